This is an optimization exercise on Yosys and OpenROAD, whose aim is small area, a short achievable clock period and few clock cycles per item, not a production implementation.
RTL that was checked went through simulation tests only; none was proved equivalent to the original.
Order is by start time. A run may have started before the one above it ended, and the first run may already hold edits.
Not every run is shown, and edits may drop behaviour that the tests do not exercise.
For run 3, only the layout was checked, not whether the RTL still works.
No activity file was given, so power comes from the tool's default toggle rates.

**flow/run.sh**
```bash
#!/bin/bash
# synth_recipe.tcl (not shown) runs the flow's synth.tcl, then flattens the netlist and writes it again
# the make line also repeats each setting of config.mk as NAME=value (left out here)
make -C /OpenROAD-flow-scripts/flow DESIGN_CONFIG=/design/flow/config.mk WORK_HOME=/design/flow/orfs CLKGATE_MAP_FILE= SYNTH_SCRIPT=/design/flow/synth_recipe.tcl finish
```
**flow/config.mk**
```make
export PLATFORM = sky130hd
export DESIGN_NAME = merge_unit
export DESIGN_NICKNAME = merge_unit
export VERILOG_FILES = /design/flow/design.v
export SDC_FILE = /design/flow/constraint.sdc
export NUM_CORES = 4
export LEC_CHECK = 0
export CAP_MARGIN = 20
export CORE_MARGIN = 2
export CORE_UTILIZATION = 40
export SLEW_MARGIN = 20
```
**flow/constraint.sdc**
```tcl
create_clock -name core_clock -period 5.0 [get_ports {CLK}]
set_input_delay 1.0000 -clock core_clock [delete_from_list [all_inputs] [get_ports {CLK}]]
set_output_delay 1.0000 -clock core_clock [all_outputs]
set_load 0.01 [all_outputs]
```
**flow/design.v**
```verilog
`default_nettype none
package merge_rec_pkg;
  localparam int KEY_W = 32;
  localparam int PAY_W = 32;
  localparam int REC_W = KEY_W + PAY_W;   
  localparam int FIFO_LOG   = 2;
  localparam int FIFO_DEPTH = 1 << FIFO_LOG;
endpackage
`default_nettype wire
`timescale 1ns/1ps
`default_nettype none
module srl_fifo #(
  parameter int WIDTH = 256
) (
  input  wire              CLK,
  input  wire              RST,
  input  wire              enq,
  input  wire              deq,
  input  wire  [WIDTH-1:0] din,
  output logic [WIDTH-1:0] dout,
  output logic             emp,
  output logic             full
);
  localparam int FIFO_LOG   = merge_rec_pkg::FIFO_LOG;
  localparam int FIFO_DEPTH = merge_rec_pkg::FIFO_DEPTH;
  localparam logic [FIFO_LOG:0] CNT_FULL = {1'b1, {FIFO_LOG{1'b0}}};
  logic [WIDTH-1:0]    mem [FIFO_DEPTH];
  logic [FIFO_LOG-1:0] head;   
  logic [FIFO_LOG:0]   cnt;
  assign dout = mem[head];
  assign emp  = (cnt == '0);
  assign full = (cnt == CNT_FULL);
  always_ff @(posedge CLK) begin
    if (RST) begin
      cnt  <= '0;
      head <= '1;
    end else begin
      case ({enq, deq})
        2'b10: begin
          cnt  <= cnt + 1'b1;
          head <= head + 1'b1;
        end
        2'b01: begin
          cnt  <= cnt - 1'b1;
          head <= head - 1'b1;
        end
        default: ;   
      endcase
    end
  end
  always_ff @(posedge CLK) begin
    if (enq) begin
      mem[0] <= din;
      for (int i = 1; i < FIFO_DEPTH; i++) begin
        mem[i] <= mem[i-1];
      end
    end
  end
endmodule
`default_nettype wire
`timescale 1ns/1ps
`default_nettype none
module block_selector #(
  parameter int E_LOG = 2
) (
  input  wire                                          CLK,
  input  wire                                          RST,
  input  wire                                          stall,
  input  wire  [(1<<E_LOG)*merge_rec_pkg::REC_W-1:0]   head_a,
  input  wire                                          emp_a,
  input  wire  [(1<<E_LOG)*merge_rec_pkg::REC_W-1:0]   head_b,
  input  wire                                          emp_b,
  output logic                                         deq_a,
  output logic                                         deq_b,
  output logic [(1<<E_LOG)*merge_rec_pkg::REC_W-1:0]   sel_blk,
  output logic                                         sel_en
);
  localparam int E     = 1 << E_LOG;
  localparam int KEY_W = merge_rec_pkg::KEY_W;
  localparam int BLK_W = E * merge_rec_pkg::REC_W;
  localparam logic [1:0] SEL_FILL_A = 2'd0;
  localparam logic [1:0] SEL_FILL_B = 2'd1;
  localparam logic [1:0] SEL_MERGE  = 2'd2;
  logic [1:0] state;
  logic       fill_cnt;   
  logic       choice;     
  logic       flip;       
  logic [BLK_W-1:0] a0, a1;   
  logic [BLK_W-1:0] b0, b1;
  logic deq_fill_a, deq_fill_b;
  logic deq_mrg_a, deq_mrg_b;
  logic cmp_lt, cmp_eq;
  assign deq_fill_a = (state == SEL_FILL_A) && !emp_a && !stall;
  assign deq_fill_b = (state == SEL_FILL_B) && !emp_b && !stall;
  assign deq_mrg_a  = (state == SEL_MERGE) && choice && !emp_a && !stall;
  assign deq_mrg_b  = (state == SEL_MERGE) && !choice && !emp_b && !stall;
  assign deq_a   = deq_fill_a || deq_mrg_a;
  assign deq_b   = deq_fill_b || deq_mrg_b;
  assign sel_en  = deq_mrg_a || deq_mrg_b;
  assign sel_blk = choice ? a1 : b1;
  always_ff @(posedge CLK) begin
    if (deq_a) begin
      a0 <= head_a;
      a1 <= a0;
    end
  end
  always_ff @(posedge CLK) begin
    if (deq_b) begin
      b0 <= head_b;
      b1 <= b0;
    end
  end
  always_comb begin
    if (choice) begin
      cmp_lt = (a0[KEY_W-1:0] < b1[KEY_W-1:0]);
      cmp_eq = (a0[KEY_W-1:0] == b1[KEY_W-1:0]);
    end else begin
      cmp_lt = (a1[KEY_W-1:0] < b0[KEY_W-1:0]);
      cmp_eq = (a1[KEY_W-1:0] == b0[KEY_W-1:0]);
    end
  end
  always_ff @(posedge CLK) begin
    if (RST) begin
      state    <= SEL_FILL_A;
      fill_cnt <= 1'b0;
      choice   <= 1'b0;
      flip     <= 1'b0;
    end else begin
      case (state)
        SEL_FILL_A: begin
          if (deq_fill_a) begin
            fill_cnt <= ~fill_cnt;
            if (fill_cnt) state <= SEL_FILL_B;
          end
        end
        SEL_FILL_B: begin
          if (deq_fill_b) begin
            fill_cnt <= ~fill_cnt;
            if (fill_cnt) begin
              state  <= SEL_MERGE;
              choice <= cmp_lt;   
            end
          end
        end
        SEL_MERGE: begin
          if (sel_en) begin
            if (cmp_eq) begin
              choice <= flip;
              flip   <= ~flip;
            end else begin
              choice <= cmp_lt;
            end
          end
        end
        default: state <= SEL_FILL_A;
      endcase
    end
  end
endmodule
`default_nettype wire
`timescale 1ns/1ps
`default_nettype none
module sort_stage #(
  parameter int E_LOG = 2
) (
  input  wire                                          CLK,
  input  wire                                          RST,
  input  wire                                          stall,
  input  wire  [(1<<E_LOG)*merge_rec_pkg::REC_W-1:0]   din,
  input  wire                                          din_en,
  output logic [(1<<E_LOG)*merge_rec_pkg::REC_W-1:0]   dout,
  output logic                                         dout_en
);
  localparam int E     = 1 << E_LOG;
  localparam int KEY_W = merge_rec_pkg::KEY_W;
  localparam int REC_W = merge_rec_pkg::REC_W;
  localparam int BLK_W = E * REC_W;
  logic [BLK_W-1:0] blk_a;
  logic             en_a;
  logic [REC_W-1:0] fb;     
  logic [E-1:0]     lt_a;   
  always_ff @(posedge CLK) begin
    if (!stall) blk_a <= din;
  end
  always_ff @(posedge CLK) begin
    if (RST) en_a <= 1'b0;
    else if (!stall) en_a <= din_en;
  end
  always_comb begin
    for (int i = 0; i < E; i++) begin
      lt_a[i] = (blk_a[i*REC_W +: KEY_W] < fb[KEY_W-1:0]);
    end
  end
  always_ff @(posedge CLK) begin
    if (RST) fb <= '0;
    else if (!stall && en_a) fb <= lt_a[E-1] ? fb : blk_a[(E-1)*REC_W +: REC_W];
  end
  logic [BLK_W-1:0] blk_b;
  logic [REC_W-1:0] fb_b;
  logic [E-1:0]     lt_b;
  logic             en_b;
  always_ff @(posedge CLK) begin
    if (!stall) begin
      blk_b <= blk_a;
      fb_b  <= fb;
      lt_b  <= lt_a;
    end
  end
  always_ff @(posedge CLK) begin
    if (RST) en_b <= 1'b0;
    else if (!stall) en_b <= en_a;
  end
  always_comb begin
    dout[0 +: REC_W] = lt_b[0] ? blk_b[0 +: REC_W] : fb_b;
    for (int i = 1; i < E; i++) begin
      if (!lt_b[i-1]) dout[i*REC_W +: REC_W] = blk_b[(i-1)*REC_W +: REC_W];
      else if (lt_b[i]) dout[i*REC_W +: REC_W] = blk_b[i*REC_W +: REC_W];
      else dout[i*REC_W +: REC_W] = fb_b;
    end
  end
  assign dout_en = en_b;
endmodule
`default_nettype wire
`timescale 1ns/1ps
`default_nettype none
module merge_network #(
  parameter int E_LOG = 2
) (
  input  wire                                          CLK,
  input  wire                                          RST,
  input  wire                                          stall,
  input  wire  [(1<<E_LOG)*merge_rec_pkg::REC_W-1:0]   din,
  input  wire                                          din_en,
  output logic [(1<<E_LOG)*merge_rec_pkg::REC_W-1:0]   dout,
  output logic                                         dout_en
);
  localparam int E     = 1 << E_LOG;
  localparam int BLK_W = E * merge_rec_pkg::REC_W;
  logic [BLK_W-1:0] chain_blk [E+1];
  logic             chain_en  [E+1];
  logic             ejected;   
  assign chain_blk[0] = din;
  assign chain_en[0]  = din_en;
  for (genvar i = 0; i < E; i++) begin : g_stage
    sort_stage #(
      .E_LOG(E_LOG)
    ) u_stage (
      .CLK     (CLK),
      .RST     (RST),
      .stall   (stall),
      .din     (chain_blk[i]),
      .din_en  (chain_en[i]),
      .dout    (chain_blk[i+1]),
      .dout_en (chain_en[i+1])
    );
  end
  always_ff @(posedge CLK) begin
    if (RST) ejected <= 1'b0;
    else if (chain_en[E] && !stall) ejected <= 1'b1;
  end
  assign dout    = chain_blk[E];
  assign dout_en = chain_en[E] && ejected && !stall;
endmodule
`default_nettype wire
`timescale 1ns/1ps
`default_nettype none
module merge_unit #(
  parameter int E_LOG = 2
) (
  input  wire                                          CLK,
  input  wire                                          RST,
  input  wire                                          enq_a,
  input  wire  [(1<<E_LOG)*merge_rec_pkg::REC_W-1:0]   din_a,
  input  wire                                          enq_b,
  input  wire  [(1<<E_LOG)*merge_rec_pkg::REC_W-1:0]   din_b,
  input  wire                                          in_full,
  output logic                                         full_a,
  output logic                                         full_b,
  output logic [(1<<E_LOG)*merge_rec_pkg::REC_W-1:0]   dout,
  output logic                                         dout_en
);
  localparam int E     = 1 << E_LOG;
  localparam int BLK_W = E * merge_rec_pkg::REC_W;
  logic             stall;
  logic [BLK_W-1:0] head_a, head_b;
  logic             emp_a, emp_b;
  logic             deq_a, deq_b;
  logic [BLK_W-1:0] sel_blk;
  logic             sel_en;
  always_ff @(posedge CLK) begin
    if (RST) stall <= 1'b0;
    else stall <= in_full;   
  end
  srl_fifo #(.WIDTH(BLK_W)) fifo_a (
    .CLK(CLK), .RST(RST), .enq(enq_a), .deq(deq_a), .din(din_a), .dout(head_a),
    .emp(emp_a), .full(full_a)
  );
  srl_fifo #(.WIDTH(BLK_W)) fifo_b (
    .CLK(CLK), .RST(RST), .enq(enq_b), .deq(deq_b), .din(din_b), .dout(head_b),
    .emp(emp_b), .full(full_b)
  );
  block_selector #(.E_LOG(E_LOG)) u_sel (
    .CLK     (CLK),
    .RST     (RST),
    .stall   (stall),
    .head_a  (head_a),
    .emp_a   (emp_a),
    .head_b  (head_b),
    .emp_b   (emp_b),
    .deq_a   (deq_a),
    .deq_b   (deq_b),
    .sel_blk (sel_blk),
    .sel_en  (sel_en)
  );
  merge_network #(.E_LOG(E_LOG)) u_net (
    .CLK(CLK), .RST(RST), .stall(stall),
    .din(sel_blk), .din_en(sel_en), .dout(dout), .dout_en(dout_en)
  );
endmodule
`default_nettype wire
```
==> qor.csv, run 1 <==
stage,metric,value,unit
outcome,run_status,timing/DRC/antenna clean,
detailed_routing,remaining_routing_drc_violations,0,
worst_setup_path,required,4000,ps
synth,dominant_combinational_cell_family_by_area_after_synthesis,multiplexers,
sta,period_utilization,0.878,
detailed_routing,dr.pass1.iters,10,
synth,post_synth_and_or_nand_nor_area_fraction,0.0339,
sta,hold_vio_cnt_final,0,
pwr,p_sw,0.0335,W
synth,post_synth_inst_count,13164,
placement,routabilityCongestion,0.823,
detailed_routing,wl,549000,µm
synth,seq_area_frac_synth,0.760,
floorplan,die_width,747,µm
synth,share_of_flip_flops_with_an_asynchronous_set_or_reset_after_synthesis,0,
final_layout,syn_to_final_growth,16.6,%
sta,fin_hold_ws,380,ps
grt,antenna_found_initial,71,
grt,pin_count_of_the_biggest_net_entering_global_routing,176,
pwr,power-per-cell-area,494,nW/µm²
worst_setup_path,critical_path.reg2reg.startpoint,u_net.g_stage[1].u_stage.blk_a[203],
synth,postSynthNetCount,14253,
synth,yosysWarnings,10,
worst_setup_path,path_max_fanout,93,
clocking,clock_latency_late_sink,1090,ps
pwr,sw_frac_of_total,0.264,
clocking,cts_hold_buffers,0,
sta,worst_slew_margin_rel,0.248,
synth,dominantRegCellSynth,sky130_fd_sc_hd__edfxtp_1,
synth,post_synth_design_cell_area,221000,µm²
clocking,tritoncts,done,
floorplan,floorplan.initialDensity,0.402,
synth,synth.ff_latch_count,5673,
synth,synth-adder-area-share,0.0325,
worst_hold_path,min-delay-path-class,reg -> reg,
clocking,post_cts_resized,0,
sta,setup_viol_count_final,0,
worst_setup_path,worstSetupPathType,reg -> out,
synth,synth_most_common_cell,sky130_fd_sc_hd__edfxtp_1,
worst_setup_path,worst-r2r-cell-count,9,
pwr,pwr-share-comb,0.146,
synth,synth_edf_count,5392,
detailed_routing,drt-wirelength-per-cell,25.1,µm
placement,place_hpwl,373000,µm
floorplan,floorplan.die.height,747,µm
clocking,root_buffer_cell,sky130_fd_sc_hd__clkbuf_16,
placement,detailed_place.area,238000,µm²
detailed_routing,vias,115219,
floorplan,pin_count,776,
placement,place.port_buffers,775,
synth,synth.cells.most_frequent,"5392 x sky130_fd_sc_hd__edfxtp_1, 1477 x sky130_fd_sc_hd__mux2i_1, 1064 x sky130_fd_sc_hd__nor2_1",
sta,postLayoutSetupSlackWorst,609,ps
clocking,clk_pin_slew,60,ps
clocking,tritoncts.num_buffers,597,
floorplan,die-area,557000,µm²
placement,dpl_worst_slack,1570,ps
sta,slew_violations,0,
pwr,internal_power,0.0936,W
pwr,reg_power_frac,0.508,
sta,timing.clock.skew,74.7,ps
detailed_routing,dr.first_iter.drc_count,14014,
worst_setup_path,timing.rr.end,u_net.g_stage[1].u_stage.fb[44],
grt,grt.overflow.total,0,
detailed_routing,antenna_left,0,
worst_setup_path,crit_end,dout[48],
worst_setup_path,crit_start,u_net.g_stage[3].u_stage.lt_b[0],
floorplan,design.core.area,549000,µm²
pwr,ir_worst_vdd,0.364,mV
sta,maxClockFrequency,0.228,GHz
synth,synth_top_area_cell,sky130_fd_sc_hd__edfxtp_1,
run,drv.max_cap_violation_count,0,
synth,synth_mux_area_frac,0.0916,
worst_setup_path,cp_data_arrival_time,3390,ps
pwr,clockPowerShare,0.346,
grt,first_global_vias,110106,
final_layout,final_cell_area,257000,µm²
synth,synth.distinct_cells,62,
sta,finalWorstPathRequiredPeriod,4390,ps
worst_setup_path,reg2reg_slack,1490,ps
clocking,cts_setup_buffers,0,
worst_setup_path,worstSetupEndpointType,primary output,
synth,synth_compound_gate_area_share,0.0579,
sta,finalSetupTns,0,ps
pwr,static-leakage-power,91.4,nW
detailed_routing,post_drt_via_cell_ratio,5.27,
synth,yosys-top-cells-area,"sky130_fd_sc_hd__edfxtp_1 73%, sky130_fd_sc_hd__mux2i_1 6.7%, sky130_fd_sc_hd__ha_1 3.2%",
floorplan,row_count,272,
clocking,cts_max_path_buffers,4,
sta,rsz0062_at_grt,false,
synth,post-synth-top-area-fraction,0.734,
synth,synthXorXnorAreaFrac,0.000357,
final_layout,fillCellCount,46436,
final_layout,finish.net_count,15185,
worst_setup_path,startpoint_type,register,
grt,grt_first_pass_wirelength,792000,µm
sta,worst_pin_slew,1130,ps
synth,synthesis.area_per_instance,16.8,µm²
clocking,htree_num_levels,6,
final_layout,drive_above_1_share,0.107,
grt,total_grt_usage,0.191,
clocking,cts_sinks,5673,
==> per-stage QoR <==
step / cells / util / total power, W
2_1_floorplan: 13164 / - / 0.0737
3_3_place_gp: 20757 / 0.433 / 0.0839
3_5_place_dp: 20758 / 0.433 / 0.0843
4_1_cts: 21840 / 0.468 / 0.128
5_1_grt: 21848 / 0.468 / 0.132
6_report: 21862 / 0.469 / 0.127
==> logic make-up after synthesis <==
group,after synthesis
buffers and inverters,1364
AOI/OAI and AO/OA,1888
xor gates and xnor gates,9
muxes,1958
and+or+nand+nor,1700
DFF,5673
adders and majority gates,572
==> worst min-delay path by stage <==
stage	startpoint	to	slack [ps]	cells after the start
after floorplan	u_net.g_stage[0].u_stage.blk_a[100]	u_net.g_stage[0].u_stage.blk_b[100]	400	0
after global placement	u_sel.a0[154]	u_sel.a1[154]	400	0
after detailed placement	u_net.g_stage[1].u_stage.blk_a[102]	u_net.g_stage[1].u_stage.blk_b[102]	400	0
after CTS	RST	u_net.g_stage[0].u_stage.fb[45]	330	4
after global routing	din_b[210]	fifo_b.mem[0][210]	390	1
final	u_sel.a0[180]	u_sel.a1[180]	380	0
==> critical path, cell delays in order, from the launching register on <==
cell and delay (ps):
sky130_fd_sc_hd__edfxtp_1 890, sky130_fd_sc_hd__buf_12 400, sky130_fd_sc_hd__mux2_2 390, sky130_fd_sc_hd__clkdlybuf4s50_1 500
==> power groups by stage <==
stage	logic, W	registers, W	clock network, W
detailed placement	0.0187	0.0656	0
CTS	0.0188	0.0646	0.0450
global route	0.0204	0.0653	0.0468
floorplan	0.0105	0.0631	0
finish	0.0186	0.0646	0.0439
global placement	0.0186	0.0654	0
==> cells in the final DEF, fill, tap and decap left out, types with 22 or more instances in the layout <==
cell type	netlist	final
sky130_fd_sc_hd__clkinv_1	0	101
sky130_fd_sc_hd__nor3b_1	69	69
sky130_fd_sc_hd__edfxtp_1	5392	5392
sky130_fd_sc_hd__clkinv_2	0	88
sky130_fd_sc_hd__dfxtp_1	281	279
sky130_fd_sc_hd__nor3_1	25	25
sky130_fd_sc_hd__nand3_1	154	154
sky130_fd_sc_hd__clkbuf_1	500	138
sky130_fd_sc_hd__buf_12	7	86
sky130_fd_sc_hd__mux2i_1	1477	1477
sky130_fd_sc_hd__nor2b_1	62	62
sky130_fd_sc_hd__a21o_1	120	120
sky130_fd_sc_hd__clkbuf_16	0	603
sky130_fd_sc_hd__o21ai_0	126	126
sky130_fd_sc_hd__clkinv_16	0	24
sky130_fd_sc_hd__nand2b_1	29	29
sky130_fd_sc_hd__a22oi_1	65	65
sky130_fd_sc_hd__clkbuf_8	0	27
sky130_fd_sc_hd__a222oi_1	512	512
sky130_fd_sc_hd__diode_2	0	22
sky130_fd_sc_hd__a21oi_1	971	971
sky130_fd_sc_hd__mux2_2	481	481
sky130_fd_sc_hd__bufinv_16	0	45
sky130_fd_sc_hd__clkdlybuf4s50_1	0	771
sky130_fd_sc_hd__ha_1	570	562
sky130_fd_sc_hd__nor2_1	1064	1064
sky130_fd_sc_hd__nand4_1	97	97
sky130_fd_sc_hd__inv_1	724	723
sky130_fd_sc_hd__nand2_1	156	155
sky130_fd_sc_hd__buf_4	12	112
==> registers in the layout, summed over array words and instances (netlist names), 1024 cells and up <==
name                         cells
fifo_a.mem                    1024
fifo_b.mem                    1024
u_net.g_stage.u_stage.blk_a   1024
u_net.g_stage.u_stage.blk_b   1024
==> final cells by class <==
cell class	instances	area (µm²)	area share
Tap cell	7261	9080	0.0353
Clock buffer	768	16000	0.0621
Multi-Input combinational cell	6127	47900	0.186
Clock inverter	314	3560	0.0138
Sequential cell	5673	168000	0.651
Inverter	724	2720	0.0106
Antenna cell	22	55.1	0.000214
Timing Repair Buffer	973	10400	0.0403
==> metal layers <==
layer | global-route usage | up-vias | part of all wire
li1 | - | 53078 | -
met1 | 0.310 | 57389 | 0.50
met2 | 0.271 | 4040 | 0.42
met3 | 0.0246 | 710 | 0.061
met4 | 0.0431 | 2 | 0.024
met5 | 0 | - | 0.000022
Testbench counts, summed over its fixed seeds: cycles 3,884, records 12,128.
==> run 2, diff against run 1 <==
==> flow/design.v (replaced) <==
`default_nettype none
package merge_rec_pkg;
  localparam int KEY_W = 32;
  localparam int PAY_W = 32;
  localparam int REC_W = KEY_W + PAY_W;   
  localparam int FIFO_LOG   = 2;
  localparam int FIFO_DEPTH = 1 << FIFO_LOG;
endpackage
`default_nettype wire
`timescale 1ns/1ps
`default_nettype none
module merge_unit #(
  parameter int E_LOG = 2
) (
  input  wire                                          CLK,
  input  wire                                          RST,
  input  wire                                          enq_a,
  input  wire  [(1<<E_LOG)*merge_rec_pkg::REC_W-1:0]   din_a,
  input  wire                                          enq_b,
  input  wire  [(1<<E_LOG)*merge_rec_pkg::REC_W-1:0]   din_b,
  input  wire                                          in_full,
  output logic                                         full_a,
  output logic                                         full_b,
  output logic [(1<<E_LOG)*merge_rec_pkg::REC_W-1:0]   dout,
  output logic                                         dout_en
);
  localparam int E     = 1 << E_LOG;
  localparam int KEY_W = merge_rec_pkg::KEY_W;
  localparam int REC_W = merge_rec_pkg::REC_W;
  localparam int BLK_W = E * REC_W;
  localparam int D     = merge_rec_pkg::FIFO_DEPTH;   
  logic stall;
  always_ff @(posedge CLK) begin
    if (RST) stall <= 1'b0;
    else stall <= in_full;   
  end
  logic [D-1:0][BLK_W-1:0] mem_a;
  logic [D-1:0][BLK_W-1:0] mem_b;
  logic [2:0]       wp_a, wp_b;          
  logic [2:0]       rp_a [E];            
  logic [2:0]       rp_b [E];
  logic [2:0]       rc_a [E];            
  logic [2:0]       rc_b [E];
  logic [E-1:0]     lf_a, lf_b;          
  always_comb begin
    for (int i = 0; i < E; i++) begin
      lf_a[i] = (wp_a[1:0] == rc_a[i][1:0]) && (wp_a[2] != rc_a[i][2]);
      lf_b[i] = (wp_b[1:0] == rc_b[i][1:0]) && (wp_b[2] != rc_b[i][2]);
    end
  end
  assign full_a = |lf_a;
  assign full_b = |lf_b;
  always_ff @(posedge CLK) begin
    if (RST) wp_a <= '0;
    else if (enq_a) wp_a <= wp_a + 3'd1;
  end
  always_ff @(posedge CLK) begin
    if (RST) wp_b <= '0;
    else if (enq_b) wp_b <= wp_b + 3'd1;
  end
  always_ff @(posedge CLK) begin
    for (int s = 0; s < D; s++) begin
      if (!full_a && wp_a[1:0] == s[1:0]) mem_a[s] <= din_a;
      if (!full_b && wp_b[1:0] == s[1:0]) mem_b[s] <= din_b;
    end
  end
  logic [KEY_W-1:0] key_a [E];
  logic [KEY_W-1:0] key_b [E];
  logic [E-1:0]     ne_a, ne_b;
  logic             fire;
  logic [E*E-1:0]   le;    
  logic [E-1:0]     take_a;   
  always_comb begin
    for (int i = 0; i < E; i++) begin
      key_a[i] = mem_a[rp_a[i][1:0]][i*REC_W +: KEY_W];
      key_b[i] = mem_b[rp_b[i][1:0]][i*REC_W +: KEY_W];
      ne_a[i]  = (rp_a[i] != wp_a);
      ne_b[i]  = (rp_b[i] != wp_b);
    end
    for (int i = 0; i < E; i++) begin
      for (int l = 0; l < E; l++) begin
        le[i*E+l] = (key_a[i] <= key_b[l]);
      end
    end
    for (int i = 0; i < E; i++) begin
      take_a[i] = le[i*E + (E-1-i)];
    end
  end
  assign fire = !stall && (&ne_a) && (&ne_b);
  always_ff @(posedge CLK) begin
    if (RST) begin
      for (int i = 0; i < E; i++) begin
        rp_a[i] <= '0;
        rp_b[i] <= '0;
      end
    end else if (fire) begin
      for (int i = 0; i < E; i++) begin
        if (take_a[i]) rp_a[i] <= rp_a[i] + 3'd1;
        else rp_b[E-1-i] <= rp_b[E-1-i] + 3'd1;
      end
    end
  end
  logic             v1;
  logic [E*E-1:0]   le1;
  logic [1:0]       sa1 [E];   
  logic [1:0]       sb1 [E];
  always_ff @(posedge CLK) begin
    if (RST) v1 <= 1'b0;
    else if (!stall) v1 <= fire;
  end
  always_ff @(posedge CLK) begin
    if (!stall) begin
      le1 <= le;
      for (int i = 0; i < E; i++) begin
        sa1[i] <= rp_a[i][1:0];
        sb1[i] <= rp_b[i][1:0];
      end
    end
  end
  logic [E-1:0] t1;   
  always_comb begin
    for (int i = 0; i < E; i++) t1[i] = le1[i*E + (E-1-i)];
  end
  always_ff @(posedge CLK) begin
    if (RST) begin
      for (int i = 0; i < E; i++) begin
        rc_a[i] <= '0;
        rc_b[i] <= '0;
      end
    end else if (v1 && !stall) begin
      for (int i = 0; i < E; i++) begin
        if (t1[i]) rc_a[i] <= rc_a[i] + 3'd1;
        else rc_b[E-1-i] <= rc_b[E-1-i] + 3'd1;
      end
    end
  end
  logic [1:0]       rot;         
  logic [1:0]       rank [E];    
  logic [REC_W-1:0] c [E];       
  logic [BLK_W-1:0] ord;
  always_comb begin
    rot = 2'((sa1[0] != sa1[3])) + 2'((sa1[1] != sa1[3])) + 2'((sa1[2] != sa1[3]));
    for (int i = 0; i < E; i++) begin
      if (t1[i]) begin
        rank[i] = 2'(i) - rot;
        for (int l = 0; l < E; l++) begin
          if (!t1[E-1-l] && !le1[i*E+l]) rank[i] = rank[i] + 2'd1;
        end
        c[i] = mem_a[sa1[i]][i*REC_W +: REC_W];
      end else begin
        rank[i] = 2'(E-1-i) + rot;
        for (int a = 0; a < E; a++) begin
          if (t1[a] && le1[a*E+(E-1-i)]) rank[i] = rank[i] + 2'd1;
        end
        c[i] = mem_b[sb1[E-1-i]][(E-1-i)*REC_W +: REC_W];
      end
    end
    ord = '0;
    for (int p = 0; p < E; p++) begin
      for (int i = 0; i < E; i++) begin
        if (rank[i] == 2'(p)) ord[p*REC_W +: REC_W] = ord[p*REC_W +: REC_W] | c[i];
      end
    end
  end
  logic             vo;
  logic [BLK_W-1:0] dq;
  always_ff @(posedge CLK) begin
    if (RST) vo <= 1'b0;
    else if (!stall) vo <= v1;
  end
  always_ff @(posedge CLK) begin
    if (!stall) dq <= ord;
  end
  assign dout    = dq;
  assign dout_en = vo && !stall;
endmodule
`default_nettype wire
==> qor.csv, run 2 <==
stage,metric,value,unit
final_layout,seqCellArea,71300,µm²
floorplan,die-area,287000,µm²
sta,worst_slew_margin_rel,0.245,
synth,synth_top_area_cell,sky130_fd_sc_hd__edfxtp_1,
synth,seq_area_frac_synth,0.630,
clocking,tritoncts,done,
final_layout,multi_input_combinational_cell_area,40000,µm²
synth,yosysWarnings,11,
grt,antenna_found_initial,130,
sta,slew_violations,0,
clocking,cts_max_path_buffers,4,
sta,setup_viol_count_final,0,
detailed_routing,antenna_left,0,
pwr,power-per-cell-area,535,nW/µm²
detailed_routing,dr.pass1.iters,9,
clocking,clock_latency_late_sink,920,ps
pwr,ir_worst_vdd,0.864,mV
synth,synth.distinct_cells,70,
clocking,clk_pin_slew,60,ps
worst_hold_path,holdPathEnd,vo,
detailed_routing,remaining_routing_drc_violations,0,
floorplan,die_width,536,µm
synth,synth.ff_latch_count,2393,
pwr,clockPowerShare,0.271,
worst_setup_path,worst-r2r-cell-count,9,
final_layout,finalCoreUtilization,0.482,
detailed_routing,wl,436000,µm
sta,period_utilization,0.971,
clocking,post_cts_resized,0,
worst_setup_path,crit_start,rp_a[1][0],
detailed_routing,dr_wl_met3,46400,µm
clocking,cts_sinks,2393,
clocking,root_buffer_cell,sky130_fd_sc_hd__clkbuf_16,
placement,numPlacedInstances,11048,
pwr,static-leakage-power,47.0,nW
detailed_routing,wl_met2,202000,µm
final_layout,drive_above_1_share,0.198,
synth,synth_most_common_cell,sky130_fd_sc_hd__edfxtp_1,
worst_hold_path,timing.hold.worst_path_depth,2,
detailed_routing,drt-wirelength-per-cell,37.7,µm
worst_setup_path,worstSetupPathType,reg -> reg,
floorplan,pin_count,776,
worst_hold_path,hp-start,vo,
detailed_routing,vias,73000,
synth,yosys-top-cells-area,"sky130_fd_sc_hd__edfxtp_1 62%, sky130_fd_sc_hd__mux4_2 15%, sky130_fd_sc_hd__ha_1 5.9%",
clocking,tritoncts.num_buffers,270,
detailed_routing,route.top_layer_used,met5,
final_layout,layout_commonest_cell,sky130_fd_sc_hd__edfxtp_1,
worst_setup_path,critical_path.reg2reg.startpoint,rp_a[1][0],
floorplan,design.core.area,282000,µm²
worst_setup_path,cp_data_arrival_time,5520,ps
grt,grt_first_pass_wirelength,590000,µm
final_layout,instances_no_fill,11562,
placement,dpl_worst_slack,254,ps
detailed_routing,post_drt_via_cell_ratio,6.31,
synth,post_synth_design_cell_area,113000,µm²
pwr,sw_frac_of_total,0.358,
placement,place_hpwl,313000,µm
grt,total_grt_usage,0.299,
sta,worst_pin_slew,1100,ps
synth,post-synth-top-area-fraction,0.620,
synth,post_synth_inst_count,6635,
worst_setup_path,required,5670,ps
final_layout,layout.cells.most_common_list,"2336 x sky130_fd_sc_hd__edfxtp_1, 774 x sky130_fd_sc_hd__clkdlybuf4s50_1, 768 x sky130_fd_sc_hd__mux4_2",
synth,postSynthNetCount,7689,
floorplan,floorplan.die.height,536,µm
clocking,cts_hold_buffers,0,
final_layout,syn_to_final_growth,20.1,%
placement,routabilityCongestion,0.942,
worst_setup_path,worstSetupEndpointType,register,
synth,synth_edf_count,2336,
synth,dominantRegCellSynth,sky130_fd_sc_hd__edfxtp_1,
floorplan,floorplan.initialDensity,0.402,
pwr,pwr-share-comb,0.349,
grt,first_global_vias,71301,
worst_setup_path,timing.rr.end,le1[4],
detailed_routing,wl_met1,163000,µm
sta,timing.clock.skew,80.9,ps
outcome,run_status,timing/DRC/antenna clean,
final_layout,registers_with_the_highest_flip_flop_counts,"mem_a (1024), mem_b (1024), dq (256)",
worst_setup_path,startpoint_type,register,
pwr,p_sw,0.0260,W
detailed_routing,dr.first_iter.drc_count,9471,
grt,pin_count_of_the_biggest_net_entering_global_routing,109,
synth,synthesis.area_per_instance,17.1,µm²
worst_setup_path,reg2reg_slack,150,ps
grt,grt.overflow.total,0,
sta,hold_vio_cnt_final,0,
placement,place.port_buffers,775,
run,drv.max_cap_violation_count,0,
floorplan,row_count,195,
pwr,internal_power,0.0467,W
worst_setup_path,path_max_fanout,30,
worst_hold_path,min-delay-path-class,reg -> reg,
synth,synth.cells.most_frequent,"2336 x sky130_fd_sc_hd__edfxtp_1, 768 x sky130_fd_sc_hd__mux4_2, 536 x sky130_fd_sc_hd__ha_1",
sta,finalWorstPathRequiredPeriod,4850,ps
sta,postLayoutSetupSlackWorst,145,ps
pwr,reg_power_frac,0.380,
clocking,htree_num_levels,5,
sta,fin_hold_ws,462,ps
final_layout,fillCellCount,23558,
sta,maxClockFrequency,0.206,GHz
final_layout,finish.net_count,8631,
synth,share_of_flip_flops_with_an_asynchronous_set_or_reset_after_synthesis,0,
clocking,cts_setup_buffers,0,
sta,rsz0062_at_grt,false,
-- run 2: cell types whose count changed in the layout (fill, tap and decap cells not counted), sizes merged, moves of 224 or more --
cell    previous run  this run
mux4               0       768
dfxtp            281        57
a222oi           512         0
clkbuf           768       333
mux2             481        68
mux2i           1477       206
inv              749       169
nor2            1064       385
a21oi            971       156
edfxtp          5392      2336
-- run 2: area by class of cell --
cell class / count / area share
clock buffer: 333 / 0.0524
inverter: 152 / 0.00426
antenna: 39 / 0.000718
sequential: 2393 / 0.525
tap: 3743 / 0.0345
timing repair buffer: 1041 / 0.0783
clock inverter: 142 / 0.0108
multi-input combinational: 3719 / 0.294
-- run 2: metal layers --
metal,global-route usage,up-vias
met2,0.473,4472
li1,-,29475
met4,0.140,126
met3,0.0815,989
met5,0,-
met1,0.381,37938
-- run 2: worst max-delay path, stage by stage (launching register included) --
cell	delay, ps
sky130_fd_sc_hd__dfxtp_4	830
sky130_fd_sc_hd__mux4_2	750
sky130_fd_sc_hd__ha_1	370
sky130_fd_sc_hd__nand4_1	320
sky130_fd_sc_hd__nor4_1	830
sky130_fd_sc_hd__buf_4	260
sky130_fd_sc_hd__nand4_1	190
sky130_fd_sc_hd__a21oi_1	440
sky130_fd_sc_hd__a2111oi_0	230
sky130_fd_sc_hd__or2_2	330
-- run 2: worst max path at each step --
stage / to / cells after the start
after floorplan: mem_a[512] / 5
after global placement: rp_a[1][2] / 9
after detailed placement: le1[4] / 9
after CTS: le1[4] / 9
after global routing: le1[4] / 9
final: le1[4] / 9
-- run 2: stage by stage --
stage | cell area, µm² | setup TNS, ps | total power, W
6_report | 136000 | 0 | 0.0728
5_1_grt | 136000 | 0 | 0.0747
4_1_cts | 136000 | 0 | 0.0724
3_5_place_dp | 127000 | 0 | 0.0526
3_3_place_gp | 127000 | 0 | 0.0522
2_1_floorplan | 113000 | -1406310 | 0.0401
-- run 2: kinds of logic after synthesis --
kind of cell / synth area share
buf+inv: 0.0189
compound gates: 0.0627
fa+ha+maj: 0.0595
xor+xnor: 0.00872
flops: 0.630
mux: 0.178
simple gates: 0.0426
-- run 2: power groups by stage --
stage	registers, W	logic, W	clock network, W
after detailed placement	0.0279	0.0247	0
after CTS	0.0276	0.0248	0.0200
after global routing	0.0277	0.0262	0.0207
after floorplan	0.0275	0.0126	0
final	0.0276	0.0254	0.0197
after global placement	0.0279	0.0243	0
Testbench counts for the RTL of run 2, summed over its fixed seeds: cycles 3,480, records 12,128.
==> run 3, diff against run 2 <==
--- a/flow/design.v
+++ b/flow/design.v
@@ -30,4 +30,16 @@
   localparam int BLK_W = E * REC_W;
   localparam int D     = merge_rec_pkg::FIFO_DEPTH;   
+  function automatic logic key_le(input logic [KEY_W-1:0] a, input logic [KEY_W-1:0] b);
+    logic [KEY_W-1:0] lt, gt;
+    lt = ~a & b;
+    gt = a & ~b;
+    for (int w = 1; w < KEY_W; w = w * 2) begin
+      for (int k = 0; k + w < KEY_W; k = k + 2 * w) begin
+        lt[k] = lt[k+w] | (~gt[k+w] & lt[k]);
+        gt[k] = gt[k+w] | (~lt[k+w] & gt[k]);
+      end
+    end
+    key_le = !gt[0];
+  endfunction
   logic stall;
   always_ff @(posedge CLK) begin
@@ -43,4 +55,6 @@
   logic [2:0]       rc_b [E];
   logic [E-1:0]     lf_a, lf_b;          
+  logic [D-1:0]     oh_a [E];            
+  logic [D-1:0]     oh_b [E];
   always_comb begin
     for (int i = 0; i < E; i++) begin
@@ -73,6 +87,10 @@
   always_comb begin
     for (int i = 0; i < E; i++) begin
-      key_a[i] = mem_a[rp_a[i][1:0]][i*REC_W +: KEY_W];
-      key_b[i] = mem_b[rp_b[i][1:0]][i*REC_W +: KEY_W];
+      key_a[i] = '0;
+      key_b[i] = '0;
+      for (int s = 0; s < D; s++) begin
+        if (oh_a[i][s]) key_a[i] = key_a[i] | mem_a[s][i*REC_W +: KEY_W];
+        if (oh_b[i][s]) key_b[i] = key_b[i] | mem_b[s][i*REC_W +: KEY_W];
+      end
       ne_a[i]  = (rp_a[i] != wp_a);
       ne_b[i]  = (rp_b[i] != wp_b);
@@ -80,5 +98,5 @@
     for (int i = 0; i < E; i++) begin
       for (int l = 0; l < E; l++) begin
-        le[i*E+l] = (key_a[i] <= key_b[l]);
+        le[i*E+l] = key_le(key_a[i], key_b[l]);
       end
     end
@@ -93,9 +111,16 @@
         rp_a[i] <= '0;
         rp_b[i] <= '0;
+        oh_a[i] <= 4'b0001;
+        oh_b[i] <= 4'b0001;
       end
     end else if (fire) begin
       for (int i = 0; i < E; i++) begin
-        if (take_a[i]) rp_a[i] <= rp_a[i] + 3'd1;
-        else rp_b[E-1-i] <= rp_b[E-1-i] + 3'd1;
+        if (take_a[i]) begin
+          rp_a[i] <= rp_a[i] + 3'd1;
+          oh_a[i] <= {oh_a[i][D-2:0], oh_a[i][D-1]};
+        end else begin
+          rp_b[E-1-i] <= rp_b[E-1-i] + 3'd1;
+          oh_b[E-1-i] <= {oh_b[E-1-i][D-2:0], oh_b[E-1-i][D-1]};
+        end
       end
     end
@@ -103,6 +128,6 @@
   logic             v1;
   logic [E*E-1:0]   le1;
-  logic [1:0]       sa1 [E];   
-  logic [1:0]       sb1 [E];
+  logic [D-1:0]     sa1 [E];   
+  logic [D-1:0]     sb1 [E];
   always_ff @(posedge CLK) begin
     if (RST) v1 <= 1'b0;
@@ -113,6 +138,6 @@
       le1 <= le;
       for (int i = 0; i < E; i++) begin
-        sa1[i] <= rp_a[i][1:0];
-        sb1[i] <= rp_b[i][1:0];
+        sa1[i] <= oh_a[i];
+        sb1[i] <= oh_b[i];
       end
     end
@@ -147,5 +172,8 @@
           if (!t1[E-1-l] && !le1[i*E+l]) rank[i] = rank[i] + 2'd1;
         end
-        c[i] = mem_a[sa1[i]][i*REC_W +: REC_W];
+        c[i] = '0;
+        for (int s = 0; s < D; s++) begin
+          if (sa1[i][s]) c[i] = c[i] | mem_a[s][i*REC_W +: REC_W];
+        end
       end else begin
         rank[i] = 2'(E-1-i) + rot;
@@ -153,5 +181,8 @@
           if (t1[a] && le1[a*E+(E-1-i)]) rank[i] = rank[i] + 2'd1;
         end
-        c[i] = mem_b[sb1[E-1-i]][(E-1-i)*REC_W +: REC_W];
+        c[i] = '0;
+        for (int s = 0; s < D; s++) begin
+          if (sb1[E-1-i][s]) c[i] = c[i] | mem_b[s][(E-1-i)*REC_W +: REC_W];
+        end
       end
     end
--- a/flow/config.mk
+++ b/flow/config.mk
@@ -9,3 +9,4 @@
 export CORE_MARGIN = 2
 export CORE_UTILIZATION = 40
+export SETUP_SLACK_MARGIN = 2.6
 export SLEW_MARGIN = 20
==> qor.csv, run 3 <==
stage,metric,value,unit
clocking,tritoncts.num_buffers,275,
grt,total_grt_usage,0.404,
final_layout,multi_input_combinational_cell_area,37800,µm²
floorplan,die-area,275000,µm²
placement,numPlacedInstances,12210,
sta,period_utilization,0.767,
grt,grt.overflow.total,0,
final_layout,drive_above_1_share,0.274,
placement,place_hpwl,394000,µm
synth,dominantRegCellSynth,sky130_fd_sc_hd__edfxtp_1,
sta,hold_vio_cnt_final,0,
synth,synth_edf_count,2352,
pwr,static-leakage-power,49.8,nW
clocking,root_buffer_cell,sky130_fd_sc_hd__clkbuf_16,
worst_setup_path,reg2reg_slack,1170,ps
pwr,p_sw,0.0341,W
synth,synth_most_common_cell,sky130_fd_sc_hd__edfxtp_1,
sta,timing.clock.skew,107,ps
final_layout,registers_with_the_highest_flip_flop_counts,"mem_a (1024), mem_b (1024), dq (256)",
pwr,sw_frac_of_total,0.385,
worst_setup_path,cp_data_arrival_time,4550,ps
clocking,cts_hold_buffers,0,
synth,synth_top_area_cell,sky130_fd_sc_hd__edfxtp_1,
clocking,htree_num_levels,5,
synth,yosysWarnings,13,
final_layout,instances_no_fill,13488,
placement,place.port_buffers,775,
worst_setup_path,path_common_cell,sky130_fd_sc_hd__buf_12,
detailed_routing,dr.pass1.iters,6,
synth,synthesis.area_per_instance,13.7,µm²
grt,antenna_found_initial,137,
final_layout,seqCellArea,72600,µm²
worst_setup_path,critical_path.cell_chain,xnor2_1 -> nand4_1 -> fa_2 -> buf_12 -> buf_8 -> a21oi_2 -> a311oi_2 -> a21oi_2 -> buf_6 -> xnor2_4 -> buf_12 -> nand2_8 -> buf_12 -> buf_6 -> buf_16 -> o22a_1 -> o221ai_2,
worst_setup_path,required,5710,ps
grt,pin_count_of_the_biggest_net_entering_global_routing,138,
sta,maxClockFrequency,0.261,GHz
synth,yosys-top-cells-area,"sky130_fd_sc_hd__edfxtp_1 65%, sky130_fd_sc_hd__a22oi_1 9.6%, sky130_fd_sc_hd__maj3_1 2.9%",
detailed_routing,drt-wirelength-per-cell,43.5,µm
clocking,tritoncts,done,
floorplan,floorplan.initialDensity,0.401,
outcome,run_status,timing/DRC/antenna clean,
pwr,ir_worst_vdd,0.616,mV
floorplan,design.core.area,270000,µm²
final_layout,finish.net_count,10170,
detailed_routing,post_drt_via_cell_ratio,6.84,
grt,first_global_vias,85082,
worst_setup_path,critical_path.slowest_cell,sky130_fd_sc_hd__fa_2,
worst_setup_path,timing.critical_path.max_delay_family,buffers and inverters,
sta,worst_slew_margin_rel,0.0898,
final_layout,syn_to_final_growth,33.8,%
worst_setup_path,worstSetupEndpointType,register,
pwr,clockPowerShare,0.226,
detailed_routing,dr.first_iter.drc_count,16015,
detailed_routing,vias,92205,
sta,rsz0062_at_grt,true,
clocking,clock_latency_late_sink,920,ps
pwr,reg_power_frac,0.326,
floorplan,pin_count,776,
synth,synth.distinct_cells,95,
worst_setup_path,path_max_fanout,6,
worst_setup_path,cp.buffers_inverters,7,
clocking,cts_max_path_buffers,4,
synth,share_of_flip_flops_with_an_asynchronous_set_or_reset_after_synthesis,0,
sta,slew_violations,0,
worst_setup_path,worstSetupPathType,reg -> reg,
synth,post_synth_inst_count,7933,
clocking,clk_pin_slew,70,ps
grt,grt_first_pass_wirelength,756000,µm
final_layout,layout_commonest_cell,sky130_fd_sc_hd__edfxtp_1,
synth,synth.ff_latch_count,2441,
sta,setup_viol_count_final,0,
synth,postSynthNetCount,8475,
floorplan,row_count,191,
clocking,cts_sinks,2441,
pwr,power-per-cell-area,611,nW/µm²
synth,post-synth-top-area-fraction,0.652,
final_layout,layout.cells.most_common_list,"2352 x sky130_fd_sc_hd__edfxtp_1, 1313 x sky130_fd_sc_hd__a22oi_1, 717 x sky130_fd_sc_hd__buf_4",
final_layout,fillCellCount,22054,
sta,fin_hold_ws,459,ps
detailed_routing,antenna_left,0,
worst_setup_path,startpoint_type,register,
synth,post_synth_design_cell_area,108000,µm²
run,drv.max_cap_violation_count,0,
synth,seq_area_frac_synth,0.668,
pwr,internal_power,0.0545,W
pwr,pwr-share-comb,0.447,
floorplan,floorplan.die.height,525,µm
worst_hold_path,min-delay-path-class,reg -> reg,
detailed_routing,remaining_routing_drc_violations,0,
sta,worst_pin_slew,1360,ps
synth,synth.cells.most_frequent,"2352 x sky130_fd_sc_hd__edfxtp_1, 1383 x sky130_fd_sc_hd__a22oi_1, 626 x sky130_fd_sc_hd__nand2_1",
floorplan,die_width,525,µm
sta,finalWorstPathRequiredPeriod,3830,ps
detailed_routing,wl,587000,µm
placement,routabilityCongestion,1.03,
worst_setup_path,critPathMaxStageDelay,640,ps
## run 3: cell count changes after synthesis, sizes merged, moves of 258 or more
cell    delta
a22oi   +1385
o22a     +258
o21ai    +313
ha       -512
mux4     -768
maj3     +329
o221ai   +270
nand2    +463
## run 3: tightest hold or removal path, delay by kind of cell (launching register included)
family / cells / cell delay (ps)
compound gates: 1 / 50
simple gates: 1 / 60
flops: 1 / 310
## run 3: routing by layer
metal  up-vias  share of wire  global-route usage  wire length [µm]
li1      36105              -                   -                 -
met5         -         0.0010                   0               615
met2      7703           0.43               0.601            251000
met1     46298           0.34               0.488            201000
met4        82          0.097               0.307             56900
met3      2017           0.13               0.132             78000
## run 3: worst paths after layout
path	cells past startpoint	start	endpoint
setup / recovery	17	sa1[2][3]	dq[178]
hold / removal	2	vo	vo
setup reg to reg	17	sa1[2][3]	dq[178]
hold reg to reg	2	vo	vo
## run 3: power by group through the flow
stage,Sequential (W),Combinational [W],Clock [W]
2_1_floorplan,0.0282,0.0122,0
3_3_place_gp,0.0291,0.0254,0
3_5_place_dp,0.0290,0.0259,0
4_1_cts,0.0287,0.0329,0.0200
5_1_grt,0.0289,0.0396,0.0208
6_report,0.0289,0.0396,0.0200
## run 3: timing repair
action                     in CTS  in global routing
setup endpoints to repair    2562               1891
setup buffers                 484                130
gates resized for setup      2151                374
pin swaps                     267                177
gates cloned                   61                 35
## run 3: logic make-up after synthesis
kind of cell / Yosys count / synth area share
DFF: 2441 / 0.668
buffers and inverters: 626 / 0.0242
and+or+nand+nor: 1379 / 0.0562
muxes: 35 / 0.00324
xor gates and xnor gates: 124 / 0.0100
AOI/OAI and AO/OA: 2973 / 0.204
adders and majority gates: 355 / 0.0337
## run 3: final cells by class
type / instances / share of cell area
Sequential cell: 2441 / 0.501
Multi-Input combinational cell: 4890 / 0.261
Antenna cell: 79 / 0.00136
Clock inverter: 134 / 0.00887
Tap cell: 3570 / 0.0308
Clock buffer: 354 / 0.0514
Timing Repair Buffer: 1976 / 0.145
Inverter: 44 / 0.00133
## run 3: through the flow
stage          total power [W]  TNS (ps)  setup WS, ps   util  instance area [µm²]
5_1_grt                 0.0893         0          1150  0.536               145000
3_5_place_dp            0.0549         0           368  0.456               123000
6_report                0.0886         0          1170  0.537               145000
4_1_cts                 0.0816         0          1340  0.521               141000
2_1_floorplan           0.0404   -103200          -814      -               108000
3_3_place_gp            0.0545         0           394  0.456               123000
==> run 4, diff against run 3 <==
--- a/flow/design.v
+++ b/flow/design.v
@@ -31,20 +31,15 @@
   localparam int D     = merge_rec_pkg::FIFO_DEPTH;   
   function automatic logic key_le(input logic [KEY_W-1:0] a, input logic [KEY_W-1:0] b);
-    logic [KEY_W-1:0] lt, gt;
+    logic [KEY_W-1:0] lt, eq;
     lt = ~a & b;
-    gt = a & ~b;
+    eq = ~(a ^ b);
     for (int w = 1; w < KEY_W; w = w * 2) begin
       for (int k = 0; k + w < KEY_W; k = k + 2 * w) begin
-        lt[k] = lt[k+w] | (~gt[k+w] & lt[k]);
-        gt[k] = gt[k+w] | (~lt[k+w] & gt[k]);
-      end
-    end
-    key_le = !gt[0];
+        lt[k] = lt[k+w] | (eq[k+w] & lt[k]);
+        eq[k] = eq[k+w] & eq[k];
+      end
+    end
+    key_le = lt[0] | eq[0];
   endfunction
-  logic stall;
-  always_ff @(posedge CLK) begin
-    if (RST) stall <= 1'b0;
-    else stall <= in_full;   
-  end
   logic [D-1:0][BLK_W-1:0] mem_a;
   logic [D-1:0][BLK_W-1:0] mem_b;
@@ -57,19 +52,27 @@
   logic [D-1:0]     oh_a [E];            
   logic [D-1:0]     oh_b [E];
-  always_comb begin
-    for (int i = 0; i < E; i++) begin
-      lf_a[i] = (wp_a[1:0] == rc_a[i][1:0]) && (wp_a[2] != rc_a[i][2]);
-      lf_b[i] = (wp_b[1:0] == rc_b[i][1:0]) && (wp_b[2] != rc_b[i][2]);
-    end
-  end
-  assign full_a = |lf_a;
-  assign full_b = |lf_b;
-  always_ff @(posedge CLK) begin
-    if (RST) wp_a <= '0;
-    else if (enq_a) wp_a <= wp_a + 3'd1;
-  end
-  always_ff @(posedge CLK) begin
-    if (RST) wp_b <= '0;
-    else if (enq_b) wp_b <= wp_b + 3'd1;
+  logic [2:0]       wp_a_n, wp_b_n;
+  logic [2:0]       rc_a_n [E];
+  logic [2:0]       rc_b_n [E];
+  always_comb begin
+    for (int i = 0; i < E; i++) begin
+      lf_a[i] = (wp_a_n[1:0] == rc_a_n[i][1:0]) && (wp_a_n[2] != rc_a_n[i][2]);
+      lf_b[i] = (wp_b_n[1:0] == rc_b_n[i][1:0]) && (wp_b_n[2] != rc_b_n[i][2]);
+    end
+  end
+  assign wp_a_n = wp_a + {2'd0, enq_a};
+  assign wp_b_n = wp_b + {2'd0, enq_b};
+  always_ff @(posedge CLK) begin
+    if (RST) begin
+      wp_a   <= '0;
+      wp_b   <= '0;
+      full_a <= 1'b0;
+      full_b <= 1'b0;
+    end else begin
+      wp_a   <= wp_a_n;
+      wp_b   <= wp_b_n;
+      full_a <= |lf_a;
+      full_b <= |lf_b;
+    end
   end
   always_ff @(posedge CLK) begin
@@ -105,5 +108,5 @@
     end
   end
-  assign fire = !stall && (&ne_a) && (&ne_b);
+  assign fire = !in_full && (&ne_a) && (&ne_b);
   always_ff @(posedge CLK) begin
     if (RST) begin
@@ -132,8 +135,8 @@
   always_ff @(posedge CLK) begin
     if (RST) v1 <= 1'b0;
-    else if (!stall) v1 <= fire;
-  end
-  always_ff @(posedge CLK) begin
-    if (!stall) begin
+    else if (!in_full) v1 <= fire;
+  end
+  always_ff @(posedge CLK) begin
+    if (!in_full) begin
       le1 <= le;
       for (int i = 0; i < E; i++) begin
@@ -147,42 +150,83 @@
     for (int i = 0; i < E; i++) t1[i] = le1[i*E + (E-1-i)];
   end
-  always_ff @(posedge CLK) begin
-    if (RST) begin
-      for (int i = 0; i < E; i++) begin
+  always_comb begin
+    for (int i = 0; i < E; i++) begin
+      rc_a_n[i] = rc_a[i] + {2'd0, (v1 && !in_full && t1[i])};
+      rc_b_n[E-1-i] = rc_b[E-1-i] + {2'd0, (v1 && !in_full && !t1[i])};
+    end
+  end
+  always_ff @(posedge CLK) begin
+    for (int i = 0; i < E; i++) begin
+      if (RST) begin
         rc_a[i] <= '0;
         rc_b[i] <= '0;
-      end
-    end else if (v1 && !stall) begin
-      for (int i = 0; i < E; i++) begin
-        if (t1[i]) rc_a[i] <= rc_a[i] + 3'd1;
-        else rc_b[E-1-i] <= rc_b[E-1-i] + 3'd1;
-      end
-    end
-  end
-  logic [1:0]       rot;         
-  logic [1:0]       rank [E];    
+      end else begin
+        rc_a[i] <= rc_a_n[i];
+        rc_b[i] <= rc_b_n[i];
+      end
+    end
+  end
+  logic [E-1:0] rot0, rot1;
+  always_comb begin
+    rot0[0] = (oh_a[0] == oh_a[3]);
+    rot0[1] = (oh_a[0] != oh_a[3]) && (oh_a[1] == oh_a[3]);
+    rot0[2] = (oh_a[1] != oh_a[3]) && (oh_a[2] == oh_a[3]);
+    rot0[3] = (oh_a[2] != oh_a[3]);
+  end
+  always_ff @(posedge CLK) begin
+    if (!in_full) rot1 <= rot0;
+  end
+  logic [E*E-1:0]   sel;
   logic [REC_W-1:0] c [E];       
   logic [BLK_W-1:0] ord;
   always_comb begin
-    rot = 2'((sa1[0] != sa1[3])) + 2'((sa1[1] != sa1[3])) + 2'((sa1[2] != sa1[3]));
-    for (int i = 0; i < E; i++) begin
-      if (t1[i]) begin
-        rank[i] = 2'(i) - rot;
-        for (int l = 0; l < E; l++) begin
-          if (!t1[E-1-l] && !le1[i*E+l]) rank[i] = rank[i] + 2'd1;
+    for (int p = 0; p < E; p++) begin
+      for (int i = 0; i < E; i++) begin
+        logic ca, cb;
+        ca = 1'b0;
+        cb = 1'b0;
+        for (int r = 0; r < E; r++) begin
+          int x, m, y, n, l, lb0, lb1, la0, la1;
+          logic ta, tb;
+          lb0 = 0;
+          lb1 = 0;
+          la0 = 0;
+          la1 = 0;
+          x  = (i - r + E) % E;
+          m  = p - x;
+          ta = 1'b0;
+          if (m >= 0) begin
+            ta  = 1'b1;
+            lb1 = (m - r + E) % E;          
+            if (m > 0) begin
+              lb0 = (m - 1 - r + E) % E;    
+              ta  = ta && !t1[E-1-lb0] && !le1[i*E+lb0];
+            end
+            ta = ta && (t1[E-1-lb1] || le1[i*E+lb1]);
+          end
+          l  = E - 1 - i;
+          y  = (l + r) % E;
+          n  = p - y;
+          tb = 1'b0;
+          if (n >= 0) begin
+            tb  = 1'b1;
+            la1 = (n + r) % E;              
+            if (n > 0) begin
+              la0 = (n - 1 + r) % E;        
+              tb  = tb && t1[la0] && le1[la0*E+l];
+            end
+            tb = tb && (!t1[la1] || !le1[la1*E+l]);
+          end
+          ca = ca || (rot1[r] && ta);
+          cb = cb || (rot1[r] && tb);
         end
-        c[i] = '0;
-        for (int s = 0; s < D; s++) begin
-          if (sa1[i][s]) c[i] = c[i] | mem_a[s][i*REC_W +: REC_W];
-        end
-      end else begin
-        rank[i] = 2'(E-1-i) + rot;
-        for (int a = 0; a < E; a++) begin
-          if (t1[a] && le1[a*E+(E-1-i)]) rank[i] = rank[i] + 2'd1;
-        end
-        c[i] = '0;
-        for (int s = 0; s < D; s++) begin
-          if (sb1[E-1-i][s]) c[i] = c[i] | mem_b[s][(E-1-i)*REC_W +: REC_W];
-        end
+        sel[p*E+i] = t1[i] ? ca : cb;
+      end
+    end
+    for (int i = 0; i < E; i++) begin
+      c[i] = '0;
+      for (int s = 0; s < D; s++) begin
+        if (t1[i] && sa1[i][s]) c[i] = c[i] | mem_a[s][i*REC_W +: REC_W];
+        if (!t1[i] && sb1[E-1-i][s]) c[i] = c[i] | mem_b[s][(E-1-i)*REC_W +: REC_W];
       end
     end
@@ -190,19 +234,17 @@
     for (int p = 0; p < E; p++) begin
       for (int i = 0; i < E; i++) begin
-        if (rank[i] == 2'(p)) ord[p*REC_W +: REC_W] = ord[p*REC_W +: REC_W] | c[i];
-      end
-    end
-  end
-  logic             vo;
+        if (sel[p*E+i]) ord[p*REC_W +: REC_W] = ord[p*REC_W +: REC_W] | c[i];
+      end
+    end
+  end
   logic [BLK_W-1:0] dq;
   always_ff @(posedge CLK) begin
-    if (RST) vo <= 1'b0;
-    else if (!stall) vo <= v1;
-  end
-  always_ff @(posedge CLK) begin
-    if (!stall) dq <= ord;
-  end
-  assign dout    = dq;
-  assign dout_en = vo && !stall;
+    if (RST) dout_en <= 1'b0;
+    else dout_en <= v1 && !in_full;
+  end
+  always_ff @(posedge CLK) begin
+    dq <= ord;
+  end
+  assign dout = dq;
 endmodule
 `default_nettype wire
--- a/flow/config.mk
+++ b/flow/config.mk
@@ -9,4 +9,4 @@
 export CORE_MARGIN = 2
 export CORE_UTILIZATION = 40
-export SETUP_SLACK_MARGIN = 2.6
+export SETUP_SLACK_MARGIN = 2.0
 export SLEW_MARGIN = 20
==> qor.csv, run 4 <==
stage,metric,value,unit
worst_setup_path,startpoint_type,register,
detailed_routing,antenna_left,0,
sta,slew_violations,0,
synth,synth.cells.most_frequent,"2100 x sky130_fd_sc_hd__edfxtp_1, 1274 x sky130_fd_sc_hd__a22oi_1, 540 x sky130_fd_sc_hd__ha_1",
final_layout,registers_with_the_highest_flip_flop_counts,"mem_a (1024), mem_b (1024), dq (256)",
pwr,static-leakage-power,49.6,nW
synth,synth_edf_count,2100,
outcome,run_status,timing/DRC/antenna clean,
floorplan,pin_count,776,
synth,synth.ff_latch_count,2446,
floorplan,floorplan.die.height,519,µm
synth,synthesis.area_per_instance,14.0,µm²
sta,worst_pin_slew,1310,ps
worst_setup_path,critPathMaxStageDelay,390,ps
worst_setup_path,worstSetupPathType,reg -> reg,
clocking,cts_max_path_buffers,4,
worst_hold_path,min-delay-path-class,reg -> reg,
synth,share_of_flip_flops_with_an_asynchronous_set_or_reset_after_synthesis,0,
final_layout,finalCoreUtilization,0.520,
worst_setup_path,timing.rr.end,rp_a[0][2],
grt,grt.overflow.total,0,
final_layout,syn_to_final_growth,29.1,%
clocking,tritoncts,done,
detailed_routing,dr.pass1.iters,8,
synth,yosys-top-cells-area,"sky130_fd_sc_hd__edfxtp_1 59%, sky130_fd_sc_hd__a22oi_1 9.0%, sky130_fd_sc_hd__dfxtp_1 6.5%",
worst_setup_path,timing.critical_path.max_delay_family,compound AO/OA/AOI/OAI gates,
clocking,clock_latency_late_sink,990,ps
final_layout,fillCellCount,22087,
synth,synth_top_area_cell,sky130_fd_sc_hd__edfxtp_1,
floorplan,die-area,269000,µm²
grt,total_grt_usage,0.366,
worst_setup_path,cp.buffers_inverters,4,
synth,synth.distinct_cells,63,
worst_hold_path,hp-start,rp_a[1][2],
detailed_routing,post_drt_via_cell_ratio,6.62,
placement,place.port_buffers,775,
clocking,root_buffer_cell,sky130_fd_sc_hd__clkbuf_16,
final_layout,drive_above_1_share,0.195,
worst_hold_path,holdPathEnd,rp_a[1][2],
worst_hold_path,timing.hold.worst_path_depth,2,
worst_setup_path,worst-r2r-cell-count,13,
floorplan,floorplan.initialDensity,0.403,
detailed_routing,remaining_routing_drc_violations,0,
clocking,clk_pin_slew,60,ps
worst_setup_path,cp_data_arrival_time,4070,ps
worst_setup_path,required,5890,ps
floorplan,row_count,188,
worst_setup_path,path_common_cell,sky130_fd_sc_hd__buf_4,
synth,dominantRegCellSynth,sky130_fd_sc_hd__edfxtp_1,
detailed_routing,wl,515000,µm
grt,grt_first_pass_wirelength,677000,µm
sta,finalWorstPathRequiredPeriod,3180,ps
detailed_routing,vias,84326,
detailed_routing,drt-wirelength-per-cell,40.4,µm
sta,postLayoutSetupSlackWorst,1820,ps
clocking,tritoncts.num_buffers,279,
clocking,cts_sinks,2446,
worst_setup_path,critical_path.cell_chain,buf_6 -> buf_8 -> a221oi_2 -> buf_4 -> ha_1 -> nand4_1 -> a2111oi_4 -> o21ai_4 -> a211oi_2 -> buf_4 -> o21bai_4 -> or3_1 -> a21oi_1,
synth,post_synth_inst_count,7580,
placement,place_hpwl,357000,µm
grt,first_global_vias,79400,
final_layout,layout.cells.most_common_list,"2100 x sky130_fd_sc_hd__edfxtp_1, 1246 x sky130_fd_sc_hd__a22oi_1, 765 x sky130_fd_sc_hd__clkdlybuf4s50_1",
clocking,htree_num_levels,5,
worst_setup_path,critical_path_depth,13,
sta,worst_slew_margin_rel,0.119,
sta,rsz0062_at_grt,true,
pwr,power-per-cell-area,441,nW/µm²
grt,pin_count_of_the_biggest_net_entering_global_routing,129,
sta,maxClockFrequency,0.315,GHz
detailed_routing,dr.first_iter.drc_count,13121,
placement,dpl_worst_slack,641,ps
synth,seq_area_frac_synth,0.660,
sta,timing.clock.skew,72.5,ps
synth,postSynthNetCount,8637,
synth,post-synth-top-area-fraction,0.595,
floorplan,design.core.area,263000,µm²
final_layout,finish.net_count,9995,
sta,hold_vio_cnt_final,0,
synth,synth_most_common_cell,sky130_fd_sc_hd__edfxtp_1,
grt,antenna_found_initial,144,
worst_setup_path,path_max_fanout,11,
worst_setup_path,reg2reg_slack,1820,ps
sta,setup_viol_count_final,0,
synth,post_synth_design_cell_area,106000,µm²
placement,routabilityCongestion,1.06,
worst_setup_path,critical_path.reg2reg.startpoint,oh_a[0][2],
final_layout,layout_commonest_cell,sky130_fd_sc_hd__edfxtp_1,
floorplan,die_width,519,µm
pwr,ir_worst_vdd,0.379,mV
run,drv.max_cap_violation_count,0,
worst_setup_path,worstSetupEndpointType,register,
sta,period_utilization,0.636,
synth,yosysWarnings,14,
worst_setup_path,critical_path.slowest_cell,sky130_fd_sc_hd__a2111oi_4,
run 4: cell types whose count changed after synthesis, sizes merged, moves of 115 or more:
cell / delta
dfxtp: +257
edfxtp: -252
maj3: -330
a22oi: -115
nand2: -191
a21o: +119
ha: +516
o21ai: -128
run 4: cell type report:
cell class	count	area [µm²]	share of cell area
flip-flops and latches	2446	70100	0.512
multi-input cells	4561	37200	0.272
repair buffers	1619	16100	0.117
clock buffers	361	7580	0.0554
well taps	3515	4400	0.0321
clock inverters	121	1160	0.00849
diodes	86	215	0.00157
inverters	31	119	0.000869
run 4: how the worst max path moves through the flow:
stage                  to  slack, ps        from
6_report       rp_a[0][2]       1820  oh_a[0][2]
5_1_grt        rp_a[0][2]       1730  oh_b[3][0]
4_1_cts           le1[15]       1840  oh_a[3][0]
3_5_place_dp   oh_a[0][1]        640  oh_a[0][2]
3_3_place_gp   rp_a[0][1]        570  oh_a[0][2]
2_1_floorplan  mem_b[512]      -2370     wp_b[1]
run 4: metal layers:
metal  share of wire  vias up  global-route usage
li1                -    34103                   -
met1            0.37    42356               0.460
met2            0.42     6369               0.527
met3            0.14     1394               0.141
met4           0.076      104               0.236
met5          0.0014        -                   0
run 4: repair_timing:
item,in CTS,in global routing
resized for setup,444,265
pin swaps,90,134
hold buffers,0,0
setup endpoints to repair,248,88
setup buffers,244,88
cloned,8,8
run 4: logic make-up (layout without fill, tap and decap cells):
group	after synthesis	count (layout)	synth area share
AO/OA/AOI/OAI	2770	2775	0.196
XOR/XNOR	80	80	0.00668
adder cells (fa/ha/maj)	540	540	0.0637
buffers and inverters	578	2132	0.0211
flip-flops	2446	2446	0.660
multiplexers	32	32	0.00302
other	0	86	0
AND/OR/NAND/NOR	1134	1134	0.0496
run 4: worst reg2reg max path, stage by stage, from the launching register on:
cell                        delay (ps)
sky130_fd_sc_hd__dfxtp_4           380
sky130_fd_sc_hd__buf_6             170
sky130_fd_sc_hd__buf_8             210
sky130_fd_sc_hd__a221oi_2           90
sky130_fd_sc_hd__buf_4             170
sky130_fd_sc_hd__ha_1              330
sky130_fd_sc_hd__nand4_1           240
sky130_fd_sc_hd__a2111oi_4         390
sky130_fd_sc_hd__o21ai_4           130
sky130_fd_sc_hd__a211oi_2          260
sky130_fd_sc_hd__buf_4             160
sky130_fd_sc_hd__o21bai_4           80
sky130_fd_sc_hd__or3_1             330
sky130_fd_sc_hd__a21oi_1           150
run 4: stage by stage:
step                total power (W)  cell area [µm²]  hold WS [ps]  std cells  setup TNS [ps]
floorplan                    0.0313           106000           406       7580        -4493100
global placement             0.0388           121000           487      11812               0
detailed placement           0.0389           121000           505      11820               0
CTS                          0.0594           134000           513      12554               0
global route                 0.0616           137000           565      12679               0
finish                       0.0604           137000           518      12740               0
run 4: where the power goes:
group / total, W / switching [W] / internal (W)
Sequential: 0.0254 / 0.000998 / 0.0244
Combinational: 0.0150 / 0.00964 / 0.00541
Clock: 0.0200 / 0.00832 / 0.0116
Testbench counts for the RTL of run 4, summed over its fixed seeds: cycles 3,468, records 12,128.
==> run 5, diff against run 4 <==
==> flow/flow/run.sh (new file) <==
#!/bin/bash
set -euo pipefail
export BUFFER_PORTS_ARGS="-buffer_cell sky130_fd_sc_hd__buf_1"
bash standard.sh > standard.log 2>&1
==> flow/standard.sh (new file) <==
#!/bin/bash
# synth_recipe.tcl (not shown) runs the flow's synth.tcl, then flattens the netlist and writes it again
# the make line also repeats each setting of config.mk as NAME=value (left out here)
make -C /OpenROAD-flow-scripts/flow DESIGN_CONFIG=/design/flow/config.mk WORK_HOME=/design/flow/orfs CLKGATE_MAP_FILE= SYNTH_SCRIPT=/design/flow/synth_recipe.tcl "${@:-finish}"
--- a/flow/config.mk
+++ b/flow/config.mk
@@ -9,4 +9,4 @@
 export CORE_MARGIN = 2
 export CORE_UTILIZATION = 40
-export SETUP_SLACK_MARGIN = 2.0
+export SETUP_SLACK_MARGIN = 1.8
 export SLEW_MARGIN = 20
removed: flow/run.sh
==> qor.csv, run 5 <==
stage,metric,value,unit
grt,grt_first_pass_wirelength,663000,µm
grt,total_grt_usage,0.359,
grt,antenna_found_initial,169,
placement,detailed_place.area,116000,µm²
clocking,cts_hold_buffers,0,
synth,yosysWarnings,14,
final_layout,final_cell_area,129000,µm²
final_layout,syn_to_final_growth,21.7,%
synth,synthesis.area_per_instance,14.0,µm²
placement,routabilityCongestion,1.05,
worst_setup_path,startpoint_type,register,
grt,grt.met2_usage,0.520,
clocking,tritoncts.num_buffers,273,
detailed_routing,dr.pass1.iters,8,
sta,hold_vio_cnt_final,0,
synth,synth.cells.most_frequent,"2100 x sky130_fd_sc_hd__edfxtp_1, 1274 x sky130_fd_sc_hd__a22oi_1, 540 x sky130_fd_sc_hd__ha_1",
clocking,htree_num_levels,5,
pwr,ir_worst_vdd,0.359,mV
run,drv.max_cap_violation_count,0,
synth,synth.distinct_cells,63,
clocking,root_buffer_cell,sky130_fd_sc_hd__clkbuf_16,
grt,grt.overflow.total,0,
worst_setup_path,critical_path.cell_chain,buf_12 -> a22oi_1 -> nand2_1 -> o21ai_1 -> o221ai_1,
synth,post-synth-top-area-fraction,0.595,
sta,timing.clock.skew,86.0,ps
detailed_routing,wl,505000,µm
sta,worst_pin_slew,1360,ps
final_layout,multi_input_combinational_cell_area,35800,µm²
detailed_routing,remaining_routing_drc_violations,0,
detailed_routing,drt-wirelength-per-cell,40.0,µm
synth,synth_top_area_cell,sky130_fd_sc_hd__edfxtp_1,
final_layout,fillCellCount,22703,
sta,maxClockFrequency,0.303,GHz
synth,post_synth_inst_count,7580,
worst_setup_path,required,5570,ps
floorplan,pin_count,776,
final_layout,drive_above_1_share,0.162,
pwr,report.power.total,0.0589,W
sta,slew_violations,0,
floorplan,floorplan.initialDensity,0.403,
final_layout,finish.net_count,9821,
synth,yosys-top-cells-area,"sky130_fd_sc_hd__edfxtp_1 59%, sky130_fd_sc_hd__a22oi_1 9.0%, sky130_fd_sc_hd__dfxtp_1 6.5%",
synth,dominantRegCellSynth,sky130_fd_sc_hd__edfxtp_1,
worst_setup_path,critPathMaxStageDelay,960,ps
clocking,cts_max_path_buffers,4,
floorplan,row_count,188,
synth,synth_most_common_cell,sky130_fd_sc_hd__edfxtp_1,
sta,rsz0062_at_grt,true,
floorplan,die_width,519,µm
worst_setup_path,worstSetupPathType,reg -> reg,
grt,groute.layer.met1.usage,0.462,
pwr,static-leakage-power,46.2,nW
sta,period_utilization,0.660,
placement,place_hpwl,359000,µm
floorplan,floorplan.die.height,519,µm
worst_setup_path,crit_start,sb1[2][3],
synth,post_synth_design_cell_area,106000,µm²
final_layout,layout_commonest_cell,sky130_fd_sc_hd__edfxtp_1,
grt,first_global_vias,77274,
floorplan,design.core.area,263000,µm²
detailed_routing,vias,83149,
sta,finalSetupTns,0,ps
grt,gr-usage-met3,0.124,
worst_hold_path,min-delay-path-class,in -> reg,
worst_setup_path,worstSetupEndpointType,register,
detailed_routing,antenna_left,0,
synth,seq_area_frac_synth,0.660,
worst_setup_path,critical_path.slowest_cell,sky130_fd_sc_hd__o21ai_1,
synth,synth_edf_count,2100,
worst_setup_path,cp_data_arrival_time,3870,ps
clocking,cts_sinks,2446,
worst_hold_path,hp-start,din_b[89],
placement,place.port_buffers,775,
clocking,clk_pin_slew,70,ps
detailed_routing,dr.first_iter.drc_count,12803,
sta,worst_slew_margin_rel,0.0878,
final_layout,seqCellArea,70100,µm²
detailed_routing,post_drt_via_cell_ratio,6.60,
floorplan,die-area,269000,µm²
final_layout,layout.cells.most_common_list,"2100 x sky130_fd_sc_hd__edfxtp_1, 1262 x sky130_fd_sc_hd__a22oi_1, 774 x sky130_fd_sc_hd__buf_1",
sta,finalWorstPathRequiredPeriod,3300,ps
clocking,tritoncts,done,
grt,busiest_layer,met2,
clocking,clock_latency_late_sink,930,ps
grt,pin_count_of_the_biggest_net_entering_global_routing,131,
pwr,power-per-cell-area,457,nW/µm²
worst_setup_path,path_max_fanout,33,
synth,share_of_flip_flops_with_an_asynchronous_set_or_reset_after_synthesis,0,
outcome,run_status,timing/DRC/antenna clean,
synth,synth.ff_latch_count,2446,
sta,setup_viol_count_final,0,
synth,postSynthNetCount,8637,
worst_setup_path,critical_path.reg2reg.startpoint,sb1[2][3],
final_layout,registers_with_the_highest_flip_flop_counts,"mem_a (1024), mem_b (1024), dq (256)",
run 5: cell counts after synthesis:
Identical to the previous run, type by type.
run 5: report_power, final:
part	internal (W)	leakage (nW)	total, W	switching (W)
clock network	0.0118	4.37	0.0203	0.00846
logic	0.00400	19.2	0.0133	0.00926
registers	0.0244	22.6	0.0254	0.00103
total	0.0402	46.2	0.0589	0.0187
run 5: timing repair:
action | CTS | global route
resized for setup | 220 | 207
pin swaps | 23 | 52
endpoints found under the setup margin | 96 | 73
setup buffers | 74 | 122
cloned | 2 | 2
run 5: final timing paths:
check	depth (start not counted)	slack, ps	end
worst max-delay path	5	1700	dq[71]
worst min-delay path	1	320	mem_b[89]
worst max register to register	5	1700	dq[71]
worst min register to register	2	480	v1
run 5: kinds of logic (layout without fill, tap and decap cells):
group / count (synthesis) / after routing / synth area share
buffers and inverters: 578 / 1973 / 0.0211
other: 0 / 107 / 0
DFF: 2446 / 2446 / 0.660
muxes: 32 / 32 / 0.00302
adders and majority gates: 540 / 540 / 0.0637
AOI/OAI and AO/OA: 2770 / 2771 / 0.196
and+or+nand+nor: 1134 / 1134 / 0.0496
xor gates and xnor gates: 80 / 80 / 0.00668
run 5: through the flow:
step	utilization	hold WS [ps]	setup WS, ps	cells
after detailed placement	0.441	470	694	11803
after global routing	0.490	342	1650	12528
after CTS	0.482	297	1790	12366
final	0.491	322	1700	12598
after floorplan	-	406	-2370	7580
after global placement	0.441	464	512	11800
run 5: cell type report:
type,count,area share
multi-input combinational,4557,0.278
clock buffer,348,0.0576
tap,3515,0.0341
antenna,107,0.00208
sequential,2446,0.543
inverter,31,0.000902
clock inverter,139,0.0119
timing repair buffer,1455,0.0722
run 5: worst max-delay path, delay by kind of cell (launching register included):
kind / cells / cell delay (ps)
AOI/OAI and AO/OA: 3 / 1800
buffers and inverters: 1 / 320
DFF: 1 / 690
and+or+nand+nor: 1 / 140
run 5: metal layers:
layer  vias to the layer above  share of wire
met5                         -         0.0012
met2                      6055           0.43
met3                      1319           0.13
met1                     41942           0.37
li1                      33741              -
met4                        92          0.071
==> run 6, diff against run 5 <==
--- a/flow/config.mk
+++ b/flow/config.mk
@@ -9,4 +9,7 @@
 export CORE_MARGIN = 2
 export CORE_UTILIZATION = 40
+export CTS_BUF_LIST = sky130_fd_sc_hd__clkbuf_16
+export CTS_CLUSTER_DIAMETER = 60
+export CTS_CLUSTER_SIZE = 22
 export SETUP_SLACK_MARGIN = 1.8
 export SLEW_MARGIN = 20
==> qor.csv, run 6 <==
stage,metric,value,unit
worst_setup_path,reg2reg_slack,1640,ps
grt,grt.overflow.total,0,
final_layout,final_cell_area,126000,µm²
pwr,ir_worst_vdd,0.367,mV
clocking,htree_num_levels,4,
placement,place.port_buffers,775,
clocking,cts_max_path_buffers,3,
sta,worst_slew_margin_rel,0.0878,
final_layout,layout_commonest_cell,sky130_fd_sc_hd__edfxtp_1,
synth,synth.ff_latch_count,2446,
synth,post_synth_inst_count,7580,
detailed_routing,antenna_left,0,
grt,first_global_vias,76057,
synth,post-synth-top-area-fraction,0.595,
detailed_routing,dr.first_iter.drc_count,12930,
synth,synth_most_common_cell,sky130_fd_sc_hd__edfxtp_1,
clocking,clk_pin_slew,90,ps
placement,routabilityCongestion,1.05,
worst_hold_path,min-delay-path-class,in -> reg,
sta,finalSetupTns,0,ps
worst_setup_path,startpoint_type,register,
sta,setup_viol_count_final,0,
sta,fin_hold_ws,328,ps
sta,finalWorstPathRequiredPeriod,3360,ps
floorplan,pin_count,776,
synth,yosysWarnings,14,
detailed_routing,wl,501000,µm
sta,maxClockFrequency,0.298,GHz
sta,timing.clock.skew,58.2,ps
worst_setup_path,cp_data_arrival_time,3950,ps
synth,share_of_flip_flops_with_an_asynchronous_set_or_reset_after_synthesis,0,
outcome,run_status,timing/DRC/antenna clean,
synth,dominantRegCellSynth,sky130_fd_sc_hd__edfxtp_1,
grt,total_grt_usage,0.358,
floorplan,floorplan.die.height,519,µm
clocking,cts_sinks,2446,
clocking,tritoncts,done,
synth,yosys-top-cells-area,"sky130_fd_sc_hd__edfxtp_1 59%, sky130_fd_sc_hd__a22oi_1 9.0%, sky130_fd_sc_hd__dfxtp_1 6.5%",
final_layout,registers_with_the_highest_flip_flop_counts,"mem_a (1024), mem_b (1024), dq (256)",
final_layout,layout.cells.most_common_list,"2100 x sky130_fd_sc_hd__edfxtp_1, 1258 x sky130_fd_sc_hd__a22oi_1, 774 x sky130_fd_sc_hd__buf_1",
final_layout,fillCellCount,22945,
floorplan,design.core.area,263000,µm²
synth,postSynthNetCount,8637,
synth,synth.distinct_cells,63,
clocking,root_buffer_cell,sky130_fd_sc_hd__clkbuf_16,
placement,dpl_worst_slack,694,ps
worst_setup_path,worstSetupEndpointType,register,
detailed_routing,vias,82116,
detailed_routing,remaining_routing_drc_violations,0,
sta,period_utilization,0.672,
grt,pin_count_of_the_biggest_net_entering_global_routing,131,
floorplan,floorplan.initialDensity,0.403,
worst_setup_path,path_max_fanout,33,
placement,detailed_place.area,116000,µm²
clocking,clock_latency_late_sink,920,ps
placement,place_hpwl,359000,µm
detailed_routing,drt-wirelength-per-cell,40.3,µm
pwr,power-per-cell-area,428,nW/µm²
final_layout,drive_above_1_share,0.154,
clocking,cts_hold_buffers,0,
synth,synth_top_area_cell,sky130_fd_sc_hd__edfxtp_1,
clocking,tritoncts.num_buffers,176,
synth,synthesis.area_per_instance,14.0,µm²
detailed_routing,post_drt_via_cell_ratio,6.60,
pwr,static-leakage-power,44.9,nW
final_layout,finish.net_count,9729,
final_layout,instances_no_fill,12438,
grt,grt_first_pass_wirelength,659000,µm
synth,seq_area_frac_synth,0.660,
sta,worst_pin_slew,1350,ps
worst_setup_path,worstSetupPathType,reg -> reg,
synth,synth_edf_count,2100,
grt,antenna_found_initial,178,
sta,slew_violations,0,
run,drv.max_cap_violation_count,0,
sta,postLayoutSetupSlackWorst,1640,ps
floorplan,die-area,269000,µm²
floorplan,die_width,519,µm
detailed_routing,dr.pass1.iters,7,
synth,synth.cells.most_frequent,"2100 x sky130_fd_sc_hd__edfxtp_1, 1274 x sky130_fd_sc_hd__a22oi_1, 540 x sky130_fd_sc_hd__ha_1",
synth,post_synth_design_cell_area,106000,µm²
placement,numPlacedInstances,11803,
sta,rsz0062_at_grt,true,
final_layout,syn_to_final_growth,19.2,%
floorplan,row_count,188,
sta,hold_vio_cnt_final,0,
worst_setup_path,required,5590,ps
-- run 6: cell counts after synthesis --
No cell type changed its count.
-- run 6: final timing paths --
path,start,endpoint,cells after the start
worst max-delay path,sb1[2][3],dq[71],5
worst min-delay path,din_a[169],mem_a[425],1
worst max register to register,sb1[2][3],dq[71],5
worst min register to register,v1,v1,2
-- run 6: timing repair --
item | CTS | global route
hold endpoints to repair | 0 | 0
setup buffers | 78 | 120
pin swaps | 34 | 60
setup endpoints to repair | 96 | 79
gates cloned | 4 | 2
resized for setup | 241 | 176
-- run 6: report_power, final --
group,internal [W],switching [W]
clock network,0.00738,0.00816
registers,0.0243,0.00102
logic,0.00402,0.00925
total,0.0357,0.0184
-- run 6: worst max-delay path: stages, from the launching register on --
cell and delay, ps:
sky130_fd_sc_hd__edfxtp_1 700, sky130_fd_sc_hd__buf_12 320, sky130_fd_sc_hd__a22oi_1 170, sky130_fd_sc_hd__nand2_1 140, sky130_fd_sc_hd__o21ai_1 980, sky130_fd_sc_hd__o221ai_1 700
-- run 6: layout make-up --
class | count | area, µm² | share of cell area
Multi-Input combinational cell | 4557 | 35800 | 0.283
Clock buffer | 182 | 4550 | 0.0360
Tap cell | 3515 | 4400 | 0.0348
Clock inverter | 149 | 1730 | 0.0137
Antenna cell | 98 | 245 | 0.00194
Sequential cell | 2446 | 70100 | 0.555
Timing Repair Buffer | 1460 | 9410 | 0.0745
Inverter | 31 | 116 | 0.000921
-- run 6: kinds of logic after synthesis --
family / count (synthesis) / share of synthesized area
xor+xnor: 80 / 0.00668
buf+inv: 578 / 0.0211
mux: 32 / 0.00302
compound gates: 2770 / 0.196
simple gates: 1134 / 0.0496
fa+ha+maj: 540 / 0.0637
flops: 2446 / 0.660
-- run 6: per-layer routing --
layer	wire (µm)	track usage
met3	63800	0.119
met1	188000	0.463
met4	36200	0.226
met5	915	0.00480
met2	212000	0.514
-- run 6: per-stage QoR --
step / utilization / power, W
after floorplan: - / 0.0313
after global placement: 0.441 / 0.0378
after detailed placement: 0.441 / 0.0379
after CTS: 0.472 / 0.0534
after global routing: 0.480 / 0.0554
final: 0.481 / 0.0541
==> run 7, diff against run 6 <==
--- a/flow/config.mk
+++ b/flow/config.mk
@@ -8,5 +8,5 @@
 export CAP_MARGIN = 20
 export CORE_MARGIN = 2
-export CORE_UTILIZATION = 40
+export CORE_UTILIZATION = 52
 export CTS_BUF_LIST = sky130_fd_sc_hd__clkbuf_16
 export CTS_CLUSTER_DIAMETER = 60
==> qor.csv, run 7 <==
stage,metric,value,unit
synth,synthesis.area_per_instance,14.0,µm²
sta,timing.clock.skew,43.0,ps
sta,finalWorstPathRequiredPeriod,3320,ps
clocking,clk_pin_slew,90,ps
worst_setup_path,timing.critical_path.max_delay_family,buffers and inverters,
synth,synth.cells.most_frequent,"2100 x sky130_fd_sc_hd__edfxtp_1, 1274 x sky130_fd_sc_hd__a22oi_1, 540 x sky130_fd_sc_hd__ha_1",
worst_setup_path,path_common_cell,sky130_fd_sc_hd__buf_4,
worst_setup_path,timing.rr.end,rp_a[2][2],
pwr,power-per-cell-area,420,nW/µm²
grt,first_global_vias,76315,
floorplan,row_count,165,
worst_setup_path,critPathMaxStageDelay,390,ps
clocking,clock_latency_late_sink,890,ps
final_layout,final_cell_area,126000,µm²
synth,yosys-top-cells-area,"sky130_fd_sc_hd__edfxtp_1 59%, sky130_fd_sc_hd__a22oi_1 9.0%, sky130_fd_sc_hd__dfxtp_1 6.5%",
synth,synth_edf_count,2100,
final_layout,registers_with_the_highest_flip_flop_counts,"mem_a (1024), mem_b (1024), dq (256)",
detailed_routing,antenna_left,0,
worst_hold_path,min-delay-path-class,in -> reg,
placement,routabilityCongestion,1.08,
worst_setup_path,cp.buffers_inverters,5,
worst_setup_path,crit_start,oh_b[1][1],
synth,synth.ff_latch_count,2446,
worst_hold_path,hp-start,din_b[4],
clocking,cts_sinks,2446,
worst_setup_path,critical_path.cell_chain,buf_12 -> bufbuf_16 -> a22oi_1 -> nand2_1 -> buf_4 -> ha_1 -> nand3_1 -> nor3_2 -> inv_2 -> a311oi_4 -> o21bai_1 -> buf_4 -> or3_1 -> a21oi_2,
floorplan,die-area,207000,µm²
clocking,cts_hold_buffers,0,
detailed_routing,vias,82223,
run,drv.max_cap_violation_count,0,
clocking,tritoncts,done,
detailed_routing,dr.pass1.iters,8,
final_layout,syn_to_final_growth,18.7,%
worst_setup_path,reg2reg_slack,1680,ps
sta,maxClockFrequency,0.301,GHz
placement,place_hpwl,335000,µm
worst_setup_path,required,5800,ps
sta,worst_slew_margin_rel,0.119,
synth,post_synth_design_cell_area,106000,µm²
detailed_routing,post_drt_via_cell_ratio,7.10,
worst_setup_path,worst-r2r-cell-count,14,
synth,synth_most_common_cell,sky130_fd_sc_hd__edfxtp_1,
clocking,tritoncts.num_buffers,165,
synth,post-synth-top-area-fraction,0.595,
final_layout,instances_no_fill,11584,
clocking,root_buffer_cell,sky130_fd_sc_hd__clkbuf_16,
sta,rsz0062_at_grt,true,
floorplan,floorplan.initialDensity,0.524,
sta,hold_vio_cnt_final,0,
grt,antenna_found_initial,116,
grt,grt_first_pass_wirelength,634000,µm
placement,detailed_place.area,115000,µm²
grt,pin_count_of_the_biggest_net_entering_global_routing,128,
detailed_routing,drt-wirelength-per-cell,41.1,µm
worst_setup_path,critical_path.slowest_cell,sky130_fd_sc_hd__dfxtp_4,
final_layout,layout_commonest_cell,sky130_fd_sc_hd__edfxtp_1,
worst_setup_path,worstSetupEndpointType,register,
synth,synth_top_area_cell,sky130_fd_sc_hd__edfxtp_1,
synth,synth.distinct_cells,63,
grt,grt.overflow.total,0,
sta,period_utilization,0.664,
pwr,ir_worst_vdd,0.445,mV
placement,place.port_buffers,775,
floorplan,die_width,455,µm
worst_setup_path,critical_path.reg2reg.startpoint,oh_b[1][1],
grt,total_grt_usage,0.444,
detailed_routing,remaining_routing_drc_violations,0,
pwr,static-leakage-power,45.0,nW
placement,numPlacedInstances,10941,
sta,worst_pin_slew,1310,ps
final_layout,fillCellCount,15354,
synth,post_synth_inst_count,7580,
final_layout,drive_above_1_share,0.159,
synth,share_of_flip_flops_with_an_asynchronous_set_or_reset_after_synthesis,0,
sta,slew_violations,0,
synth,seq_area_frac_synth,0.660,
floorplan,floorplan.die.height,455,µm
floorplan,design.core.area,202000,µm²
sta,setup_viol_count_final,0,
sta,finalSetupTns,0,ps
detailed_routing,wl,476000,µm
synth,yosysWarnings,14,
worst_setup_path,startpoint_type,register,
final_layout,finalCoreUtilization,0.622,
outcome,run_status,timing/DRC/antenna clean,
synth,postSynthNetCount,8637,
clocking,htree_num_levels,4,
synth,dominantRegCellSynth,sky130_fd_sc_hd__edfxtp_1,
final_layout,finish.net_count,9757,
worst_hold_path,timing.hold.worst_path_depth,1,
worst_setup_path,crit_end,rp_a[2][2],
worst_setup_path,worstSetupPathType,reg -> reg,
floorplan,pin_count,776,
final_layout,layout.cells.most_common_list,"2100 x sky130_fd_sc_hd__edfxtp_1, 1240 x sky130_fd_sc_hd__a22oi_1, 774 x sky130_fd_sc_hd__buf_1",
worst_setup_path,cp_data_arrival_time,4120,ps
clocking,cts_max_path_buffers,3,
worst_setup_path,critical_path_depth,14,
detailed_routing,dr.first_iter.drc_count,13707,
worst_setup_path,path_max_fanout,17,
## run 7: cell types whose count changed in the layout (fill, tap and decap cells not counted), sizes merged
cell	delta
bufinv	+1
diode	-24
clkinvlp	+4
bufbuf	+4
nor2b	+1
buf	+34
o21a	-1
clkbuf	-9
inv	-8
clkinv	-13
## run 7: logic make-up (layout without fill, tap and decap cells)
family                   after synthesis  in the layout  share of synthesized area
AO/OA/AOI/OAI                       2770           2770                      0.196
XOR/XNOR                              80             80                    0.00668
flip-flops                          2446           2446                      0.660
multiplexers                          32             32                    0.00302
adder cells (fa/ha/maj)              540            540                     0.0637
other                                  0             74                          0
AND/OR/NAND/NOR                     1134           1135                     0.0496
buffers and inverters                578           1835                     0.0211
## run 7: how the worst min path moves through the flow
| stage | to | slack [ps] |
|---|---|---|
| after global routing | mem_a[421] | 370 |
| after floorplan | sa1[0][0] | 410 |
| after global placement | v1 | 470 |
| after detailed placement | v1 | 460 |
| after CTS | mem_a[40] | 320 |
| final | mem_b[772] | 360 |
## run 7: worst register-to-register path, stage by stage (launching register included)
cell and delay (ps):
sky130_fd_sc_hd__dfxtp_4 390, sky130_fd_sc_hd__buf_12 140, sky130_fd_sc_hd__bufbuf_16 300, sky130_fd_sc_hd__a22oi_1 180, sky130_fd_sc_hd__nand2_1 90, sky130_fd_sc_hd__buf_4 210, sky130_fd_sc_hd__ha_1 350, sky130_fd_sc_hd__nand3_1 120
sky130_fd_sc_hd__nor3_2 220, sky130_fd_sc_hd__inv_2 110, sky130_fd_sc_hd__a311oi_4 330, sky130_fd_sc_hd__o21bai_1 150, sky130_fd_sc_hd__buf_4 200, sky130_fd_sc_hd__or3_1 320, sky130_fd_sc_hd__a21oi_2 140
## run 7: metal layers
| metal | vias to the layer above | wire length, µm | global-route usage |
|---|---|---|---|
| li1 | 33542 | - | - |
| met3 | 1332 | 63900 | 0.151 |
| met4 | 60 | 39700 | 0.314 |
| met1 | 40982 | 170000 | 0.569 |
| met2 | 6307 | 202000 | 0.632 |
| met5 | - | 658 | 0 |
## run 7: where the power goes
| part | total [W] | switching [W] | internal, W |
|---|---|---|---|
| Clock | 0.0143 | 0.00751 | 0.00680 |
| Sequential | 0.0252 | 0.000926 | 0.0243 |
| Combinational | 0.0132 | 0.00915 | 0.00409 |
| Total | 0.0528 | 0.0176 | 0.0352 |
## run 7: cell type report
cell class,count,area [µm²],share of cell area
diodes,74,185,0.00147
clock buffers,172,4300,0.0342
clock inverters,133,1200,0.00952
inverters,31,116,0.000925
multi-input cells,4557,36600,0.291
flip-flops and latches,2446,70100,0.557
well taps,2672,3340,0.0266
repair buffers,1499,9890,0.0786
## run 7: what timing repair did
item,in CTS,in global routing
pin swaps,33,85
setup buffers,129,126
hold endpoints to repair,0,0
resized for setup,282,260
cloned,4,4
setup endpoints to repair,108,97
## run 7: stage by stage
step           total power [W]  hold slack [ps]  setup slack, ps
2_1_floorplan           0.0313              406            -2370
3_3_place_gp            0.0374              468              704
3_5_place_dp            0.0375              464              755
4_1_cts                 0.0517              321             1760
5_1_grt                 0.0539              372             1660
6_report                0.0528              358             1680
==> run 8, diff against run 7 <==
--- a/flow/config.mk
+++ b/flow/config.mk
@@ -12,4 +12,4 @@
 export CTS_CLUSTER_DIAMETER = 60
 export CTS_CLUSTER_SIZE = 22
-export SETUP_SLACK_MARGIN = 1.8
+export SETUP_SLACK_MARGIN = 2.1
 export SLEW_MARGIN = 20
==> qor.csv, run 8 <==
stage,metric,value,unit
worst_setup_path,reg2reg_slack,1620,ps
final_layout,instances_no_fill,11732,
synth,post_synth_design_cell_area,106000,µm²
worst_setup_path,worstSetupEndpointType,register,
sta,finalWorstPathRequiredPeriod,3380,ps
grt,busiest_layer,met2,
detailed_routing,dr.pass1.iters,6,
final_layout,layout_commonest_cell,sky130_fd_sc_hd__edfxtp_1,
synth,dominantRegCellSynth,sky130_fd_sc_hd__edfxtp_1,
sta,rsz0062_at_grt,true,
final_layout,layout.cells.most_common_list,"2100 x sky130_fd_sc_hd__edfxtp_1, 1218 x sky130_fd_sc_hd__a22oi_1, 774 x sky130_fd_sc_hd__buf_1",
worst_setup_path,timing.rr.end,rp_a[2][2],
sta,timing.clock.skew,48.4,ps
worst_setup_path,crit_start,oh_b[1][3],
clocking,htree_num_levels,4,
pwr,ir_worst_vdd,0.446,mV
synth,post-synth-top-area-fraction,0.595,
grt,antenna_found_initial,110,
run,drv.max_cap_violation_count,0,
sta,maxClockFrequency,0.296,GHz
synth,yosys-top-cells-area,"sky130_fd_sc_hd__edfxtp_1 59%, sky130_fd_sc_hd__a22oi_1 9.0%, sky130_fd_sc_hd__dfxtp_1 6.5%",
grt,grt.overflow.total,0,
sta,finalSetupTns,0,ps
grt,grt_first_pass_wirelength,642000,µm
synth,synth_edf_count,2100,
grt,pin_count_of_the_biggest_net_entering_global_routing,128,
worst_hold_path,hp-start,din_b[247],
clocking,tritoncts.num_buffers,165,
detailed_routing,vias,83215,
detailed_routing,antenna_left,0,
grt,gr-usage-met3,0.156,
floorplan,row_count,165,
sta,fin_hold_ws,365,ps
final_layout,registers_with_the_highest_flip_flop_counts,"mem_a (1024), mem_b (1024), dq (256)",
synth,synth.cells.most_frequent,"2100 x sky130_fd_sc_hd__edfxtp_1, 1274 x sky130_fd_sc_hd__a22oi_1, 540 x sky130_fd_sc_hd__ha_1",
synth,synth_top_area_cell,sky130_fd_sc_hd__edfxtp_1,
synth,synth_most_common_cell,sky130_fd_sc_hd__edfxtp_1,
synth,synth.distinct_cells,63,
placement,place.port_buffers,775,
worst_hold_path,min-delay-path-class,in -> reg,
clocking,root_buffer_cell,sky130_fd_sc_hd__clkbuf_16,
detailed_routing,wl,482000,µm
final_layout,drive_above_1_share,0.187,
detailed_routing,drt-wirelength-per-cell,41.1,µm
worst_setup_path,worstSetupPathType,reg -> reg,
clocking,clock_latency_late_sink,890,ps
clocking,cts_sinks,2446,
final_layout,finish.net_count,9892,
placement,routabilityCongestion,1.08,
final_layout,finalCoreUtilization,0.634,
clocking,clk_pin_slew,90,ps
placement,numPlacedInstances,10941,
synth,post_synth_inst_count,7580,
floorplan,die-area,207000,µm²
pwr,report.power.total,0.0533,W
detailed_routing,dr.first_iter.drc_count,13818,
synth,share_of_flip_flops_with_an_asynchronous_set_or_reset_after_synthesis,0,
synth,synthesis.area_per_instance,14.0,µm²
pwr,static-leakage-power,45.9,nW
sta,worst_pin_slew,1260,ps
floorplan,floorplan.initialDensity,0.524,
grt,grt.met2_usage,0.639,
synth,seq_area_frac_synth,0.660,
sta,worst_slew_margin_rel,0.158,
worst_setup_path,worst-r2r-cell-count,15,
final_layout,syn_to_final_growth,21.1,%
sta,setup_viol_count_final,0,
worst_setup_path,cp_data_arrival_time,4120,ps
floorplan,design.core.area,202000,µm²
placement,place_hpwl,335000,µm
synth,synth.ff_latch_count,2446,
sta,hold_vio_cnt_final,0,
worst_setup_path,critical_path.reg2reg.startpoint,oh_b[1][3],
detailed_routing,remaining_routing_drc_violations,0,
floorplan,pin_count,776,
synth,yosysWarnings,14,
pwr,power-per-cell-area,415,nW/µm²
clocking,cts_max_path_buffers,3,
floorplan,floorplan.die.height,455,µm
grt,first_global_vias,77556,
clocking,tritoncts,done,
sta,period_utilization,0.676,
outcome,run_status,timing/DRC/antenna clean,
detailed_routing,post_drt_via_cell_ratio,7.09,
worst_setup_path,crit_end,rp_a[2][2],
grt,groute.layer.met1.usage,0.571,
synth,postSynthNetCount,8637,
worst_setup_path,startpoint_type,register,
sta,slew_violations,0,
grt,total_grt_usage,0.449,
floorplan,die_width,455,µm
worst_setup_path,path_max_fanout,17,
worst_setup_path,required,5740,ps
-- run 8: cells by family after synthesis --
logic type      count (synthesis)  share of synthesized area
simple gates                 1134                     0.0496
compound gates               2770                      0.196
fa+ha+maj                     540                     0.0637
xor+xnor                       80                    0.00668
mux                            32                    0.00302
flops                        2446                      0.660
buf+inv                       578                     0.0211
-- run 8: cell type report --
class	count	area, µm²
inverter	31	119
timing repair buffer	1633	11300
multi-input combinational	4558	37800
tap	2672	3340
antenna	87	218
clock inverter	133	1200
clock buffer	172	4300
fill	15154	74000
sequential	2446	70100
-- run 8: per-stage QoR --
stage	setup slack, ps	cell area, µm²
2_1_floorplan	-2370	106000
3_3_place_gp	704	115000
3_5_place_dp	755	115000
4_1_cts	1830	126000
5_1_grt	1580	128000
6_report	1620	128000
-- run 8: critical path, cell delays in order (launching register included) --
cell                        delay [ps]
sky130_fd_sc_hd__dfxtp_4           370
sky130_fd_sc_hd__buf_12            160
sky130_fd_sc_hd__a22oi_2           160
sky130_fd_sc_hd__nand2_2           160
sky130_fd_sc_hd__buf_6             180
sky130_fd_sc_hd__buf_6             160
sky130_fd_sc_hd__ha_4              270
sky130_fd_sc_hd__nand4_1           160
sky130_fd_sc_hd__a2111oi_4         340
sky130_fd_sc_hd__o21ai_2           130
sky130_fd_sc_hd__a311oi_4          400
sky130_fd_sc_hd__o21bai_1          140
sky130_fd_sc_hd__buf_4             190
sky130_fd_sc_hd__buf_4             140
sky130_fd_sc_hd__o21ai_1           170
sky130_fd_sc_hd__a21oi_2            80
-- run 8: what timing repair did --
| action | CTS | global route |
|---|---|---|
| setup endpoints to repair | 308 | 114 |
| hold buffers | 0 | 0 |
| gates cloned | 9 | 2 |
| pin swaps | 140 | 117 |
| setup buffers | 297 | 91 |
| hold endpoints to repair | 0 | 0 |
| resized for setup | 561 | 241 |
-- run 8: worst min-delay path by stage --
stage	end	slack (ps)	cells past startpoint
3_3_place_gp	v1	470	2
4_1_cts	mem_a[40]	320	1
2_1_floorplan	sa1[0][0]	410	0
5_1_grt	mem_b[264]	370	1
6_report	mem_b[1015]	360	1
3_5_place_dp	v1	460	2
-- run 8: per-layer routing --
metal | up-vias | part of all wire
met1 | 41534 | 0.36
met2 | 6429 | 0.42
met4 | 50 | 0.088
met5 | - | 0.0011
met3 | 1375 | 0.13
li1 | 33827 | -
-- run 8: where the power goes --
group / switching (W) / internal, W / total [W]
Clock: 0.00751 / 0.00680 / 0.0143
Sequential: 0.000913 / 0.0243 / 0.0252
Combinational: 0.00941 / 0.00435 / 0.0138

-- separate check: timing with driven ports --
How much do the figures lean on ideal ports? The routed layouts below were timed once more, with nothing changed but the port constraints. Step 1 (the two cells are an assumption about what drives the block):
set clk [get_ports {CLK}]
set_driving_cell -lib_cell sky130_fd_sc_hd__clkbuf_16 $clk
set_driving_cell -lib_cell sky130_fd_sc_hd__buf_2 [delete_from_list [all_inputs] $clk]
Step 2 moves the port delays by t, midway between the first and last clock arrival at a register: inputs arrive t later, outputs are due t later. That takes back most of the time a late clock gives input paths. Three values: ideal ports, drivers, drivers and shift; two values: the first two.
run	t, ns	setup slack, ns	slew at the worst register clock pin (ns)	pins driven straight from the clock port
run 1	1.165	0.609 / 0.498 / 1.495	0.07 / 0.07	1
run 2	0.982	0.145 / 0.145 / 0.145	0.07 / 0.07	1
run 3	0.983	1.166 / 1.166 / 1.166	0.07 / 0.07	1
run 4	1.055	1.822 / 1.822 / 1.254	0.07 / 0.07	1
run 5	0.990	1.698 / 1.698 / 1.473	0.07 / 0.07	1
run 6	1.002	1.639 / 1.639 / 1.486	0.09 / 0.09	1
run 7	0.972	1.682 / 1.682 / 1.511	0.09 / 0.09	1
run 8	0.971	1.619 / 1.619 / 1.498	0.09 / 0.09	1
After both steps setup and hold are still met in every run listed. For run 4, which loses most, drivers alone change the setup slack by 0.000 ns; drivers and shift together by -0.568 ns.
